Context: an optimization exercise on an open-source flow, tuned for small area. The choices shown serve that exercise and are no tape-out recipe. Only simulation tests tie the RTL to the original design; equivalence was not proved. The runs stand in the order in which they began. Some may have run side by side, so a run need not build on the results above it, and the first need not be the original design. Not every run is shown, and edits may drop behaviour that the tests do not exercise. No activity file was given, so power comes from the tool's default toggle rates.

**design/flow/design.v**
```verilog
`default_nettype none
package xbar_pkg;
  localparam int N_CHAN  = 3;
  localparam int N_BANK  = 4;
  localparam int MAX_BUF = 8;   
  typedef logic [1:0]         chan_id_t;
  typedef logic [1:0]         bank_addr_t;
  typedef logic [2:0]         entry_id_t;
  typedef logic [MAX_BUF-1:0] entry_mask_t;   
  typedef logic [N_CHAN-1:0]  chan_mask_t;
  typedef logic [N_BANK-1:0]  bank_mask_t;
  typedef logic [2:0] xbar_req_t;
  typedef logic [5:0] bank_grant_t;
endpackage
`default_nettype wire
`timescale 1ns/10ps
`default_nettype none
module chan_entry_buffer
#(
  parameter int BUFFER_SIZE = 5
) (
  input  logic                     clk_i,
  input  logic                     rstn_i,
  input  xbar_pkg::xbar_req_t                req_i,
  input  xbar_pkg::bank_mask_t               bank_gnt_i,
  input  xbar_pkg::entry_id_t [xbar_pkg::N_BANK-1:0]   pick_id_i,
  output logic                          allow_o,
  output xbar_pkg::entry_mask_t [xbar_pkg::N_BANK-1:0]      bank_marks_o,
  output xbar_pkg::entry_id_t                     read_ptr_o
);
  localparam int CNT_W = $clog2(xbar_pkg::MAX_BUF + 1);
  xbar_pkg::entry_id_t                wr_ptr_q;
  xbar_pkg::entry_id_t                rd_ptr_q;
  logic [CNT_W-1:0]         count_q;
  logic [CNT_W-1:0]         count_d;
  xbar_pkg::entry_mask_t [xbar_pkg::N_BANK-1:0] marks_q;
  xbar_pkg::entry_mask_t [xbar_pkg::N_BANK-1:0] marks_d;
  logic                     push;
  logic                     pop;
  logic                     head_busy;
  assign allow_o = count_q != CNT_W'(BUFFER_SIZE);   
  assign push    = req_i[2] & allow_o;
  always_comb begin
    head_busy = 1'b0;
    for (int b = 0; b < xbar_pkg::N_BANK; b++) begin
      head_busy = head_busy | marks_q[b][rd_ptr_q];
    end
  end
  assign pop = (count_q != '0) & ~head_busy;   
  always_comb begin
    count_d = count_q;
    if (push && !pop) begin
      count_d = count_q + 1'b1;
    end else if (!push && pop) begin
      count_d = count_q - 1'b1;
    end
  end
  always_ff @(posedge clk_i or negedge rstn_i) begin
    if (!rstn_i) begin
      wr_ptr_q <= '0;
      rd_ptr_q <= '0;
      count_q  <= '0;
    end else begin
      if (push) begin
        wr_ptr_q <= (wr_ptr_q == 3'(BUFFER_SIZE - 1)) ? '0 : wr_ptr_q + 1'b1;
      end
      if (pop) begin
        rd_ptr_q <= (rd_ptr_q == 3'(BUFFER_SIZE - 1)) ? '0 : rd_ptr_q + 1'b1;
      end
      count_q <= count_d;
    end
  end
  always_comb begin
    marks_d = marks_q;
    for (int b = 0; b < xbar_pkg::N_BANK; b++) begin
      if (bank_gnt_i[b]) begin
        marks_d[b][pick_id_i[b]] = 1'b0;   
      end
    end
    if (push) begin
      marks_d[req_i[1:0]][wr_ptr_q] = 1'b1;
    end
  end
  always_ff @(posedge clk_i or negedge rstn_i) begin
    if (!rstn_i) begin
      marks_q <= '0;
    end else begin
      marks_q <= marks_d;
    end
  end
  assign bank_marks_o = marks_q;
  assign read_ptr_o   = rd_ptr_q;
endmodule
`default_nettype wire
`timescale 1ns/10ps
`default_nettype none
module oldest_entry_pick
#(
  parameter int BUFFER_SIZE = 5
) (
  input  xbar_pkg::entry_mask_t [xbar_pkg::N_BANK-1:0] bank_marks_i,
  input  xbar_pkg::entry_id_t                read_ptr_i,
  output xbar_pkg::bank_mask_t                    want_o,
  output xbar_pkg::entry_id_t [xbar_pkg::N_BANK-1:0]        pick_id_o
);
  function automatic xbar_pkg::entry_id_t ring_add(xbar_pkg::entry_id_t base, int unsigned off);
    int unsigned sum;
    sum = int'(base) + off;
    if (sum >= BUFFER_SIZE) begin
      sum = sum - BUFFER_SIZE;
    end
    ring_add = 3'(sum);
  endfunction
  for (genvar b = 0; b < xbar_pkg::N_BANK; b++) begin : g_bank
    xbar_pkg::entry_mask_t rot_marks;   
    xbar_pkg::entry_id_t   first_off;
    always_comb begin
      rot_marks = '0;
      for (int i = 0; i < BUFFER_SIZE; i++) begin
        rot_marks[i] = bank_marks_i[b][ring_add(read_ptr_i, i)];
      end
    end
    always_comb begin
      first_off = '0;
      for (int i = BUFFER_SIZE - 1; i >= 0; i--) begin
        if (rot_marks[i]) begin
          first_off = 3'(i);
        end
      end
    end
    assign want_o[b]    = |bank_marks_i[b];
    assign pick_id_o[b] = ring_add(read_ptr_i, first_off);   
  end
endmodule
`default_nettype wire
`timescale 1ns/10ps
`default_nettype none
module bank_arbiter
(
  input  logic                   clk_i,
  input  logic                   rstn_i,
  input  xbar_pkg::chan_mask_t             want_i,
  input  xbar_pkg::entry_id_t [xbar_pkg::N_CHAN-1:0] entry_id_i,
  output xbar_pkg::chan_mask_t                  gnt_o,
  output xbar_pkg::bank_grant_t                 grant_o
);
  xbar_pkg::chan_id_t last_q;    
  xbar_pkg::chan_id_t win_id;
  logic     any_want;
  assign any_want = |want_i;
  always_comb begin
    int unsigned cand;
    logic        found;
    win_id = last_q;
    found  = 1'b0;
    for (int i = 1; i <= xbar_pkg::N_CHAN; i++) begin
      cand = (int'(last_q) + i) % xbar_pkg::N_CHAN;
      if (!found && want_i[cand]) begin
        found  = 1'b1;
        win_id = 2'(cand);
      end
    end
  end
  always_comb begin
    gnt_o = '0;
    if (any_want) begin
      gnt_o[win_id] = 1'b1;
    end
  end
  always_ff @(posedge clk_i or negedge rstn_i) begin
    if (!rstn_i) begin
      last_q <= 2'(xbar_pkg::N_CHAN - 1);   
    end else if (any_want) begin
      last_q <= win_id;
    end
  end
  always_comb begin
    grant_o = '0;
    if (any_want) begin
      grant_o = {1'b1, win_id, entry_id_i[win_id]};
    end
  end
endmodule
`default_nettype wire
`timescale 1ns/10ps
`default_nettype none
module xbar_top
#(
  parameter int BUFFER_SIZE = 5
) (
  input  logic                     clk_i,
  input  logic                     rstn_i,
  input  xbar_pkg::xbar_req_t [xbar_pkg::N_CHAN-1:0]   req_i,
  output xbar_pkg::chan_mask_t                    allow_o,
  output xbar_pkg::bank_grant_t [xbar_pkg::N_BANK-1:0]      grant_o
);
  xbar_pkg::entry_mask_t [xbar_pkg::N_BANK-1:0] bank_marks [xbar_pkg::N_CHAN];
  xbar_pkg::entry_id_t                read_ptr   [xbar_pkg::N_CHAN];
  xbar_pkg::bank_mask_t               chan_want  [xbar_pkg::N_CHAN];
  xbar_pkg::entry_id_t [xbar_pkg::N_BANK-1:0]   chan_pick  [xbar_pkg::N_CHAN];
  xbar_pkg::bank_mask_t               chan_gnt   [xbar_pkg::N_CHAN];
  xbar_pkg::chan_mask_t               bank_want  [xbar_pkg::N_BANK];
  xbar_pkg::entry_id_t [xbar_pkg::N_CHAN-1:0]   bank_pick  [xbar_pkg::N_BANK];
  xbar_pkg::chan_mask_t               bank_gnt   [xbar_pkg::N_BANK];
  for (genvar c = 0; c < xbar_pkg::N_CHAN; c++) begin : g_chan
    chan_entry_buffer #(
      .BUFFER_SIZE (BUFFER_SIZE)
    ) u_buf (
      .clk_i        (clk_i),
      .rstn_i       (rstn_i),
      .req_i        (req_i[c]),
      .bank_gnt_i   (chan_gnt[c]),
      .pick_id_i    (chan_pick[c]),
      .allow_o      (allow_o[c]),
      .bank_marks_o (bank_marks[c]),
      .read_ptr_o   (read_ptr[c])
    );
    oldest_entry_pick #(
      .BUFFER_SIZE (BUFFER_SIZE)
    ) u_pick (
      .bank_marks_i (bank_marks[c]),
      .read_ptr_i   (read_ptr[c]),
      .want_o       (chan_want[c]),
      .pick_id_o    (chan_pick[c])
    );
  end
  for (genvar b = 0; b < xbar_pkg::N_BANK; b++) begin : g_xpose_b
    for (genvar c = 0; c < xbar_pkg::N_CHAN; c++) begin : g_xpose_c
      assign bank_want[b][c] = chan_want[c][b];
      assign bank_pick[b][c] = chan_pick[c][b];
      assign chan_gnt[c][b]  = bank_gnt[b][c];   
    end
  end
  for (genvar b = 0; b < xbar_pkg::N_BANK; b++) begin : g_bank
    bank_arbiter u_arb (
      .clk_i      (clk_i),
      .rstn_i     (rstn_i),
      .want_i     (bank_want[b]),
      .entry_id_i (bank_pick[b]),
      .gnt_o      (bank_gnt[b]),
      .grant_o    (grant_o[b])
    );
  end
endmodule
`default_nettype wire
```
**design/flow/run.sh**
```bash
#!/bin/bash
# synth_recipe.tcl (not shown) runs the flow's synth.tcl, then flattens the netlist and writes it again
# the make line also repeats each setting of config.mk as NAME=value (left out here)
make -C /OpenROAD-flow-scripts/flow DESIGN_CONFIG=/design/flow/config.mk WORK_HOME=/design/flow/orfs CLKGATE_MAP_FILE= SYNTH_SCRIPT=/design/flow/synth_recipe.tcl finish
```
**design/flow/config.mk**
```make
export PLATFORM = sky130hd
export DESIGN_NAME = xbar_top
export DESIGN_NICKNAME = xbar_top
export VERILOG_FILES = /design/flow/design.v
export SDC_FILE = /design/flow/constraint.sdc
export NUM_CORES = 4
export LEC_CHECK = 0
export CAP_MARGIN = 20
export CORE_MARGIN = 2
export CORE_UTILIZATION = 40
export SLEW_MARGIN = 20
```
**design/flow/constraint.sdc**
```tcl
create_clock -name core_clock -period 9.0 [get_ports {clk_i}]
set_input_delay 1.8000 -clock core_clock [delete_from_list [all_inputs] [get_ports {clk_i}]]
set_output_delay 1.8000 -clock core_clock [all_outputs]
set_load 0.01 [all_outputs]
```
==> parameters.txt, run 1 <==
Parameter                              Value

Status
  Run status ... timing/DRC/antenna clean

Clock network
  Skew-Pair Late Insertion Delay ... 460 ps
  Longest Clk Path Bufs ... 2
  CTS root buffer ... clkbuf_16
  Number of clock sinks seen by CTS ... 134
  Clock input transition at the sequential cells of the worst setup and hold paths ... 60 ps
  Clock tree from TritonCTS ... built
  Number of buffers created by CTS ... 17
  H-tree levels ... 4

Global routing
  Pin count of the biggest net entering global routing ... 71
  Antenna violations before repair ... 0
  Wire length of the first global-routing pass ... 84.4 mm
  Grt total ovfl ... 0
  Total routing usage reported by global routing ... 0.243
  Vias in the first global route ... 15,100

Floorplan
  Area of the core region ... 0.0418 mm^2
  Initial Utilization ... 0.403
  Die ar. ... 0.0437 mm^2
  Cell Rows ... 75
  Die width ... 209 um
  Die span in y ... 209 um
  I/O Pins ... 38

Timing
  Setup Skew ... 11.7 ps
  Total of endpoints with negative setup slack in the final report ... 0
  Max-slew violation count ... 0
  Worst-margin pin slew ... 1310 ps
  Final-layout setup total negative slack ... 0 ps
  RSZ-0062 raised after global routing ... false
  Final critical-path share of the clock period ... 0.947
  Timing-limited maximum frequency ... 117 MHz
  Relative slew slack ... 0.119
  Final hold vios ... 0
  Minimum clock period ... 8520 ps

Synth
  Most used flip-flop cell after synthesis ... dfrtp_1
  Cell type contributing the most total cell area after synthesis ... dfrtp_1
  EDFF count, synth ... 0
  Share of the synthesized area in the top cell type ... 0.193
  Seq/Total Area, Yosys ... 0.199
  Avg Inst Size Synth ... 9.41 um^2
  Post-synthesis async set-or-reset flop share ... 1.00
  Synth warn ... 15
  Post-synthesis instance area ... 0.0168 mm^2
  Top post-synthesis cells by area ... dfrtp_1 19%, mux4_2 16%, ha_1 12%
  Synth Register Bits ... 134
  Library cells used by synthesis ... 96
  Number of instances in the synthesized netlist ... 1,790

Worst setup path
  Setup Crit Path Kind ... register to output port
  Worst setup endpoint ... grant_o[0]
  Cell breakdown of the critical path ... clkinvlp_4 > ha_1 > ha_1 > a21oi_1 > nor2_1 > xnor2_2 > buf_4 > mux4_2 > mux2i_1 > nand2b_1 > a21boi_0 > ha_1 > fa_1 > inv_1 > ha_1 > nor2b_1 > o21ai_0 > a211o_1 > xnor2_2 > inv_1 > mux2i_1 > a22oi_1 > nor2_1 > clkdlybuf4s50_1
  Worst setup EP type ... output port
  Cell seen most often among critical-path stages ... ha_1
  Critical path startpoint category ... register
  Cell with the biggest individual delay on the critical path ... clkdlybuf4s50_1
  Beginning of the critical path ... g_chan[1].u_buf.rd_ptr_q[0]
  Biggest cell delay along the critical path ... 550 ps
  Number of logic stages on the critical path including buffering ... 24
  Data required time at the worst endpoint ... 7200 ps
  Worst path buffer plus inverter count ... 5
  Highest fanout seen on the critical path ... 10
  Number of cells on the worst reg-to-reg path ... 23
  Cell family with the largest share of critical-path delay ... adder cells
  RR Endpoint ... g_chan[1].u_buf.marks_q[0]
  CP Data Arrival Time ... 6720 ps
  Reg-to-reg setup timing slack ... 2160 ps
  Reg2Reg Launch Point ... g_chan[1].u_buf.rd_ptr_q[0]

Cells and area
  Leading cell type in the layout, fill and taps excluded ... nand2_1
  Commonest cells after routing, fill and taps aside ... 159 x nand2_1, 158 x ha_1, 128 x dfrtp_1
  Area overhead of the layout relative to synthesis ... 11.2%
  Net total in the final layout ... 2,039
  Antenna cells ... 0
  Layout cell share with drive strength beyond 1 ... 0.146

Route
  Detailed-routing iteration count for the pre-antenna-repair pass ... 5
  Ratio of routed vias to standard cells ... 6.37
  Final WL ... 52.6 mm
  Antenna viol nets, final ... 0
  Via Count ... 15,300
  Number of DRC violations after detailed-routing iteration 0 ... 1,356
  Post-detailed-route wirelength per cell ... 21.9 um
  Remaining routing DRC violations ... 0

Min path
  Min-delay worst type ... register to register

Flow run
  Max-cap check violation count ... 0

Place
  Number of port buffers ... 37
  Placer's final routability congestion estimate ... 0.946
  Hpwl dp ... 40.0 mm
## synthesized netlist by cell type, drive strengths merged (16+ instances only)
cell type	n
o21ai	125
nand3	45
a21oi	85
or3	17
a211oi	20
mux2i	92
buf	17
a21boi	16
inv	118
dfrtp	130
mux2	18
and2	25
nor3	56
nand2b	33
o41ai	21
o31ai	20
nand2	162
nor2b	29
nor3b	23
xnor2	52
a32o	17
o22ai	26
ha	158
mux4	123
fa	18
nor4	49
nor2	96
## registers in the layout (all words and copies together), names as in the netlist
signal,count
g_chan.u_buf.marks_q,96
g_chan.u_buf.count_q,12
g_chan.u_buf.rd_ptr_q,9
g_chan.u_buf.wr_ptr_q,9
g_bank.u_arb.last_q,8
## final cells by class
class | instances | area (um^2)
fill | 3973 | 23000
multi-input combinational | 1502 | 13000
sequential | 134 | 3360
tap | 539 | 674
timing repair buffer | 75 | 657
inverter | 122 | 464
clock buffer | 18 | 439
clock inverter | 14 | 164
## timing repair
action | in CTS | in global routing
resized for setup | 0 | 21
setup buffers | 0 | 1
endpoints found under the setup margin | 0 | 11
hold buffers | 0 | 0
## routing by layer
layer,GRT usage,up-vias,part of all wire
met5,0,-,0
met1,0.324,7539,0.42
met2,0.399,648,0.48
met4,0.0938,0,0.035
li1,-,7011,-
met3,0.0355,105,0.067
## through the flow
stage / instances / setup WS, ps / instance area, um^2 / utilization / hold slack, ps
after floorplan: 1790 / 1090 / 16800 / - / 443
after global placement: 2371 / 684 / 18000 / 0.431 / 462
after detailed placement: 2371 / 598 / 18000 / 0.431 / 461
after CTS: 2403 / 74.1 / 18600 / 0.445 / 472
after global routing: 2404 / 32.6 / 18700 / 0.448 / 491
final: 2404 / 477 / 18700 / 0.448 / 469
## worst min path at each step
| stage | startpoint | end | slack (ps) | depth (start not counted) |
|---|---|---|---|---|
| 3_5_place_dp | g_chan[2].u_buf.count_q[3] | g_chan[2].u_buf.count_q[3] | 460 | 1 |
| 3_3_place_gp | g_chan[2].u_buf.count_q[3] | g_chan[2].u_buf.count_q[3] | 460 | 1 |
| 5_1_grt | g_chan[2].u_buf.count_q[3] | g_chan[2].u_buf.count_q[3] | 490 | 1 |
| 2_1_floorplan | g_chan[0].u_buf.count_q[3] | g_chan[0].u_buf.count_q[3] | 440 | 1 |
| 6_report | g_chan[2].u_buf.count_q[3] | g_chan[2].u_buf.count_q[3] | 470 | 1 |
| 4_1_cts | g_chan[2].u_buf.count_q[3] | g_chan[2].u_buf.count_q[3] | 470 | 1 |
## cell families (layout without fill, tap and decap cells)
group,after synthesis,in the layout,synth area share
AOI/OAI and AO/OA,423,423,0.169
adders and majority gates,176,176,0.139
DFF,134,134,0.199
muxes,233,233,0.233
and+or+nand+nor,610,610,0.191
buffers and inverters,154,229,0.0375
xor gates and xnor gates,60,60,0.0312
Power of run 1 is left out: the tool's default activity adds up to more than one toggle a clock period on the data nets, which glitch-free logic cannot reach.
==> run 2: changes to the inputs <==
==> design/flow/design.v (replaced) <==
`default_nettype none
package xbar_pkg;
  localparam int N_CHAN  = 3;
  localparam int N_BANK  = 4;
  localparam int MAX_BUF = 8;   
  typedef logic [1:0]         chan_id_t;
  typedef logic [1:0]         bank_addr_t;
  typedef logic [2:0]         entry_id_t;
  typedef logic [MAX_BUF-1:0] entry_mask_t;   
  typedef logic [N_CHAN-1:0]  chan_mask_t;
  typedef logic [N_BANK-1:0]  bank_mask_t;
  typedef logic [2:0] xbar_req_t;
  typedef logic [5:0] bank_grant_t;
endpackage
`default_nettype wire
`timescale 1ns/10ps
`default_nettype none
module chan_entry_buffer
(
  input  logic        clk_i,
  input  logic        rstn_i,
  input  logic [2:0]  req_i,        
  input  logic [3:0]  gnt_i,        
  output logic        allow_o,
  output logic [3:0]  want_o,
  output logic [11:0] pick_o        
);
  localparam int NS = 5;
  localparam int NB = 4;
  localparam int PENC = 3;
  localparam int PW   = (PENC == 3) ? 5 : 3;
  function automatic logic [PW-1:0] enc(input int s);
    case (PENC)
      1:       case (s) 0: enc = PW'(3'b000); 1: enc = PW'(3'b001); 2: enc = PW'(3'b011); 3: enc = PW'(3'b111); default: enc = PW'(3'b110); endcase
      2:       case (s) 0: enc = PW'(3'b000); 1: enc = PW'(3'b001); 2: enc = PW'(3'b011); 3: enc = PW'(3'b010); default: enc = PW'(3'b110); endcase
      3:       enc = PW'(1 << s);
      default: enc = PW'(s);
    endcase
  endfunction
  function automatic logic [NS-1:0] dec(input logic [PW-1:0] x);
    for (int s = 0; s < NS; s++) dec[s] = (PENC == 3) ? x[s] : (x == enc(s));
  endfunction
  function automatic logic [PW-1:0] inc(input logic [PW-1:0] x);
    if (PENC == 3) inc = {x[PW-2:0], x[PW-1]};
    else begin
      inc = enc(0);
      for (int s = 0; s < NS - 1; s++) if (x == enc(s)) inc = enc(s + 1);
    end
  endfunction
  logic [PW-1:0] wr_q, rd_q;
  logic          full_q;
  logic [NS-1:0] pend_q;
  logic [1:0]    tag_q [NS];
  logic [NS-1:0] rdd, wrd, wsel, clr;
  logic [NS-1:0] sel [NB];
  logic          push, pop, empty;
  always_comb begin
    rdd = dec(rd_q);
    wrd = dec(wr_q);
  end
  logic [NS-1:0] ge;
  logic [NS-1:0] mark [NB];
  always_comb begin
    for (int s = 0; s < NS; s++) begin
      ge[s] = 1'b0;
      for (int k = 0; k <= s; k++) ge[s] = ge[s] | rdd[k];
    end
    for (int b = 0; b < NB; b++) begin
      for (int s = 0; s < NS; s++) mark[b][s] = pend_q[s] & (tag_q[s] == 2'(b));
      want_o[b] = |mark[b];
    end
  end
  for (genvar b = 0; b < NB; b++) begin : g_pick
    oldest_entry_pick u_pick (
      .mark_i (mark[b]),
      .ge_i   (ge),
      .sel_o  (sel[b]),
      .id_o   (pick_o[3*b +: 3])
    );
  end
  always_comb begin
    clr = '0;
    for (int b = 0; b < NB; b++) clr = clr | (sel[b] & {NS{gnt_i[b]}});
  end
  assign allow_o = ~full_q;
  assign push    = req_i[2] & ~full_q;
  assign empty   = ~|(rdd & wrd) | full_q ? 1'b0 : 1'b1;
  assign pop     = ~empty & ~|(pend_q & rdd);
  assign wsel    = wrd & {NS{push}};
  always_ff @(posedge clk_i or negedge rstn_i) begin
    if (!rstn_i) begin
      wr_q   <= enc(0);
      rd_q   <= enc(0);
      full_q <= 1'b0;
      pend_q <= '0;
    end else begin
      if (push) wr_q <= inc(wr_q);
      if (pop)  rd_q <= inc(rd_q);
      if (full_q) full_q <= ~pop;
      else        full_q <= push & ~pop & |({wrd[NS-2:0], wrd[NS-1]} & rdd);
      pend_q <= wsel | (pend_q & ~clr);
    end
  end
  always_ff @(posedge clk_i) begin
    for (int s = 0; s < NS; s++) begin
      if (wsel[s]) tag_q[s] <= req_i[1:0];
    end
  end
endmodule
`default_nettype wire
`timescale 1ns/10ps
`default_nettype none
module oldest_entry_pick
(
  input  logic [4:0] mark_i,     
  input  logic [4:0] ge_i,       
  output logic [4:0] sel_o,      
  output logic [2:0] id_o
);
  logic [4:0] hi, x;
  assign hi = mark_i & ge_i;
  assign x  = |hi ? hi : mark_i;
  always_comb begin
    sel_o[0] = x[0];
    sel_o[1] = x[1] & ~x[0];
    sel_o[2] = x[2] & ~|x[1:0];
    sel_o[3] = x[3] & ~|x[2:0];
    sel_o[4] = x[4] & ~|x[3:0];
  end
  assign id_o = {sel_o[4], sel_o[2] | sel_o[3], sel_o[1] | sel_o[3]};
endmodule
`default_nettype wire
`timescale 1ns/10ps
`default_nettype none
module bank_arbiter
(
  input  logic       clk_i,
  input  logic       rstn_i,
  input  logic [2:0] want_i,
  input  logic [8:0] pick_i,     
  output logic [2:0] gnt_o,
  output logic [5:0] grant_o
);
  logic [1:0] last_q;
  logic [1:0] win;
  logic       any;
  assign any = |want_i;
  always_comb begin
    case (last_q)
      2'd0:    win = want_i[1] ? 2'd1 : want_i[2] ? 2'd2 : 2'd0;
      2'd1:    win = want_i[2] ? 2'd2 : want_i[0] ? 2'd0 : 2'd1;
      default: win = want_i[0] ? 2'd0 : want_i[1] ? 2'd1 : 2'd2;
    endcase
    gnt_o = '0;
    if (any) gnt_o[win] = 1'b1;
    grant_o = '0;
    if (any) grant_o = {1'b1, win, pick_i[3*win +: 3]};
  end
  always_ff @(posedge clk_i or negedge rstn_i) begin
    if (!rstn_i)  last_q <= 2'd2;
    else if (any) last_q <= win;
  end
endmodule
`default_nettype wire
`timescale 1ns/10ps
`default_nettype none
module xbar_top
#(
  parameter int BUFFER_SIZE = 5
) (
  input  logic        clk_i,
  input  logic        rstn_i,
  input  logic [8:0]  req_i,
  output logic [2:0]  allow_o,
  output logic [23:0] grant_o
);
  logic [3:0]  want [3];
  logic [11:0] pick [3];
  logic [2:0]  gnt  [4];
  for (genvar c = 0; c < 3; c++) begin : g_chan
    logic [3:0] g;
    for (genvar b = 0; b < 4; b++) begin : g_g
      assign g[b] = gnt[b][c];
    end
    chan_entry_buffer u_buf (
      .clk_i   (clk_i),
      .rstn_i  (rstn_i),
      .req_i   (req_i[3*c +: 3]),
      .gnt_i   (g),
      .allow_o (allow_o[c]),
      .want_o  (want[c]),
      .pick_o  (pick[c])
    );
  end
  for (genvar b = 0; b < 4; b++) begin : g_bank
    bank_arbiter u_arb (
      .clk_i   (clk_i),
      .rstn_i  (rstn_i),
      .want_i  ({want[2][b], want[1][b], want[0][b]}),
      .pick_i  ({pick[2][3*b +: 3], pick[1][3*b +: 3], pick[0][3*b +: 3]}),
      .gnt_o   (gnt[b]),
      .grant_o (grant_o[6*b +: 6])
    );
  end
endmodule
`default_nettype wire
--- a/design/flow/config.mk
+++ b/design/flow/config.mk
@@ -8,4 +8,6 @@
 export CAP_MARGIN = 20
 export CORE_MARGIN = 2
-export CORE_UTILIZATION = 40
+export CORE_UTILIZATION = 60
 export SLEW_MARGIN = 20
+export SYNTH_HIERARCHICAL = 1
+export SYNTH_MINIMUM_KEEP_SIZE = 0
==> parameters.txt, run 2 <==
Parameter                              Value

Status
  Run status ... timing/DRC/antenna clean

Floorplan
  Die span in y ... 109 um
  Initial Utilization ... 0.616
  Area of the core region ... 0.0108 mm^2
  I/O Pins ... 38
  Cell Rows ... 38
  Die width ... 109 um
  Die ar. ... 0.0120 mm^2

Route
  Ratio of routed vias to standard cells ... 6.96
  Wire length on met2 ... 8.60 mm
  Via Count ... 6,407
  Top Layer Used ... met4
  Antenna viol nets, final ... 0
  Met3 routed wirelength ... 1.74 mm
  Routed met1 length ... 8.19 mm
  Number of DRC violations after detailed-routing iteration 0 ... 910
  Post-detailed-route wirelength per cell ... 20.6 um
  Remaining routing DRC violations ... 0
  Detailed-routing iteration count for the pre-antenna-repair pass ... 8
  Final WL ... 19.0 mm

Timing
  Minimum clock period ... 6140 ps
  Max-slew violation count ... 0
  Final hold vios ... 0
  Worst-margin pin slew ... 849 ps
  RSZ-0062 raised after global routing ... false
  Timing-limited maximum frequency ... 163 MHz
  Relative slew slack ... 0.433
  Final-layout setup total negative slack ... 0 ps
  Setup Skew ... 17.8 ps
  Hold WS ... 572 ps
  Final critical-path share of the clock period ... 0.682
  Total of endpoints with negative setup slack in the final report ... 0
  Final worst slack ... 2860 ps

Min path
  Cells on Worst Hold Path ... 2
  Min-delay worst type ... register to register

Worst setup path
  Cell breakdown of the critical path ... or3_2 > or3_1 > a222oi_1 > and3_1 > o2111ai_1 > nor2_1 > a22o_1 > a21o_1 > clkdlybuf4s50_1
  Data required time at the worst endpoint ... 7200 ps
  Highest fanout seen on the critical path ... 26
  Number of cells on the worst reg-to-reg path ... 8
  Biggest cell delay along the critical path ... 760 ps
  Worst setup EP type ... output port
  Critical path startpoint category ... register
  Cell with the biggest individual delay on the critical path ... or3_2
  Setup Crit Path Kind ... register to output port
  CP Data Arrival Time ... 4340 ps

Synth
  Share of the synthesized area in the top cell type ... 0.173
  Cell type contributing the most total cell area after synthesis ... dfrtp_1
  Post-synthesis async set-or-reset flop share ... 0.651
  Number of instances in the synthesized netlist ... 749
  Post-synthesis instance area ... 0.00667 mm^2
  Synth cell count leaders ... 78 x nand2_1, 60 x nor2_1, 46 x dfrtp_1, 39 x a22oi_1, 39 x o21ai_0
  Seq/Total Area, Yosys ... 0.347
  Top post-synthesis cells by area ... dfrtp_1 17%, edfxtp_1 14%, mux2_2 5.1%
  EDFF count, synth ... 30
  Most used standard cell by instance count after synthesis ... nand2_1
  Most used flip-flop cell after synthesis ... dfrtp_1
  Synth Register Bits ... 86
  Library cells used by synthesis ... 43
  Avg Inst Size Synth ... 8.91 um^2
  Synth warn ... 18

Global routing
  Antenna violations before repair ... 0
  Pin count of the biggest net entering global routing ... 57
  Total routing usage reported by global routing ... 0.320
  Vias in the first global route ... 5,654
  Wire length of the first global-routing pass ... 29.6 mm
  Grt total ovfl ... 0

Place
  Post-Place Setup Slack ... 3400 ps
  Hpwl dp ... 14.0 mm
  Placer's final routability congestion estimate ... 0.937
  Number of port buffers ... 37
  Placed inst area ... 0.00704 mm^2

Cells and area
  Antenna cells ... 0
  Number of fillers in the final layout ... 872
  Leading cell type in the layout, fill and taps excluded ... nand2_1
  Final std cell area, no fill ... 0.00723 mm^2
  Register with the most flip-flops ... g_chan.u_buf.tag_q
  Layout cell share with drive strength beyond 1 ... 0.154
  Net total in the final layout ... 786
  Area overhead of the layout relative to synthesis ... 8.29%
  Commonest cells after routing, fill and taps aside ... 78 x nand2_1, 60 x nor2_1, 46 x dfrtp_1
  Number of flip-flops under the largest register name ... 30

Clock network
  CTS root buffer ... clkbuf_8
  Skew-Pair Late Insertion Delay ... 380 ps
  H-tree levels ... 3
  Resize count post-CTS ... 0
  Clock input transition at the sequential cells of the worst setup and hold paths ... 80 ps
  Number of buffers inserted by hold repair at cts ... 0
  Number of buffers created by CTS ... 9
  Post-CTS setup buffer count ... 0
  Number of clock sinks seen by CTS ... 86
  Clock tree from TritonCTS ... built
  Longest Clk Path Bufs ... 2

Flow run
  Max-cap check violation count ... 0
==> run 2: cell types whose count changed in the layout (fill, tap and decap cells not counted), sizes merged, moves of 40 or more <==
cell | previous run | this run
dfrtp | 130 | 46
ha | 158 | 0
inv | 123 | 25
mux2i | 92 | 0
mux4 | 123 | 0
nand2 | 162 | 78
nand3 | 45 | 0
nor3 | 56 | 7
nor4 | 49 | 9
o21ai | 125 | 63
xnor2 | 52 | 0
==> run 2: final timing paths <==
kind / start / slack, ps / endpoint
min in group asynchronous: rstn_i / 1540 / g_bank[3].u_arb.last_q[0]
max in group asynchronous: rstn_i / 6920 / g_chan[0].u_buf.wr_q[3]
hold reg to reg: g_chan[2].u_buf.full_q / 570 / g_chan[2].u_buf.full_q
setup / recovery: g_chan[0].u_buf.rd_q[0] / 2860 / grant_o[14]
hold / removal: g_chan[2].u_buf.full_q / 570 / g_chan[2].u_buf.full_q
setup reg to reg: g_chan[2].u_buf.rd_q[0] / 5170 / g_chan[2].u_buf.pend_q[4]
==> run 2: per-module statistics from Yosys, one instance, submodules excluded, excerpt <==
module / flip-flops and latches / copies in the design / cells inside / cell area [um^2]
chan_entry_buffer: 26 / 3 / 111 / 1290
bank_arbiter: 2 / 4 / 26 / 228
oldest_entry_pick: 0 / 12 / 26 / 156
==> run 2: final cells by class <==
type,instances,area (um^2),share of cell area
multi-input combinational,617,4100,0.567
sequential,86,2310,0.320
timing repair buffer,38,373,0.0516
tap,140,175,0.0242
clock buffer,10,138,0.0190
inverter,23,86.3,0.0119
clock inverter,6,43.8,0.00606
==> run 2: logic make-up after synthesis <==
group | after synthesis | synth area share
simple gates | 304 | 0.254
buf+inv | 46 | 0.0394
flops | 86 | 0.347
mux | 30 | 0.0506
compound gates | 283 | 0.309
==> run 2: per-stage QoR <==
| stage | instances | util |
|---|---|---|
| floorplan | 749 | - |
| global placement | 904 | 0.650 |
| detailed placement | 904 | 0.650 |
| CTS | 920 | 0.667 |
| global route | 920 | 0.667 |
| finish | 920 | 0.667 |
==> run 2: worst max-delay path, delay by kind of cell, from the launching register on <==
family / cells / cell delay (ps)
simple gates: 4 / 1900
compound gates: 4 / 1030
buf+inv: 1 / 530
flops: 1 / 500
==> run 2: routing by layer <==
| layer | GRT usage | vias up |
|---|---|---|
| met5 | 0 | - |
| met4 | 0.101 | 0 |
| met3 | 0.0569 | 38 |
| met2 | 0.492 | 350 |
| met1 | 0.458 | 3059 |
| li1 | - | 2960 |
Power of run 2 is not shown: the default activity estimate is doubtful for this run.
==> run 3: changes to the inputs <==
--- a/design/flow/design.v
+++ b/design/flow/design.v
@@ -28,5 +28,5 @@
   localparam int NS = 5;
   localparam int NB = 4;
-  localparam int PENC = 3;
+  localparam int PENC = 0;
   localparam int PW   = (PENC == 3) ? 5 : 3;
   function automatic logic [PW-1:0] enc(input int s);
==> design/flow/flow/run.sh (new file) <==
#!/bin/bash
# Own layout flow: the standard synthesis, then the combinational logic between
# the (unchanged) registers is re-mapped by ABC with an area-oriented script, then
# the standard ORFS layout (floorplan .. finish) on that netlist.
# Each tool writes its full output to a log file of its own in the work folder.
set -euo pipefail
WORK=$(pwd)
R=$WORK/orfs/results/$FLOW_PLATFORM/xbar_top/base
bash standard.sh synth > $WORK/log_1_standard_synth.log 2>&1
cp $R/1_2_yosys.v $WORK/std_1_2_yosys.v
YOSYS=$(command -v yosys || echo $FLOW_HOME/../tools/install/yosys/bin/yosys)
sed -e "s#@LIB@#$FLOW_HOME/platforms/sky130hd/lib/sky130_fd_sc_hd__tt_025C_1v80.lib#g" \
    -e "s#@IN@#$WORK/std_1_2_yosys.v#g" -e "s#@OUT@#$WORK/resyn_1_2_yosys.v#g" \
    -e "s#@ABC@#$WORK/flow/area.abc#g" flow/resyn.ys > $WORK/resyn.ys
$YOSYS -s $WORK/resyn.ys > $WORK/log_2_resyn.log 2>&1
cp $WORK/resyn_1_2_yosys.v $R/1_2_yosys.v
touch $R/1_2_yosys.v
[[ -n "${PORT_BUF:-}" ]] && export BUFFER_PORTS_ARGS="-buffer_cell $PORT_BUF"
bash standard.sh finish > $WORK/log_3_standard_finish.log 2>&1
==> design/flow/flow/area.abc (new file) <==
strash
&get -n
&deepsyn -I 4 -J 50
&put
dch -f
map -a
==> design/flow/flow/resyn.ys (new file) <==
read_liberty -ignore_miss_func @LIB@
read_verilog @IN@
hierarchy -check -top xbar_top
setattr -mod -set keep_hierarchy 1 sky130_fd_sc_hd__df* sky130_fd_sc_hd__edf* sky130_fd_sc_hd__sdf* sky130_fd_sc_hd__dl* sky130_fd_sc_hd__conb_1
flatten
opt_clean
tee -o pre_resyn_stat.txt stat -liberty @LIB@
techmap
opt -purge
abc -liberty @LIB@ -dont_use sky130_fd_sc_hd__probe_p_8 -dont_use sky130_fd_sc_hd__probec_p_8 -dont_use sky130_fd_sc_hd__lpflow_* -script @ABC@
opt_clean -purge
hilomap -singleton -hicell sky130_fd_sc_hd__conb_1 HI -locell sky130_fd_sc_hd__conb_1 LO
splitnets
opt_clean -purge
insbuf -buf sky130_fd_sc_hd__buf_4 A X
blackbox sky130_fd_sc_hd__*
tee -o post_resyn_stat.txt stat -liberty @LIB@

write_verilog -noattr -nohex -nodec @OUT@
==> design/flow/standard.sh (new file) <==
#!/bin/bash
# synth_recipe.tcl (not shown) runs the flow's synth.tcl, then flattens the netlist and writes it again
# the make line also repeats each setting of config.mk as NAME=value (left out here)
make -C /OpenROAD-flow-scripts/flow DESIGN_CONFIG=/design/flow/config.mk WORK_HOME=/design/flow/orfs CLKGATE_MAP_FILE= SYNTH_SCRIPT=/design/flow/synth_recipe.tcl "${@:-finish}"
--- a/design/flow/config.mk
+++ b/design/flow/config.mk
@@ -8,5 +8,5 @@
 export CAP_MARGIN = 20
 export CORE_MARGIN = 2
-export CORE_UTILIZATION = 60
+export CORE_UTILIZATION = 50
 export SLEW_MARGIN = 20
 export SYNTH_HIERARCHICAL = 1
removed: design/flow/run.sh
==> parameters.txt, run 3 <==
Parameter                              Value

Status
  Run status ... timing/DRC/antenna clean

Global routing
  Pin count of the biggest net entering global routing ... 45
  Total routing usage reported by global routing ... 0.306
  Vias in the first global route ... 5,205
  Wire length of the first global-routing pass ... 26.3 mm
  Antenna violations before repair ... 0
  Grt total ovfl ... 0

Route
  Ratio of routed vias to standard cells ... 5.82
  Detailed-routing iteration count for the pre-antenna-repair pass ... 5
  Final WL ... 16.6 mm
  Post-detailed-route wirelength per cell ... 17.3 um
  Remaining routing DRC violations ... 0
  Number of DRC violations after detailed-routing iteration 0 ... 512
  Via Count ... 5,602
  Antenna viol nets, final ... 0

Synth
  Avg Inst Size Synth ... 6.72 um^2
  Post-synthesis instance area ... 0.00520 mm^2
  Number of instances in the synthesized netlist ... 773
  Synth warn ... 18

Floorplan
  I/O Pins ... 38
  Area of the core region ... 0.0102 mm^2
  Die ar. ... 0.0112 mm^2
  Initial Utilization ... 0.510
  Die span in y ... 106 um
  Die width ... 106 um
  Cell Rows ... 37

Clock network
  Clock tree from TritonCTS ... built
  Longest Clk Path Bufs ... 2
  CTS root buffer ... clkbuf_8
  Skew-Pair Late Insertion Delay ... 360 ps
  H-tree levels ... 3
  Resize count post-CTS ... 0
  Number of buffers inserted by hold repair at cts ... 0
  Number of buffers created by CTS ... 9
  Number of clock sinks seen by CTS ... 74
  Clock input transition at the sequential cells of the worst setup and hold paths ... 80 ps
  Post-CTS setup buffer count ... 0

Cells and area
  Multi-input combinational cell area ... 0.00256 mm^2
  Register with the most flip-flops ... g_chan.u_buf.tag_q
  Area overhead of the layout relative to synthesis ... 14.0%
  Area taken by flip-flops and latches ... 0.00201 mm^2
  Net total in the final layout ... 833
  Commonest cells after routing, fill and taps aside ... 168 x clkinv_1, 131 x nor2_1, 112 x nand2_1
  Layout cell share with drive strength beyond 1 ... 0.0411
  Leading cell type in the layout, fill and taps excluded ... clkinv_1
  Number of fillers in the final layout ... 980
  Final standard cell utilization of the core ... 0.582
  Top flop regs ... g_chan.u_buf.tag_q: 30 flops, g_chan.u_buf.pend_q: 15 flops
  Number of flip-flops under the largest register name ... 30
  Antenna cells ... 0

Place
  Number of port buffers ... 37
  Hpwl dp ... 13.6 mm
  Placer's final routability congestion estimate ... 1.03

Timing
  Max-slew violation count ... 0
  Total of endpoints with negative setup slack in the final report ... 0
  Final-layout setup total negative slack ... 0 ps
  Final hold vios ... 0
  Setup Skew ... 7.89 ps
  Final critical-path share of the clock period ... 0.662
  Worst-margin pin slew ... 771 ps
  RSZ-0062 raised after global routing ... false
  Timing-limited maximum frequency ... 168 MHz
  Minimum clock period ... 5960 ps
  Relative slew slack ... 0.481

Worst setup path
  Highest fanout seen on the critical path ... 4
  Biggest cell delay along the critical path ... 560 ps
  Cell seen most often among critical-path stages ... clkinv_1
  Setup Crit Path Kind ... register to output port
  Reg2Reg Launch Point ... g_chan[1].u_buf.tag_q[2][0]
  Cell with the biggest individual delay on the critical path ... a2111oi_0
  CP Data Arrival Time ... 4160 ps
  Data required time at the worst endpoint ... 7200 ps
  Worst setup EP type ... output port
  Beginning of the critical path ... g_chan[2].u_buf.pend_q[3]
  Critical path startpoint category ... register
  Cell breakdown of the critical path ... clkinv_1 > nor3_1 > clkinv_1 > nand2_1 > nor2_1 > clkinv_1 > nor3_1 > nor3_1 > clkinv_1 > o211ai_1 > nor2_1 > a2111oi_0 > nand3_1 > clkdlybuf4s50_1

Power
  Worst ir drop on vdd ... 0.191 mV
  Static leakage power ... 2.27 nW
  Total power density per cell area ... 379 mW/mm^2

Min path
  Min-delay worst type ... register to register
  Launch instance of the worst min-delay path ... g_bank[0].u_arb.last_q[1]

Flow run
  Max-cap check violation count ... 0
-- run 3: worst paths after layout --
check,to,slack (ps),cells past startpoint
min in group asynchronous,g_chan[0].u_buf.full_q,1530,2
hold / removal,g_bank[0].u_arb.last_q[1],490,2
max in group asynchronous,g_chan[1].u_buf.pend_q[3],7020,2
hold reg to reg,g_bank[0].u_arb.last_q[1],490,2
setup reg to reg,g_chan[1].u_buf.pend_q[3],5530,21
setup / recovery,grant_o[6],3040,14
-- run 3: where the power goes --
part | total (mW) | internal [mW] | switching, mW
logic | 1.39 | 0.503 | 0.886
clock network | 0.256 | 0.126 | 0.129
registers | 0.603 | 0.479 | 0.124
-- run 3: area by class of cell --
cell class / instances / share of cell area
Sequential cell: 74 / 0.339
Clock buffer: 10 / 0.0215
Inverter: 167 / 0.106
Timing Repair Buffer: 38 / 0.0629
Tap cell: 136 / 0.0287
Multi-Input combinational cell: 532 / 0.433
Clock inverter: 6 / 0.00971
-- run 3: per-layer routing --
| metal | track usage | vias to the layer above | part of all wire |
|---|---|---|---|
| met5 | 0 | - | 0 |
| li1 | - | 2716 | - |
| met2 | 0.464 | 274 | 0.43 |
| met1 | 0.423 | 2565 | 0.44 |
| met3 | 0.0705 | 47 | 0.084 |
| met4 | 0.131 | 0 | 0.044 |
-- run 3: stage by stage --
stage	worst slack (ps)	instance area [um^2]	hold WS, ps	instances	power [mW]
finish	3040	5920	486	963	2.25
global route	2740	5920	510	963	2.43
CTS	3030	5920	489	963	2.23
global placement	3430	5740	478	947	1.95
detailed placement	3460	5740	478	947	1.97
floorplan	4680	5200	454	773	1.46
-- run 3: critical path, delay by kind of cell, from the launching register on --
kind                   cells  cell delay [ps]
buffers and inverters      5             1150
flip-flops                 1              410
AND/OR/NAND/NOR            7             1420
AO/OA/AOI/OAI              2              840
==> run 4: changes to the inputs <==
--- a/design/flow/flow/run.sh
+++ b/design/flow/flow/run.sh
@@ -16,4 +16,5 @@
 cp $WORK/resyn_1_2_yosys.v $R/1_2_yosys.v
 touch $R/1_2_yosys.v
+PORT_BUF=sky130_fd_sc_hd__buf_1
 [[ -n "${PORT_BUF:-}" ]] && export BUFFER_PORTS_ARGS="-buffer_cell $PORT_BUF"
 bash standard.sh finish > $WORK/log_3_standard_finish.log 2>&1
==> parameters.txt, run 4 <==
Parameter                              Value

Place
  Hpwl dp ... 13.4 mm
  Number of port buffers ... 37
  Placed insts ... 947
  Post-Place Setup Slack ... 3890 ps
  Placer's final routability congestion estimate ... 1.00

Timing
  Final critical-path share of the clock period ... 0.612
  Setup Skew ... 13.3 ps
  RSZ-0062 raised after global routing ... false
  Total of endpoints with negative setup slack in the final report ... 0
  Final worst slack ... 3490 ps
  Minimum clock period ... 5510 ps
  Max-slew violation count ... 0
  Final hold vios ... 0
  Relative slew slack ... 0.518
  Worst-margin pin slew ... 717 ps
  Final-layout setup total negative slack ... 0 ps
  Timing-limited maximum frequency ... 182 MHz

Worst setup path
  Cell seen most often among critical-path stages ... clkinv_1
  Highest fanout seen on the critical path ... 4
  Setup Crit Path Kind ... register to output port
  Data required time at the worst endpoint ... 7200 ps
  Cell with the biggest individual delay on the critical path ... a2111oi_0
  Cell breakdown of the critical path ... clkinv_1 > nor3_1 > clkinv_1 > nand2_1 > nor2_1 > nand3_1 > clkinv_1 > nand2_1 > clkinv_1 > nor2_1 > nor3_1 > clkinv_1 > o211ai_1 > nor2_1 > a2111oi_0 > nand3_1 > buf_1
  Biggest cell delay along the critical path ... 620 ps
  Worst setup EP type ... output port
  Critical path startpoint category ... register
  Worst path buffer plus inverter count ... 6
  CP Data Arrival Time ... 3710 ps
  Cell family with the largest share of critical-path delay ... simple AND/OR/NAND/NOR gates

Power
  Combinational Power Share ... 0.578
  Switching power of the nets ... 1.13 mW
  Fraction of power spent switching nets ... 0.519
  Worst ir drop on vdd ... 0.223 mV
  Total power density per cell area ... 379 mW/mm^2
  Static leakage power ... 2.20 nW
  Fraction of power consumed by the clock network ... 0.147
  Relative contribution of sequential cells to total power ... 0.276
  Internal Pwr Total ... 1.05 mW

Clock network
  Skew-Pair Late Insertion Delay ... 370 ps
  Number of buffers created by CTS ... 9
  Clock input transition at the sequential cells of the worst setup and hold paths ... 80 ps
  CTS root buffer ... clkbuf_8
  Number of clock sinks seen by CTS ... 74
  Longest Clk Path Bufs ... 2
  H-tree levels ... 3
  Number of buffers inserted by hold repair at cts ... 0
  Clock tree from TritonCTS ... built
  Resize count post-CTS ... 0
  Post-CTS setup buffer count ... 0

Route
  Post-detailed-route wirelength per cell ... 16.9 um
  Detailed-routing iteration count for the pre-antenna-repair pass ... 6
  Final WL ... 16.2 mm
  Ratio of routed vias to standard cells ... 5.71
  Remaining routing DRC violations ... 0
  Antenna viol nets, final ... 0
  Number of DRC violations after detailed-routing iteration 0 ... 423
  Via Count ... 5,500

Floorplan
  Cell Rows ... 37
  I/O Pins ... 38
  Area of the core region ... 0.0102 mm^2
  Die width ... 106 um
  Initial Utilization ... 0.510
  Die span in y ... 106 um
  Die ar. ... 0.0112 mm^2

Cells and area
  Layout cell share with drive strength beyond 1 ... 0.0435
  Leading cell type in the layout, fill and taps excluded ... clkinv_1
  Area taken by flip-flops and latches ... 0.00201 mm^2
  Number of flip-flops under the largest register name ... 30
  Final standard cell utilization of the core ... 0.565
  Antenna cells ... 0
  Multi-input combinational cell area ... 0.00256 mm^2
  Register with the most flip-flops ... g_chan.u_buf.tag_q
  Fin cells ... 963
  Area overhead of the layout relative to synthesis ... 10.7%
  Number of fillers in the final layout ... 1,025
  Commonest cells after routing, fill and taps aside ... 167 x clkinv_1, 131 x nor2_1, 112 x nand2_1
  Net total in the final layout ... 833
  Top flop regs ... g_chan.u_buf.tag_q: 30 flops, g_chan.u_buf.pend_q: 15 flops

Status
  Run status ... timing/DRC/antenna clean

Global routing
  Wire length of the first global-routing pass ... 26.1 mm
  Vias in the first global route ... 5,110
  Antenna violations before repair ... 0
  Grt total ovfl ... 0
  Total routing usage reported by global routing ... 0.305
  Pin count of the biggest net entering global routing ... 45

Synth
  Number of instances in the synthesized netlist ... 773
  Avg Inst Size Synth ... 6.72 um^2
  Post-synthesis instance area ... 0.00520 mm^2
  Synth warn ... 18

Flow run
  Max-cap check violation count ... 0

Min path
  Min-delay worst type ... register to register
[run 4: cell type report]
class	instances	area share
inverter	167	0.109
clock buffer	9	0.0215
sequential	74	0.349
timing repair buffer	38	0.0257
multi-input combinational	532	0.445
tap	136	0.0296
clock inverter	7	0.0202
[run 4: worst paths after layout]
kind,start,slack (ps),depth (start not counted),to
max in group asynchronous,rstn_i,7010,2,g_chan[1].u_buf.pend_q[3]
min in group asynchronous,rstn_i,1540,2,g_chan[0].u_buf.full_q
hold / removal,g_bank[2].u_arb.last_q[1],490,2,g_bank[2].u_arb.last_q[1]
hold reg to reg,g_bank[2].u_arb.last_q[1],490,2,g_bank[2].u_arb.last_q[1]
setup / recovery,g_chan[1].u_buf.tag_q[2][0],3490,17,grant_o[6]
setup reg to reg,g_chan[1].u_buf.tag_q[2][0],5550,19,g_chan[1].u_buf.pend_q[3]
[run 4: worst reg2reg max path, delay by kind of cell (launching register included)]
family | cells | cell delay, ps
AO/OA/AOI/OAI | 5 | 940
buffers and inverters | 7 | 880
flip-flops | 1 | 430
AND/OR/NAND/NOR | 7 | 1090
[run 4: through the flow]
stage,power [mW],hold slack [ps],cell area [um^2]
2_1_floorplan,1.46,454,5200
3_3_place_gp,1.83,472,5510
3_5_place_dp,1.84,476,5510
4_1_cts,2.17,489,5750
5_1_grt,2.37,507,5750
6_report,2.18,488,5750
[run 4: power groups by stage]
| stage | logic (mW) | clock network, mW | registers, mW |
|---|---|---|---|
| after detailed placement | 1.24 | 0 | 0.605 |
| after global routing | 1.42 | 0.338 | 0.620 |
| final | 1.26 | 0.320 | 0.601 |
| after global placement | 1.22 | 0 | 0.602 |
| after CTS | 1.24 | 0.324 | 0.599 |
| after floorplan | 0.888 | 0 | 0.572 |
[run 4: routing by layer]
metal,vias up,global-route usage,share of wire
met1,2517,0.414,0.44
met2,243,0.470,0.44
met3,46,0.0632,0.078
met5,-,0,0
li1,2694,-,-
met4,0,0.138,0.040
==> run 5: changes to the inputs <==
--- a/design/flow/design.v
+++ b/design/flow/design.v
@@ -28,25 +28,27 @@
   localparam int NS = 5;
   localparam int NB = 4;
-  localparam int PENC = 0;
-  localparam int PW   = (PENC == 3) ? 5 : 3;
-  function automatic logic [PW-1:0] enc(input int s);
-    case (PENC)
-      1:       case (s) 0: enc = PW'(3'b000); 1: enc = PW'(3'b001); 2: enc = PW'(3'b011); 3: enc = PW'(3'b111); default: enc = PW'(3'b110); endcase
-      2:       case (s) 0: enc = PW'(3'b000); 1: enc = PW'(3'b001); 2: enc = PW'(3'b011); 3: enc = PW'(3'b010); default: enc = PW'(3'b110); endcase
-      3:       enc = PW'(1 << s);
-      default: enc = PW'(s);
+  localparam int WENC = 0;
+  localparam int RENC = 0;
+  localparam int WW   = (WENC == 3) ? 5 : 3;
+  localparam int RW   = (RENC == 3) ? 5 : 3;
+  function automatic logic [4:0] enc(input int e, input int s);
+    case (e)
+      1:       case (s) 0: enc = 5'b000; 1: enc = 5'b001; 2: enc = 5'b011; 3: enc = 5'b111; default: enc = 5'b110; endcase
+      3:       enc = 5'(1 << s);
+      default: enc = 5'(s);
     endcase
   endfunction
-  function automatic logic [NS-1:0] dec(input logic [PW-1:0] x);
-    for (int s = 0; s < NS; s++) dec[s] = (PENC == 3) ? x[s] : (x == enc(s));
+  function automatic logic [NS-1:0] dec(input int e, input logic [4:0] x);
+    for (int s = 0; s < NS; s++) dec[s] = (e == 3) ? x[s] : (x == enc(e, s));
   endfunction
-  function automatic logic [PW-1:0] inc(input logic [PW-1:0] x);
-    if (PENC == 3) inc = {x[PW-2:0], x[PW-1]};
+  function automatic logic [4:0] inc(input int e, input logic [4:0] x);
+    if (e == 3) inc = {x[3:0], x[4]};
     else begin
-      inc = enc(0);
-      for (int s = 0; s < NS - 1; s++) if (x == enc(s)) inc = enc(s + 1);
+      inc = enc(e, 0);
+      for (int s = 0; s < NS - 1; s++) if (x == enc(e, s)) inc = enc(e, s + 1);
     end
   endfunction
-  logic [PW-1:0] wr_q, rd_q;
+  logic [WW-1:0] wr_q;
+  logic [RW-1:0] rd_q;
   logic          full_q;
   logic [NS-1:0] pend_q;
@@ -56,6 +58,6 @@
   logic          push, pop, empty;
   always_comb begin
-    rdd = dec(rd_q);
-    wrd = dec(wr_q);
+    rdd = dec(RENC, 5'(rd_q));
+    wrd = dec(WENC, 5'(wr_q));
   end
   logic [NS-1:0] ge;
@@ -90,11 +92,11 @@
   always_ff @(posedge clk_i or negedge rstn_i) begin
     if (!rstn_i) begin
-      wr_q   <= enc(0);
-      rd_q   <= enc(0);
+      wr_q   <= WW'(enc(WENC, 0));
+      rd_q   <= RW'(enc(RENC, 0));
       full_q <= 1'b0;
       pend_q <= '0;
     end else begin
-      if (push) wr_q <= inc(wr_q);
-      if (pop)  rd_q <= inc(rd_q);
+      if (push) wr_q <= WW'(inc(WENC, 5'(wr_q)));
+      if (pop)  rd_q <= RW'(inc(RENC, 5'(rd_q)));
       if (full_q) full_q <= ~pop;
       else        full_q <= push & ~pop & |({wrd[NS-2:0], wrd[NS-1]} & rdd);
@@ -104,5 +106,5 @@
   always_ff @(posedge clk_i) begin
     for (int s = 0; s < NS; s++) begin
-      if (wsel[s]) tag_q[s] <= req_i[1:0];
+      if (!pend_q[s]) tag_q[s] <= req_i[1:0];
     end
   end
@@ -142,10 +144,12 @@
   output logic [5:0] grant_o
 );
-  logic [1:0] last_q;
+  logic [1:0] last_q;     
+  logic [1:0] last;
   logic [1:0] win;
   logic       any;
-  assign any = |want_i;
-  always_comb begin
-    case (last_q)
+  assign any  = |want_i;
+  assign last = last_q ^ 2'd2;
+  always_comb begin
+    case (last)
       2'd0:    win = want_i[1] ? 2'd1 : want_i[2] ? 2'd2 : 2'd0;
       2'd1:    win = want_i[2] ? 2'd2 : want_i[0] ? 2'd0 : 2'd1;
@@ -158,6 +162,6 @@
   end
   always_ff @(posedge clk_i or negedge rstn_i) begin
-    if (!rstn_i)  last_q <= 2'd2;
-    else if (any) last_q <= win;
+    if (!rstn_i)  last_q <= 2'd0;    
+    else if (any) last_q <= win ^ 2'd2;
   end
 endmodule
==> parameters.txt, run 5 <==
Parameter                              Value

Status
  Run status ... timing/DRC/antenna clean

Timing
  Setup Skew ... 18.0 ps
  Max-slew violation count ... 0
  RSZ-0062 raised after global routing ... false
  Total of endpoints with negative setup slack in the final report ... 0
  Worst-margin pin slew ... 853 ps
  Final critical-path share of the clock period ... 0.614
  Final hold vios ... 0
  Relative slew slack ... 0.426
  Hold WS ... 518 ps
  Final-layout setup total negative slack ... 0 ps
  Minimum clock period ... 5530 ps
  Timing-limited maximum frequency ... 181 MHz

Route
  Number of DRC violations after detailed-routing iteration 0 ... 450
  Ratio of routed vias to standard cells ... 5.79
  Via Count ... 5,378
  Antenna viol nets, final ... 0
  Remaining routing DRC violations ... 0
  Post-detailed-route wirelength per cell ... 17.5 um
  Detailed-routing iteration count for the pre-antenna-repair pass ... 6
  Final WL ... 16.2 mm

Worst setup path
  CP Data Arrival Time ... 3730 ps
  Data required time at the worst endpoint ... 7200 ps
  Biggest cell delay along the critical path ... 530 ps
  Cell with the biggest individual delay on the critical path ... a2111oi_0
  Worst setup EP type ... output port
  Setup Crit Path Kind ... register to output port
  Critical path startpoint category ... register
  Cell breakdown of the critical path ... clkinv_1 > nor3_1 > a31oi_1 > clkinv_1 > nor2_1 > nand2_1 > nor2_1 > clkinv_1 > nand2_1 > o211ai_1 > nand2_1 > clkinv_1 > nand2_1 > nor2_1 > nand2_1 > a21oi_1 > a2111oi_0 > nand3_1 > buf_1
  Cell seen most often among critical-path stages ... nand2_1
  Highest fanout seen on the critical path ... 6

Cells and area
  Antenna cells ... 0
  Commonest cells after routing, fill and taps aside ... 149 x clkinv_1, 112 x nand2_1, 105 x nor2_1
  Area taken by flip-flops and latches ... 0.00200 mm^2
  Top flop regs ... g_chan.u_buf.tag_q: 30 flops, g_chan.u_buf.pend_q: 15 flops
  Layout cell share with drive strength beyond 1 ... 0.0377
  Register with the most flip-flops ... g_chan.u_buf.tag_q
  Multi-input combinational cell area ... 0.00253 mm^2
  Number of fillers in the final layout ... 985
  Number of flip-flops under the largest register name ... 30
  Final standard cell utilization of the core ... 0.575
  Net total in the final layout ... 802
  Leading cell type in the layout, fill and taps excluded ... clkinv_1
  Area overhead of the layout relative to synthesis ... 10.9%

Clock network
  Number of buffers inserted by hold repair at cts ... 0
  Longest Clk Path Bufs ... 2
  Post-CTS setup buffer count ... 0
  CTS root buffer ... clkbuf_8
  Clock tree from TritonCTS ... built
  Clock input transition at the sequential cells of the worst setup and hold paths ... 90 ps
  Number of clock sinks seen by CTS ... 74
  Skew-Pair Late Insertion Delay ... 390 ps
  H-tree levels ... 3
  Resize count post-CTS ... 0
  Number of buffers created by CTS ... 9

Global routing
  Vias in the first global route ... 5,112
  Grt total ovfl ... 0
  Total routing usage reported by global routing ... 0.309
  Wire length of the first global-routing pass ... 26.2 mm
  Pin count of the biggest net entering global routing ... 45
  Antenna violations before repair ... 0

Floorplan
  Die ar. ... 0.0110 mm^2
  I/O Pins ... 38
  Area of the core region ... 0.00982 mm^2
  Die width ... 105 um
  Cell Rows ... 36
  Die span in y ... 105 um
  Initial Utilization ... 0.519

Place
  Placer's final routability congestion estimate ... 1.01
  Hpwl dp ... 13.3 mm
  Number of port buffers ... 37

Flow run
  Max-cap check violation count ... 0

Synth
  Avg Inst Size Synth ... 6.86 um^2
  Synth warn ... 18
  Post-synthesis instance area ... 0.00509 mm^2
  Number of instances in the synthesized netlist ... 742

Min path
  Min-delay worst type ... register to register
run 5: changes by cell type in the layout (fill, tap and decap cells not counted), sizes merged, moves of 5 or more:
cell / delta
and3: +5
clkinv: -17
nor2: -26
o21ai: +7
a31o: -8
a31oi: +7
run 5: final timing paths:
check                                           from                        end  slack (ps)  depth (start not counted)
max                        g_chan[1].u_buf.pend_q[3]                grant_o[18]        3470                         19
min                        g_bank[2].u_arb.last_q[0]  g_bank[2].u_arb.last_q[0]         520                          2
max reg2reg                g_chan[1].u_buf.pend_q[3]  g_chan[2].u_buf.pend_q[4]        5570                         19
min reg2reg                g_bank[2].u_arb.last_q[0]  g_bank[2].u_arb.last_q[0]         520                          2
max in group asynchronous                     rstn_i    g_chan[2].u_buf.rd_q[1]        7040                          2
min in group asynchronous                     rstn_i  g_chan[0].u_buf.pend_q[0]        1490                          2
run 5: area by class of cell:
cell class	instances	share of cell area
Tap cell	133	0.0295
Clock buffer	11	0.0308
Inverter	149	0.0990
Sequential cell	74	0.355
Clock inverter	5	0.0115
Timing Repair Buffer	38	0.0261
Multi-Input combinational cell	519	0.448
run 5: metrics by stage:
step,cell area [um^2],setup WS [ps],instances
final,5650,3470,929
after global routing,5650,3110,929
after CTS,5650,3520,929
after detailed placement,5410,3950,913
after global placement,5410,3950,913
after floorplan,5090,4650,742
run 5: routing by layer:
metal	GRT usage	wire [um]	vias to the layer above	part of all wire
met5	0	0	-	0
met2	0.480	7200	230	0.44
li1	-	-	2640	-
met1	0.431	7280	2476	0.45
met4	0.117	516	0	0.032
met3	0.0561	1230	32	0.076
run 5: critical path, delay by kind of cell (launching register included):
family / cells / cell delay (ps)
simple gates: 10 / 1340
compound gates: 4 / 930
buf+inv: 5 / 680
flops: 1 / 400
Power of run 5 is not shown: the default activity estimate is doubtful for this run.
==> run 6: changes to the inputs <==
--- a/design/flow/config.mk
+++ b/design/flow/config.mk
@@ -9,4 +9,5 @@
 export CORE_MARGIN = 2
 export CORE_UTILIZATION = 50
+export CTS_CLUSTER_SIZE = 30
 export SLEW_MARGIN = 20
 export SYNTH_HIERARCHICAL = 1
==> parameters.txt, run 6 <==
Parameter                              Value

Clock network
  Number of clock sinks seen by CTS ... 74
  Clock tree from TritonCTS ... built
  Longest Clk Path Bufs ... 2
  Number of buffers inserted by hold repair at cts ... 0
  CTS root buffer ... clkbuf_8
  Number of buffers created by CTS ... 9
  Resize count post-CTS ... 0
  Skew-Pair Late Insertion Delay ... 390 ps
  Clock input transition at the sequential cells of the worst setup and hold paths ... 90 ps
  H-tree levels ... 3
  Post-CTS setup buffer count ... 0

Route
  Detailed-routing iteration count for the pre-antenna-repair pass ... 6
  Final WL ... 16.2 mm
  Antenna viol nets, final ... 0
  Ratio of routed vias to standard cells ... 5.79
  Post-detailed-route wirelength per cell ... 17.5 um
  Via Count ... 5,378
  Number of DRC violations after detailed-routing iteration 0 ... 450
  Remaining routing DRC violations ... 0

Synth
  Post-synthesis instance area ... 0.00509 mm^2
  Synth warn ... 18
  Avg Inst Size Synth ... 6.86 um^2
  Number of instances in the synthesized netlist ... 742

Global routing
  Grt total ovfl ... 0
  Vias in the first global route ... 5,112
  Antenna violations before repair ... 0
  Total routing usage reported by global routing ... 0.309
  Wire length of the first global-routing pass ... 26.2 mm
  Pin count of the biggest net entering global routing ... 45

Cells and area
  Commonest cells after routing, fill and taps aside ... 149 x clkinv_1, 112 x nand2_1, 105 x nor2_1
  Net total in the final layout ... 802
  Layout cell share with drive strength beyond 1 ... 0.0377
  Final standard cell utilization of the core ... 0.575
  Leading cell type in the layout, fill and taps excluded ... clkinv_1
  Top flop regs ... g_chan.u_buf.tag_q: 30 flops, g_chan.u_buf.pend_q: 15 flops
  Area overhead of the layout relative to synthesis ... 10.9%
  Register with the most flip-flops ... g_chan.u_buf.tag_q
  Antenna cells ... 0
  Number of flip-flops under the largest register name ... 30

Timing
  Final hold vios ... 0
  RSZ-0062 raised after global routing ... false
  Minimum clock period ... 5530 ps
  Timing-limited maximum frequency ... 181 MHz
  Final critical-path share of the clock period ... 0.614
  Max-slew violation count ... 0
  Relative slew slack ... 0.426
  Worst-margin pin slew ... 853 ps
  Setup Skew ... 18.0 ps
  Total of endpoints with negative setup slack in the final report ... 0
  Final-layout setup total negative slack ... 0 ps

Worst setup path
  Cell seen most often among critical-path stages ... nand2_1
  Cell breakdown of the critical path ... clkinv_1 > nor3_1 > a31oi_1 > clkinv_1 > nor2_1 > nand2_1 > nor2_1 > clkinv_1 > nand2_1 > o211ai_1 > nand2_1 > clkinv_1 > nand2_1 > nor2_1 > nand2_1 > a21oi_1 > a2111oi_0 > nand3_1 > buf_1
  Cell with the biggest individual delay on the critical path ... a2111oi_0
  Beginning of the critical path ... g_chan[1].u_buf.pend_q[3]
  Biggest cell delay along the critical path ... 530 ps
  Data required time at the worst endpoint ... 7200 ps
  Reg2Reg Launch Point ... g_chan[1].u_buf.pend_q[3]
  Highest fanout seen on the critical path ... 6
  Worst setup EP type ... output port
  CP Data Arrival Time ... 3730 ps
  Critical path startpoint category ... register
  Setup Crit Path Kind ... register to output port

Place
  Hpwl dp ... 13.3 mm
  Number of port buffers ... 37
  Placer's final routability congestion estimate ... 1.01

Status
  Run status ... timing/DRC/antenna clean

Floorplan
  Die width ... 105 um
  I/O Pins ... 38
  Area of the core region ... 0.00982 mm^2
  Cell Rows ... 36
  Die span in y ... 105 um
  Initial Utilization ... 0.519
  Die ar. ... 0.0110 mm^2

Flow run
  Max-cap check violation count ... 0

Min path
  Launch instance of the worst min-delay path ... g_bank[2].u_arb.last_q[0]
  Min-delay worst type ... register to register
-- run 6: metrics by stage --
step	cells	area (um^2)	hold WS [ps]	setup WS, ps
floorplan	742	5090	468	4650
global placement	913	5410	487	3950
detailed placement	913	5410	496	3950
CTS	929	5650	518	3520
global route	929	5650	559	3110
finish	929	5650	518	3470
-- run 6: cell type report --
cell class / instances / area, um^2
inverters: 149 / 559
well taps: 133 / 166
clock buffers: 11 / 174
clock inverters: 5 / 65.1
flip-flops and latches: 74 / 2000
repair buffers: 38 / 148
multi-input cells: 519 / 2530
fillers: 985 / 4170
-- run 6: path summary, 6_finish.rpt --
path / endpoint / slack [ps] / depth (start not counted)
max in group asynchronous: g_chan[2].u_buf.rd_q[1] / 7040 / 2
setup reg to reg: g_chan[2].u_buf.pend_q[4] / 5570 / 19
setup / recovery: grant_o[18] / 3470 / 19
hold reg to reg: g_bank[2].u_arb.last_q[0] / 520 / 2
hold / removal: g_bank[2].u_arb.last_q[0] / 520 / 2
min in group asynchronous: g_chan[0].u_buf.pend_q[0] / 1490 / 2
-- run 6: metal layers --
metal,vias up,share of wire,track usage
li1,2640,-,-
met4,0,0.032,0.117
met3,32,0.076,0.0561
met5,-,0,0
met2,230,0.44,0.480
met1,2476,0.45,0.431
-- run 6: critical path, delay by kind of cell (launching register included) --
family	cells	cell delay (ps)
and+or+nand+nor	10	1340
AOI/OAI and AO/OA	4	930
buffers and inverters	5	680
DFF	1	400
Power of run 6 is not shown: the default activity estimate is doubtful for this run.
==> run 7: changes to the inputs <==
--- a/design/flow/design.v
+++ b/design/flow/design.v
@@ -28,27 +28,16 @@
   localparam int NS = 5;
   localparam int NB = 4;
-  localparam int WENC = 0;
-  localparam int RENC = 0;
-  localparam int WW   = (WENC == 3) ? 5 : 3;
-  localparam int RW   = (RENC == 3) ? 5 : 3;
-  function automatic logic [4:0] enc(input int e, input int s);
-    case (e)
-      1:       case (s) 0: enc = 5'b000; 1: enc = 5'b001; 2: enc = 5'b011; 3: enc = 5'b111; default: enc = 5'b110; endcase
-      3:       enc = 5'(1 << s);
-      default: enc = 5'(s);
-    endcase
+  function automatic logic [NS-1:0] dec(input logic [2:0] x);
+    dec[0] = ~x[2] & ~x[1] & ~x[0];
+    dec[1] = ~x[1] &  x[0];
+    dec[2] =  x[1] & ~x[0];
+    dec[3] =  x[1] &  x[0];
+    dec[4] =  x[2];
   endfunction
-  function automatic logic [NS-1:0] dec(input int e, input logic [4:0] x);
-    for (int s = 0; s < NS; s++) dec[s] = (e == 3) ? x[s] : (x == enc(e, s));
+  function automatic logic [2:0] inc(input logic [2:0] x);
+    inc = {x[1] & x[0], x[1] ^ x[0], ~x[2] & ~x[0]};
   endfunction
-  function automatic logic [4:0] inc(input int e, input logic [4:0] x);
-    if (e == 3) inc = {x[3:0], x[4]};
-    else begin
-      inc = enc(e, 0);
-      for (int s = 0; s < NS - 1; s++) if (x == enc(e, s)) inc = enc(e, s + 1);
-    end
-  endfunction
-  logic [WW-1:0] wr_q;
-  logic [RW-1:0] rd_q;
+  logic [2:0]    wr_q;
+  logic [2:0]    rd_q;
   logic          full_q;
   logic [NS-1:0] pend_q;
@@ -58,14 +47,15 @@
   logic          push, pop, empty;
   always_comb begin
-    rdd = dec(RENC, 5'(rd_q));
-    wrd = dec(WENC, 5'(wr_q));
+    rdd = dec(rd_q);
+    wrd = dec(wr_q);
   end
   logic [NS-1:0] ge;
   logic [NS-1:0] mark [NB];
   always_comb begin
-    for (int s = 0; s < NS; s++) begin
-      ge[s] = 1'b0;
-      for (int k = 0; k <= s; k++) ge[s] = ge[s] | rdd[k];
-    end
+    ge[0] = rdd[0];
+    ge[1] = ~rd_q[2] & ~rd_q[1];
+    ge[2] = ~rd_q[2] & ~(rd_q[1] & rd_q[0]);
+    ge[3] = ~rd_q[2];
+    ge[4] = 1'b1;
     for (int b = 0; b < NB; b++) begin
       for (int s = 0; s < NS; s++) mark[b][s] = pend_q[s] & (tag_q[s] == 2'(b));
@@ -92,11 +82,11 @@
   always_ff @(posedge clk_i or negedge rstn_i) begin
     if (!rstn_i) begin
-      wr_q   <= WW'(enc(WENC, 0));
-      rd_q   <= RW'(enc(RENC, 0));
+      wr_q   <= '0;
+      rd_q   <= '0;
       full_q <= 1'b0;
       pend_q <= '0;
     end else begin
-      if (push) wr_q <= WW'(inc(WENC, 5'(wr_q)));
-      if (pop)  rd_q <= RW'(inc(RENC, 5'(rd_q)));
+      if (push) wr_q <= inc(wr_q);
+      if (pop)  rd_q <= inc(rd_q);
       if (full_q) full_q <= ~pop;
       else        full_q <= push & ~pop & |({wrd[NS-2:0], wrd[NS-1]} & rdd);
@@ -163,5 +153,5 @@
   always_ff @(posedge clk_i or negedge rstn_i) begin
     if (!rstn_i)  last_q <= 2'd0;    
-    else if (any) last_q <= win ^ 2'd2;
+    else          last_q <= win ^ 2'd2;    
   end
 endmodule
--- a/design/flow/flow/run.sh
+++ b/design/flow/flow/run.sh
@@ -1,6 +1,10 @@
 #!/bin/bash
-# Own layout flow: the standard synthesis, then the combinational logic between
-# the (unchanged) registers is re-mapped by ABC with an area-oriented script, then
-# the standard ORFS layout (floorplan .. finish) on that netlist.
+# Own layout flow:
+#  1. the standard synthesis (standard.sh synth), unchanged;
+#  2. the combinational logic between the registers is re-optimised and re-mapped
+#     by ABC with an area script (flow/area.abc); every register instance, its
+#     name and its cell are kept as the standard synthesis made them;
+#  3. the standard ORFS layout (floorplan .. finish) on that netlist, with the
+#     ports buffered by buf_1 cells and clock tree synthesis without dummy loads.
 # Each tool writes its full output to a log file of its own in the work folder.
 set -euo pipefail
@@ -16,5 +20,5 @@
 cp $WORK/resyn_1_2_yosys.v $R/1_2_yosys.v
 touch $R/1_2_yosys.v
-PORT_BUF=sky130_fd_sc_hd__buf_1
-[[ -n "${PORT_BUF:-}" ]] && export BUFFER_PORTS_ARGS="-buffer_cell $PORT_BUF"
+export BUFFER_PORTS_ARGS="-buffer_cell sky130_fd_sc_hd__buf_1"
+export CTS_ARGS="-sink_clustering_enable -repair_clock_nets -dont_use_dummy_load"
 bash standard.sh finish > $WORK/log_3_standard_finish.log 2>&1
==> design/flow/flow/area.abc (replaced) <==
strash
&get -n
&deepsyn -I 4 -J 50
&put
&get -n
&dch -f
&nf -a -R 1000
&put
--- a/design/flow/config.mk
+++ b/design/flow/config.mk
@@ -9,5 +9,4 @@
 export CORE_MARGIN = 2
 export CORE_UTILIZATION = 50
-export CTS_CLUSTER_SIZE = 30
 export SLEW_MARGIN = 20
 export SYNTH_HIERARCHICAL = 1
==> parameters.txt, run 7 <==
Parameter                              Value

Status
  Run status ... timing/DRC/antenna clean

Timing
  Max-slew violation count ... 0
  Total of endpoints with negative setup slack in the final report ... 0
  Minimum clock period ... 5450 ps
  Final worst slack ... 3550 ps
  Final critical-path share of the clock period ... 0.606
  RSZ-0062 raised after global routing ... false
  Timing-limited maximum frequency ... 183 MHz
  Hold WS ... 511 ps
  Worst-margin pin slew ... 887 ps
  Setup Skew ... 24.0 ps
  Final hold vios ... 0
  Relative slew slack ... 0.404
  Final-layout setup total negative slack ... 0 ps

Worst setup path
  Reg-to-reg setup timing slack ... 5650 ps
  Cell breakdown of the critical path ... nand3b_1 > o21ai_0 > nor4b_1 > a21boi_0 > nor2_1 > or3_1 > clkinv_1 > nand2_1 > or2_0 > a21oi_1 > nor2_1 > nand3_1 > buf_1
  Setup Crit Path Kind ... register to output port
  Highest fanout seen on the critical path ... 6
  Biggest cell delay along the critical path ... 720 ps
  Worst setup EP type ... output port
  CP Data Arrival Time ... 3650 ps
  Cell with the biggest individual delay on the critical path ... nor4b_1
  Data required time at the worst endpoint ... 7200 ps
  Cell seen most often among critical-path stages ... nor2_1
  Cell family with the largest share of critical-path delay ... simple AND/OR/NAND/NOR gates
  Critical path startpoint category ... register
  Worst path buffer plus inverter count ... 2

Floorplan
  Cell Rows ... 36
  Die span in y ... 104 um
  Area of the core region ... 0.00968 mm^2
  Initial Utilization ... 0.512
  I/O Pins ... 38
  Die width ... 104 um
  Die ar. ... 0.0107 mm^2

Flow run
  Max-cap check violation count ... 0

Clock network
  Resize count post-CTS ... 0
  Clock input transition at the sequential cells of the worst setup and hold paths ... 80 ps
  Skew-Pair Late Insertion Delay ... 360 ps
  Post-CTS setup buffer count ... 0
  CTS root buffer ... clkbuf_8
  Number of clock sinks seen by CTS ... 74
  H-tree levels ... 3
  Number of buffers inserted by hold repair at cts ... 0
  Longest Clk Path Bufs ... 2
  Number of buffers created by CTS ... 9
  Clock tree from TritonCTS ... built

Place
  Placed inst area ... 0.00534 mm^2
  Placer's final routability congestion estimate ... 1.01
  Hpwl dp ... 12.6 mm
  Number of port buffers ... 37
  Post-Place Setup Slack ... 4070 ps

Min path
  Min-delay worst type ... register to register

Route
  Remaining routing DRC violations ... 0
  Detailed-routing iteration count for the pre-antenna-repair pass ... 5
  Ratio of routed vias to standard cells ... 6.26
  Number of DRC violations after detailed-routing iteration 0 ... 422
  Post-detailed-route wirelength per cell ... 19.0 um
  Via Count ... 5,259
  Final WL ... 15.9 mm
  Antenna viol nets, final ... 0

Synth
  Synth warn ... 18
  Post-synthesis instance area ... 0.00496 mm^2
  Number of instances in the synthesized netlist ... 642
  Avg Inst Size Synth ... 7.72 um^2

Global routing
  Grt total ovfl ... 0
  Wire length of the first global-routing pass ... 25.5 mm
  Vias in the first global route ... 4,820
  Antenna violations before repair ... 0
  Total routing usage reported by global routing ... 0.301
  Pin count of the biggest net entering global routing ... 45

Cells and area
  Antenna cells ... 0
  Area overhead of the layout relative to synthesis ... 10.2%
  Top flop regs ... g_chan.u_buf.tag_q: 30 flops, g_chan.u_buf.pend_q: 15 flops
  Register with the most flip-flops ... g_chan.u_buf.tag_q
  Leading cell type in the layout, fill and taps excluded ... nand2_1
  Area taken by flip-flops and latches ... 0.00200 mm^2
  Final std cell area, no fill ... 0.00546 mm^2
  Number of fillers in the final layout ... 925
  Net total in the final layout ... 720
  Multi-input combinational cell area ... 0.00288 mm^2
  Number of flip-flops under the largest register name ... 30
  Layout cell share with drive strength beyond 1 ... 0.0156
  Commonest cells after routing, fill and taps aside ... 105 x nand2_1, 70 x nor2_1, 58 x o21ai_0
[run 7: cell types whose count changed in the layout (fill, tap and decap cells not counted), sizes merged, moves of 6 or more]
cell / delta
clkinv: -114
nor2: -35
nor3: -34
conb: +21
nand3: -15
nand3b: +12
or3: +12
nand2b: +11
and3: +9
nor2b: +9
o21ai: +9
nor3b: +8
nand2: -7
o211ai: -6
[run 7: tightest hold or removal path, cell delays in order (launching register included)]
cell and delay, ps:
dfrtp_1 350, nand3_1 70, nand2_1 60
[run 7: path summary, 6_finish.rpt]
path | cells past startpoint | to | startpoint
worst max-delay path | 13 | grant_o[6] | g_chan[2].u_buf.pend_q[1]
worst min-delay path | 2 | g_bank[3].u_arb.last_q[0] | g_bank[3].u_arb.last_q[0]
worst max register to register | 10 | g_chan[1].u_buf.pend_q[0] | g_chan[2].u_buf.pend_q[1]
worst min register to register | 2 | g_bank[3].u_arb.last_q[0] | g_bank[3].u_arb.last_q[0]
max in group asynchronous | 2 | g_bank[0].u_arb.last_q[0] | rstn_i
min in group asynchronous | 2 | g_chan[1].u_buf.pend_q[1] | rstn_i
[run 7: final cells by class]
class,instances,area share
inverter,38,0.0261
tap,133,0.0305
multi-input combinational,548,0.527
clock buffer,9,0.0227
timing repair buffer,38,0.0270
sequential,74,0.367
[run 7: per-stage QoR]
stage	util	cells
floorplan	-	660
global placement	0.551	831
detailed placement	0.551	831
CTS	0.564	840
global route	0.564	840
finish	0.564	840
[run 7: layer usage]
metal | vias up | share of wire | track usage
met2 | 280 | 0.46 | 0.466
met1 | 2479 | 0.43 | 0.426
li1 | 2461 | - | -
met4 | 0 | 0.026 | 0.102
met3 | 39 | 0.084 | 0.0579
met5 | - | 0 | 0
Power of run 7 is not shown: the default activity estimate is doubtful for this run.
==> run 8: changes to the inputs <==
--- a/design/flow/design.v
+++ b/design/flow/design.v
@@ -23,6 +23,8 @@
   input  logic [3:0]  gnt_i,        
   output logic        allow_o,
+  input  logic [19:0] sel_i,        
   output logic [3:0]  want_o,
-  output logic [11:0] pick_o        
+  output logic [19:0] mark_o,       
+  output logic [4:0]  ge_o          
 );
   localparam int NS = 5;
@@ -63,12 +65,11 @@
     end
   end
-  for (genvar b = 0; b < NB; b++) begin : g_pick
-    oldest_entry_pick u_pick (
-      .mark_i (mark[b]),
-      .ge_i   (ge),
-      .sel_o  (sel[b]),
-      .id_o   (pick_o[3*b +: 3])
-    );
-  end
+  always_comb begin
+    for (int b = 0; b < NB; b++) begin
+      mark_o[5*b +: 5] = mark[b];
+      sel[b]           = sel_i[5*b +: 5];
+    end
+  end
+  assign ge_o = ge;
   always_comb begin
     clr = '0;
@@ -127,10 +128,12 @@
 module bank_arbiter
 (
-  input  logic       clk_i,
-  input  logic       rstn_i,
-  input  logic [2:0] want_i,
-  input  logic [8:0] pick_i,     
-  output logic [2:0] gnt_o,
-  output logic [5:0] grant_o
+  input  logic        clk_i,
+  input  logic        rstn_i,
+  input  logic [2:0]  want_i,
+  input  logic [14:0] mark_i,     
+  input  logic [14:0] ge_i,       
+  output logic [2:0]  gnt_o,
+  output logic [4:0]  sel_o,      
+  output logic [5:0]  grant_o
 );
   logic [1:0] last_q;     
@@ -138,4 +141,6 @@
   logic [1:0] win;
   logic       any;
+  logic [4:0] mark, ge;
+  logic [2:0] id;
   assign any  = |want_i;
   assign last = last_q ^ 2'd2;
@@ -148,10 +153,22 @@
     gnt_o = '0;
     if (any) gnt_o[win] = 1'b1;
-    grant_o = '0;
-    if (any) grant_o = {1'b1, win, pick_i[3*win +: 3]};
-  end
+    mark = '0;
+    ge   = '0;
+    for (int c = 0; c < 3; c++) begin
+      mark = mark | (mark_i[5*c +: 5] & {5{gnt_o[c]}});
+      ge   = ge   | (ge_i[5*c +: 5]   & {5{gnt_o[c]}});
+    end
+    ge[4] = 1'b1;    
+  end
+  oldest_entry_pick u_pick (
+    .mark_i (mark),
+    .ge_i   (ge),
+    .sel_o  (sel_o),
+    .id_o   (id)
+  );
+  assign grant_o = {any, gnt_o[2], gnt_o[1], id};
   always_ff @(posedge clk_i or negedge rstn_i) begin
-    if (!rstn_i)  last_q <= 2'd0;    
-    else          last_q <= win ^ 2'd2;    
+    if (!rstn_i) last_q <= 2'd0;          
+    else         last_q <= win ^ 2'd2;    
   end
 endmodule
@@ -170,6 +187,8 @@
 );
   logic [3:0]  want [3];
-  logic [11:0] pick [3];
+  logic [19:0] mark [3];
+  logic [4:0]  ge   [3];
   logic [2:0]  gnt  [4];
+  logic [4:0]  sel  [4];
   for (genvar c = 0; c < 3; c++) begin : g_chan
     logic [3:0] g;
@@ -182,7 +201,9 @@
       .req_i   (req_i[3*c +: 3]),
       .gnt_i   (g),
+      .sel_i   ({sel[3], sel[2], sel[1], sel[0]}),
       .allow_o (allow_o[c]),
       .want_o  (want[c]),
-      .pick_o  (pick[c])
+      .mark_o  (mark[c]),
+      .ge_o    (ge[c])
     );
   end
@@ -192,6 +213,8 @@
       .rstn_i  (rstn_i),
       .want_i  ({want[2][b], want[1][b], want[0][b]}),
-      .pick_i  ({pick[2][3*b +: 3], pick[1][3*b +: 3], pick[0][3*b +: 3]}),
+      .mark_i  ({mark[2][5*b +: 5], mark[1][5*b +: 5], mark[0][5*b +: 5]}),
+      .ge_i    ({ge[2], ge[1], ge[0]}),
       .gnt_o   (gnt[b]),
+      .sel_o   (sel[b]),
       .grant_o (grant_o[6*b +: 6])
     );
--- a/design/flow/flow/resyn.ys
+++ b/design/flow/flow/resyn.ys
@@ -2,5 +2,5 @@
 read_verilog @IN@
 hierarchy -check -top xbar_top
-setattr -mod -set keep_hierarchy 1 sky130_fd_sc_hd__df* sky130_fd_sc_hd__edf* sky130_fd_sc_hd__sdf* sky130_fd_sc_hd__dl* sky130_fd_sc_hd__conb_1
+setattr -mod -set keep_hierarchy 1 sky130_fd_sc_hd__df* sky130_fd_sc_hd__edf* sky130_fd_sc_hd__sdf* sky130_fd_sc_hd__dl*
 flatten
 opt_clean
==> parameters.txt, run 8 <==
Parameter                              Value

Status
  Run status ... timing/DRC/antenna clean

Worst setup path
  Worst setup EP type ... output port
  Reg-to-reg setup timing slack ... 3610 ps
  Setup Crit Path Kind ... register to output port
  Critical path startpoint category ... register
  Highest fanout seen on the critical path ... 10
  Data required time at the worst endpoint ... 7200 ps
  CP Data Arrival Time ... 5430 ps

Clock network
  Resize count post-CTS ... 0
  Clock tree from TritonCTS ... built
  Number of buffers created by CTS ... 9
  Number of clock sinks seen by CTS ... 74
  Skew-Pair Late Insertion Delay ... 370 ps
  Post-CTS setup buffer count ... 0
  CTS root buffer ... clkbuf_8
  Number of buffers inserted by hold repair at cts ... 0
  H-tree levels ... 3
  Clock input transition at the sequential cells of the worst setup and hold paths ... 90 ps
  Longest Clk Path Bufs ... 2

Place
  Placed inst area ... 0.00510 mm^2
  Placed insts ... 754
  Number of port buffers ... 37
  Hpwl dp ... 14.6 mm
  Placer's final routability congestion estimate ... 0.999

Cells and area
  Final std cell area, no fill ... 0.00522 mm^2
  Layout cell share with drive strength beyond 1 ... 0.0221
  Area overhead of the layout relative to synthesis ... 9.49%
  Leading cell type in the layout, fill and taps excluded ... nand2_1
  Top flop regs ... g_chan.u_buf.tag_q: 30 flops, g_chan.u_buf.pend_q: 15 flops
  Commonest cells after routing, fill and taps aside ... 80 x nand2_1, 63 x nor2_1, 51 x o21ai_0
  Antenna cells ... 0
  Number of flip-flops under the largest register name ... 30
  Fin cells ... 763
  Net total in the final layout ... 647
  Register with the most flip-flops ... g_chan.u_buf.tag_q

Timing
  RSZ-0062 raised after global routing ... false
  Worst-margin pin slew ... 826 ps
  Setup Skew ... 32.6 ps
  Relative slew slack ... 0.444
  Total of endpoints with negative setup slack in the final report ... 0
  Final critical-path share of the clock period ... 0.803
  Max-slew violation count ... 0
  Final-layout setup total negative slack ... 0 ps
  Minimum clock period ... 7230 ps
  Final hold vios ... 0
  Timing-limited maximum frequency ... 138 MHz

Route
  Met3 routed wirelength ... 2.23 mm
  Routed met1 length ... 7.24 mm
  Post-detailed-route wirelength per cell ... 24.3 um
  Detailed-routing iteration count for the pre-antenna-repair pass ... 9
  Remaining routing DRC violations ... 0
  Via Count ... 5,194
  Top Layer Used ... met4
  Wire length on met2 ... 8.10 mm
  Final WL ... 18.5 mm
  Ratio of routed vias to standard cells ... 6.81
  Antenna viol nets, final ... 0
  Number of DRC violations after detailed-routing iteration 0 ... 618

Synth
  Number of instances in the synthesized netlist ... 584
  Avg Inst Size Synth ... 8.17 um^2
  Post-synthesis instance area ... 0.00477 mm^2
  Synth warn ... 18

Min path
  Min-delay worst type ... register to register

Global routing
  Total routing usage reported by global routing ... 0.375
  Antenna violations before repair ... 0
  Vias in the first global route ... 4,932
  Grt total ovfl ... 0
  Pin count of the biggest net entering global routing ... 27
  Wire length of the first global-routing pass ... 28.4 mm

Floorplan
  I/O Pins ... 38
  Initial Utilization ... 0.516
  Area of the core region ... 0.00924 mm^2
  Cell Rows ... 35
  Die span in y ... 102 um
  Die width ... 102 um
  Die ar. ... 0.0103 mm^2

Flow run
  Max-cap check violation count ... 0
[run 8: final timing paths]
| check | depth (start not counted) | to | startpoint |
|---|---|---|---|
| min in group asynchronous | 1 | g_bank[3].u_arb.last_q[0] | rstn_i |
| hold / removal | 2 | g_bank[1].u_arb.last_q[1] | g_bank[1].u_arb.last_q[1] |
| max in group asynchronous | 2 | g_chan[2].u_buf.rd_q[1] | rstn_i |
| setup reg to reg | 20 | g_chan[1].u_buf.pend_q[4] | g_chan[1].u_buf.pend_q[0] |
| hold reg to reg | 2 | g_bank[1].u_arb.last_q[1] | g_bank[1].u_arb.last_q[1] |
| setup / recovery | 19 | grant_o[14] | g_chan[1].u_buf.pend_q[0] |
[run 8: layout make-up]
cell class	instances	area (um^2)
Clock buffer	9	124
Fill cell	862	4020
Inverter	43	161
Multi-Input combinational cell	467	2610
Sequential cell	74	2000
Tap cell	129	161
Timing Repair Buffer	41	168
[run 8: metrics by stage]
stage,util,setup WS [ps],hold slack (ps)
final,0.565,1770,579
after global routing,0.565,1120,603
after CTS,0.565,1980,579
after detailed placement,0.552,2370,561
after global placement,0.551,2420,527
after floorplan,-,3370,509
[run 8: critical path, cell delays in order, from the launching register on]
cell	delay [ps]
dfrtp_1	450
clkinv_1	160
nor3b_1	270
nor4_1	120
a21oi_1	200
a21oi_1	140
nor2_1	200
nand2_1	230
o21ai_0	350
or2_0	490
and2_0	440
a22oi_1	150
o31ai_1	130
a21boi_0	190
nand2_1	120
nor2_1	70
o22ai_1	360
o21ai_0	300
nor3_1	460
buf_1	210
[run 8: layer usage]
layer | global-route usage | vias up
met5 | 0 | -
met3 | 0.0883 | 80
met2 | 0.566 | 378
met4 | 0.196 | 0
met1 | 0.501 | 2428
li1 | - | 2308
Power of run 8 is left out: the tool's default activity adds up to more than one toggle a clock period on the data nets, which glitch-free logic cannot reach.
==> run 9: changes to the inputs <==
--- a/design/flow/flow/run.sh
+++ b/design/flow/flow/run.sh
@@ -21,4 +21,4 @@
 touch $R/1_2_yosys.v
 export BUFFER_PORTS_ARGS="-buffer_cell sky130_fd_sc_hd__buf_1"
-export CTS_ARGS="-sink_clustering_enable -repair_clock_nets -dont_use_dummy_load"
+export CTS_ARGS="-sink_clustering_enable -repair_clock_nets -dont_use_dummy_load -buf_list sky130_fd_sc_hd__clkbuf_4 -root_buf sky130_fd_sc_hd__clkbuf_8 -sink_buffer_max_cap_derate 0.6"
 bash standard.sh finish > $WORK/log_3_standard_finish.log 2>&1
==> parameters.txt, run 9 <==
Parameter                              Value

Status
  Run status ... timing/DRC/antenna clean

Route
  Remaining routing DRC violations ... 0
  Ratio of routed vias to standard cells ... 6.81
  Number of DRC violations after detailed-routing iteration 0 ... 618
  Final WL ... 18.5 mm
  Post-detailed-route wirelength per cell ... 24.3 um
  Detailed-routing iteration count for the pre-antenna-repair pass ... 9
  Antenna viol nets, final ... 0
  Via Count ... 5,194

Cells and area
  Final standard cell utilization of the core ... 0.565
  Net total in the final layout ... 647
  Register with the most flip-flops ... g_chan.u_buf.tag_q
  Layout cell share with drive strength beyond 1 ... 0.0221
  Commonest cells after routing, fill and taps aside ... 80 x nand2_1, 63 x nor2_1, 51 x o21ai_0
  Top flop regs ... g_chan.u_buf.tag_q: 30 flops, g_chan.u_buf.pend_q: 15 flops
  Antenna cells ... 0
  Leading cell type in the layout, fill and taps excluded ... nand2_1
  Area overhead of the layout relative to synthesis ... 9.49%
  Number of flip-flops under the largest register name ... 30

Clock network
  Clock input transition at the sequential cells of the worst setup and hold paths ... 90 ps
  Number of buffers inserted by hold repair at cts ... 0
  CTS root buffer ... clkbuf_8
  Skew-Pair Late Insertion Delay ... 370 ps
  Clock tree from TritonCTS ... built
  H-tree levels ... 3
  Number of clock sinks seen by CTS ... 74
  Longest Clk Path Bufs ... 2
  Post-CTS setup buffer count ... 0
  Number of buffers created by CTS ... 9
  Resize count post-CTS ... 0

Worst setup path
  Reg-to-reg setup timing slack ... 3610 ps
  CP Data Arrival Time ... 5430 ps
  Setup Crit Path Kind ... register to output port
  Data required time at the worst endpoint ... 7200 ps
  Worst setup EP type ... output port
  Critical path startpoint category ... register
  Highest fanout seen on the critical path ... 10

Floorplan
  I/O Pins ... 38
  Initial Utilization ... 0.516
  Cell Rows ... 35
  Die width ... 102 um
  Die ar. ... 0.0103 mm^2
  Die span in y ... 102 um
  Area of the core region ... 0.00924 mm^2

Global routing
  Vias in the first global route ... 4,932
  Grt total ovfl ... 0
  Total routing usage reported by global routing ... 0.375
  Antenna violations before repair ... 0
  Wire length of the first global-routing pass ... 28.4 mm
  Pin count of the biggest net entering global routing ... 27

Timing
  Final hold vios ... 0
  Relative slew slack ... 0.444
  Total of endpoints with negative setup slack in the final report ... 0
  Minimum clock period ... 7230 ps
  RSZ-0062 raised after global routing ... false
  Setup Skew ... 32.6 ps
  Final-layout setup total negative slack ... 0 ps
  Final critical-path share of the clock period ... 0.803
  Hold WS ... 579 ps
  Final worst slack ... 1770 ps
  Worst-margin pin slew ... 826 ps
  Max-slew violation count ... 0
  Timing-limited maximum frequency ... 138 MHz

Synth
  Avg Inst Size Synth ... 8.17 um^2
  Synth warn ... 18
  Number of instances in the synthesized netlist ... 584
  Post-synthesis instance area ... 0.00477 mm^2

Place
  Placer's final routability congestion estimate ... 0.999
  Number of port buffers ... 37
  Hpwl dp ... 14.6 mm
  Post-Place Setup Slack ... 2370 ps

Min path
  Min-delay worst type ... register to register

Flow run
  Max-cap check violation count ... 0
run 9: worst paths after layout:
check / depth (start not counted) / to / startpoint
max in group asynchronous: 2 / g_chan[2].u_buf.rd_q[1] / rstn_i
hold reg to reg: 2 / g_bank[1].u_arb.last_q[1] / g_bank[1].u_arb.last_q[1]
setup reg to reg: 20 / g_chan[1].u_buf.pend_q[4] / g_chan[1].u_buf.pend_q[0]
setup / recovery: 19 / grant_o[14] / g_chan[1].u_buf.pend_q[0]
hold / removal: 2 / g_bank[1].u_arb.last_q[1] / g_bank[1].u_arb.last_q[1]
min in group asynchronous: 1 / g_bank[3].u_arb.last_q[0] / rstn_i
run 9: critical path, cell delays in order (launching register included):
cell and delay, ps:
dfrtp_1 450, clkinv_1 160, nor3b_1 270, nor4_1 120, a21oi_1 200, a21oi_1 140
nor2_1 200, nand2_1 230, o21ai_0 350, or2_0 490, and2_0 440, a22oi_1 150
o31ai_1 130, a21boi_0 190, nand2_1 120, nor2_1 70, o22ai_1 360, o21ai_0 300
nor3_1 460, buf_1 210
run 9: area by class of cell:
class / count / area [um^2]
Clock buffer: 9 / 124
Fill cell: 862 / 4020
Inverter: 43 / 161
Multi-Input combinational cell: 467 / 2610
Sequential cell: 74 / 2000
Tap cell: 129 / 161
Timing Repair Buffer: 41 / 168
run 9: stage by stage:
stage          cell area (um^2)  std cells
4_1_cts                    5220        763
3_5_place_dp               5100        754
6_report                   5220        763
2_1_floorplan              4770        584
5_1_grt                    5220        763
3_3_place_gp               5090        753
run 9: metal layers:
metal | track usage | up-vias | routed length (um) | part of all wire
met5 | 0 | - | 0 | 0
met4 | 0.196 | 0 | 959 | 0.052
met3 | 0.0883 | 80 | 2230 | 0.12
met2 | 0.566 | 378 | 8100 | 0.44
met1 | 0.501 | 2428 | 7240 | 0.39
li1 | - | 2308 | - | -
Power of run 9 is left out for the same reason.
==> run 10: changes to the inputs <==
--- a/design/flow/flow/run.sh
+++ b/design/flow/flow/run.sh
@@ -21,4 +21,4 @@
 touch $R/1_2_yosys.v
 export BUFFER_PORTS_ARGS="-buffer_cell sky130_fd_sc_hd__buf_1"
-export CTS_ARGS="-sink_clustering_enable -repair_clock_nets -dont_use_dummy_load -buf_list sky130_fd_sc_hd__clkbuf_4 -root_buf sky130_fd_sc_hd__clkbuf_8 -sink_buffer_max_cap_derate 0.6"
+export CTS_ARGS="-sink_clustering_enable -repair_clock_nets -dont_use_dummy_load -buf_list sky130_fd_sc_hd__clkbuf_16 -sink_clustering_size 30 -sink_clustering_max_diameter 300"
 bash standard.sh finish > $WORK/log_3_standard_finish.log 2>&1
==> parameters.txt, run 10 <==
Parameter                              Value

Status
  Run status ... timing/DRC/antenna clean

Clock network
  Clock input transition at the sequential cells of the worst setup and hold paths ... 60 ps
  Clock tree from TritonCTS ... built
  Resize count post-CTS ... 0
  Number of clock sinks seen by CTS ... 74
  Skew-Pair Late Insertion Delay ... 340 ps
  CTS root buffer ... clkbuf_16
  Post-CTS setup buffer count ... 0
  Number of buffers created by CTS ... 9
  Longest Clk Path Bufs ... 2
  Number of buffers inserted by hold repair at cts ... 0
  H-tree levels ... 3

Timing
  Minimum clock period ... 7290 ps
  Final-layout setup total negative slack ... 0 ps
  Final critical-path share of the clock period ... 0.810
  Relative slew slack ... 0.401
  Max-slew violation count ... 0
  Timing-limited maximum frequency ... 137 MHz
  Setup Skew ... 21.2 ps
  Final hold vios ... 0
  Total of endpoints with negative setup slack in the final report ... 0
  RSZ-0062 raised after global routing ... false
  Worst-margin pin slew ... 890 ps
  Hold WS ... 575 ps

Cells and area
  Commonest cells after routing, fill and taps aside ... 80 x nand2_1, 63 x nor2_1, 51 x o21ai_0
  Leading cell type in the layout, fill and taps excluded ... nand2_1
  Fin cells ... 763
  Net total in the final layout ... 647
  Register with the most flip-flops ... g_chan.u_buf.tag_q
  Multi-input combinational cell area ... 0.00261 mm^2
  Area taken by flip-flops and latches ... 0.00200 mm^2
  Number of flip-flops under the largest register name ... 30
  Number of fillers in the final layout ... 850
  Layout cell share with drive strength beyond 1 ... 0.0221
  Top flop regs ... g_chan.u_buf.tag_q: 30 flops, g_chan.u_buf.pend_q: 15 flops
  Antenna cells ... 0
  Area overhead of the layout relative to synthesis ... 11.6%
  Final standard cell utilization of the core ... 0.576

Route
  Remaining routing DRC violations ... 0
  Number of DRC violations after detailed-routing iteration 0 ... 609
  Antenna viol nets, final ... 0
  Detailed-routing iteration count for the pre-antenna-repair pass ... 11
  Via Count ... 5,207
  Post-detailed-route wirelength per cell ... 24.3 um
  Final WL ... 18.5 mm
  Ratio of routed vias to standard cells ... 6.82

Min path
  Min-delay worst type ... register to register

Worst setup path
  Data required time at the worst endpoint ... 7200 ps
  Worst setup EP type ... output port
  CP Data Arrival Time ... 5490 ps
  Critical path startpoint category ... register
  Highest fanout seen on the critical path ... 10
  Setup Crit Path Kind ... register to output port

Floorplan
  I/O Pins ... 38
  Die width ... 102 um
  Initial Utilization ... 0.516
  Die ar. ... 0.0103 mm^2
  Area of the core region ... 0.00924 mm^2
  Cell Rows ... 35
  Die span in y ... 102 um

Synth
  Number of instances in the synthesized netlist ... 584
  Avg Inst Size Synth ... 8.17 um^2
  Post-synthesis instance area ... 0.00477 mm^2
  Synth warn ... 18

Global routing
  Wire length of the first global-routing pass ... 28.2 mm
  Total routing usage reported by global routing ... 0.374
  Pin count of the biggest net entering global routing ... 27
  Vias in the first global route ... 4,921
  Antenna violations before repair ... 0
  Grt total ovfl ... 0

Place
  Placed insts ... 754
  Placer's final routability congestion estimate ... 0.999
  Hpwl dp ... 14.6 mm
  Number of port buffers ... 37

Flow run
  Max-cap check violation count ... 0
==> run 10: path summary, 6_finish.rpt <==
check / slack, ps / end / from / cells after the start
max reg2reg: 3530 / g_chan[1].u_buf.pend_q[4] / g_chan[1].u_buf.pend_q[0] / 20
min reg2reg: 570 / g_bank[0].u_arb.last_q[1] / g_bank[0].u_arb.last_q[1] / 2
max in group asynchronous: 6770 / g_chan[2].u_buf.rd_q[1] / rstn_i / 2
min: 570 / g_bank[0].u_arb.last_q[1] / g_bank[0].u_arb.last_q[1] / 2
min in group asynchronous: 1440 / g_bank[3].u_arb.last_q[0] / rstn_i / 1
max: 1710 / grant_o[14] / g_chan[1].u_buf.pend_q[0] / 19
==> run 10: final cells by class <==
cell class / count / share of cell area
multi-input combinational: 467 / 0.490
sequential: 74 / 0.376
clock buffer: 9 / 0.0423
timing repair buffer: 41 / 0.0315
inverter: 43 / 0.0303
tap: 129 / 0.0303
==> run 10: worst max-delay path, cell delays in order, from the launching register on <==
cell,delay [ps]
dfrtp_1,430
clkinv_1,160
nor3b_1,290
nor4_1,130
a21oi_1,240
a21oi_1,160
nor2_1,210
nand2_1,240
o21ai_0,340
or2_0,510
and2_0,450
a22oi_1,150
o31ai_1,130
a21boi_0,190
nand2_1,120
nor2_1,60
o22ai_1,370
o21ai_0,310
nor3_1,450
buf_1,210
==> run 10: through the flow <==
| stage | setup WS, ps | instance area, um^2 |
|---|---|---|
| floorplan | 3370 | 4770 |
| global placement | 2420 | 5090 |
| detailed placement | 2370 | 5100 |
| CTS | 2000 | 5330 |
| global route | 1160 | 5330 |
| finish | 1710 | 5330 |
==> run 10: per-layer routing <==
metal,part of all wire,global-route usage
met1,0.40,0.509
met2,0.43,0.558
met3,0.11,0.0759
met4,0.057,0.209
met5,0,0
Power of run 10 is left out for the same reason.

-- afterwards: timing with drivers on the ports --
The results above use ideal ports. As a check the final layouts listed here were re-extracted and re-timed, cells and wires unchanged.
Step 1 sets driving cells, clkbuf_16 on the clock port and buf_2 on the other inputs (assumed; they add their load-dependent delay and slew).
Step 2 times the ports against the registers' clock, not the clock port: input delays grow and output delays shrink by t, the midpoint of the rising clock arrivals with the driver on.
a / b / c = ideal / step 1 / step 2; a / b = the first two.
| run | shift t [ns] | setup slack, ns | worst setup path at the end | clock arrival spread, ns |
|---|---|---|---|---|
| run 1 | 0.510 | 0.477 / 0.420 / 0.930 | register to output | 0.012 / 0.012 |
| run 2 | 0.410 | 2.860 / 2.825 / 3.235 | register to output | 0.018 / 0.018 |
| run 3 | 0.394 | 3.038 / 3.003 / 3.396 | register to output | 0.008 / 0.007 |
| run 4 | 0.395 | 3.493 / 3.457 / 3.852 | register to output | 0.014 / 0.013 |
| run 5 | 0.410 | 3.474 / 3.440 / 3.850 | register to output | 0.018 / 0.018 |
| run 6 | 0.410 | 3.474 / 3.440 / 3.850 | register to output | 0.018 / 0.018 |
| run 7 | 0.384 | 3.548 / 3.512 / 3.896 | register to output | 0.024 / 0.024 |
| run 8 | 0.390 | 1.773 / 1.738 / 2.128 | register to output | 0.033 / 0.033 |
| run 9 | 0.390 | 1.773 / 1.738 / 2.128 | register to output | 0.033 / 0.033 |
| run 10 | 0.369 | 1.712 / 1.671 / 2.041 | register to output | 0.021 / 0.021 |
After both steps every run listed still meets setup and hold.
